This design comes from an exercise in tuning for small area, a short achievable clock period and few clock cycles on the open sky130 flow, not from production work. Where RTL was checked, it was by simulation tests only, not by an equivalence proof against the original. Order is by start time. A run may have started before the one above it ended, and the first run may already hold edits. Not every run is shown, and edits may drop behaviour that the tests do not exercise. The RTL of runs 2 and 5 was laid out without a check of its function. The clock port is modelled as an ideal driver; clocking choices that lean on that would not hold on a real chip. Power figures rest on the tool's default switching activity, not on a simulated workload.

File: flow/design.v
`timescale 1ns/100ps
module priority_queue_top (
    input  logic                  clk,
    input  logic                  reset,
    input  logic                  insert,
    input  logic [32-1:0] insert_data,
    input  logic                  remove,
    output logic                  busy,
    output logic                  full,
    output logic                  empty,
    output logic [32-1:0] data_out,
    output logic                  data_valid
);
    localparam int N = 16;
    localparam int W = 32;
    logic [N-1:0][W-1:0] slot;      
    logic [N-1:0] valid;         
    logic [W-1:0] key_q;         
    logic         ins_q;         
    logic         rem_q;         
    logic [N-1:0] gt;
    always_comb begin
        for (int i = 0; i < N; i++) gt[i] = !valid[i] || (key_q > slot[i]);
    end
    logic [N-1:0] valid_nx;
    always_comb begin
        valid_nx = valid;
        if (ins_q) valid_nx = {valid[N-2:0], 1'b1};
        if (rem_q) valid_nx = {1'b0, valid[N-1:1]};
    end
    wire ins_ok = insert && !full;
    wire rem_ok = remove && !empty;
    always_ff @(posedge clk) begin
        key_q <= insert_data;
        for (int i = 0; i < N; i++) begin
            if (rem_q) begin
                if (i < N - 1) slot[i] <= slot[i+1];
            end else if (ins_q && gt[i]) begin
                if (i == 0) slot[i] <= key_q;
                else slot[i] <= gt[i-1] ? slot[i-1] : key_q;
            end
        end
    end
    always_ff @(posedge clk) begin
        if (reset) begin
            valid <= '0;
            ins_q <= 1'b0;
            rem_q <= 1'b0;
            full  <= 1'b0;
            empty <= 1'b1;
        end else begin
            valid <= valid_nx;
            ins_q <= ins_ok;
            rem_q <= rem_ok;
            full  <= ins_ok ? valid_nx[N-2] : (!rem_ok && valid_nx[N-1]);
            empty <= !ins_ok && (rem_ok ? !valid_nx[1] : !valid_nx[0]);
        end
    end
    assign busy       = 1'b0;
    assign data_valid = rem_q;
    assign data_out   = slot[0];
endmodule
File: flow/run.sh
#!/bin/bash
# synth_recipe.tcl (not shown) runs the flow's synth.tcl, then flattens the netlist and writes it again
# the make line also repeats each setting of config.mk as NAME=value (left out here)
make -C /OpenROAD-flow-scripts/flow DESIGN_CONFIG=/design/flow/config.mk WORK_HOME=/design/flow/orfs CLKGATE_MAP_FILE= SYNTH_SCRIPT=/design/flow/synth_recipe.tcl finish
File: flow/config.mk
export PLATFORM = sky130hd
export DESIGN_NAME = priority_queue_top
export DESIGN_NICKNAME = priority_queue_top
export VERILOG_FILES = /design/flow/design.v
export SDC_FILE = /design/flow/constraint.sdc
export NUM_CORES = 4
export LEC_CHECK = 0
export CAP_MARGIN = 20
export CORE_MARGIN = 2
export CORE_UTILIZATION = 40
export PLACE_DENSITY = 0.6
export SLEW_MARGIN = 20
File: flow/constraint.sdc
create_clock -name core_clock -period 6.0 [get_ports {clk}]
set_input_delay 1.2000 -clock core_clock [delete_from_list [all_inputs] [get_ports {clk}]]
set_output_delay 1.2000 -clock core_clock [all_outputs]
set_load 0.01 [all_outputs]
==> flow_summary.json, run 1 <==
{
  "min_from": "slot[374]$_DFFE_PP_",
  "total_power_w": 0.0116,
  "hold_viol_final": 0,
  "ys.flop_type": "edfxtp_1",
  "grt_max_degree": 139,
  "antenna_found_initial": 2,
  "min_to": "slot[342]$_DFFE_PP_",
  "hold_depth": 2,
  "hpwl_um": 96700,
  "grt_setup_unrepaired": "no",
  "grt_pass1_vias": 32955,
  "critPathSlowestCell": "dfxtp_1",
  "leakagePower_nw": 17.6,
  "crit_arrival_ps": 5080,
  "fillCellCount": 9789,
  "die_w_um": 326,
  "holdWs_ps": 567,
  "finalCritPeriodShare_pct": 79.1,
  "setup_viol": 0,
  "ff2ff_path_depth": 10,
  "synth_most_common_cell": "inv_1",
  "crit_path_end_kind": "flop",
  "synth-seq-cells": 564,
  "synth_top_area_share_pct": 37.0,
  "fin_skew_ps": 33.2,
  "cts_sinks": 564,
  "placed_cells": 5231,
  "cp.depth": 10,
  "crit_type": "flop to flop",
  "cap_violations": 0,
  "numCtsBuffers": 71,
  "cts_setup_buffers": 0,
  "grt-ovfl-total": 0,
  "clk_path_buf_depth": 3,
  "firstDrtPassIters": 6,
  "syn-num-nets": 4534,
  "hold_class": "flop to flop",
  "grt_pass1_wl_um": 199000,
  "postCtsHoldBufs": 0,
  "drive_above_1_share_pct": 10.7,
  "diodes": 0,
  "cts_root_buf": "clkbuf_16",
  "peakVddDrop_mv": 0.197,
  "synth_area_leader_cell": "edfxtp_1",
  "num_rows": 118,
  "synth-seq-area-share_pct": 39.5,
  "clk_pin_slew_ps": 60,
  "required_ps": 6330,
  "rrSetupSlack_ps": 1250,
  "crit_chain": "buf_4, ha_1, nand4_1, nor4_1, nand3_1, a21oi_2, buf_4, and2_4, buf_4, o31ai_1",
  "core_area_um2": 103000,
  "finalCriticalPeriod_ps": 4750,
  "gp_congestion": 0.870,
  "outcome": "complete, no violations",
  "synthCells": 3986,
  "clk_latency_ps": 650,
  "finalNonFillerCells": 5361,
  "initial_core_util_pct": 40.2,
  "cts.htree.levels": 3,
  "synth_common_cells": "inv_1, edfxtp_1, ha_1, a32oi_1, o31ai_1",
  "crit_family": "simple AND/OR/NAND/NOR gates",
  "first_iter_violations": 3139,
  "ioPinCount": 72,
  "ys_warn_count": 1,
  "die_height_um": 326,
  "synth_cell_types": 56,
  "io_buffers": 70,
  "dieArea_um2": 106000,
  "totalWireLength_um": 129000,
  "tns_ps": 0,
  "crit_path_frequent_cell": "buf_4",
  "relSlewSlack_pct": 18.5,
  "routedWlPerCell_um": 24.1,
  "vias": 33609,
  "syn_to_final_growth_pct": 10.4,
  "startpoint_type": "flop",
  "crit_fanout": 33,
  "slew_viol_final": 0,
  "ant_nets": 0,
  "synth.avg_cell_area_um2": 10.4,
  "cts_tree": "built",
  "r2r-start": "key_q[11]$_DFF_P_",
  "async_flop_share_pct": 0,
  "slowest_delay_ps": 920,
  "timing.rr.end": "slot[127]$_DFFE_PP_",
  "final_nets": 4473,
  "synth_area_um2": 41600,
  "p_per_area_nw_per_um2": 252,
  "max_freq_mhz": 211,
  "drc": 0,
  "worst_pin_slew_ps": 1210,
  "synth-edff-count": 512,
  "ctsResizeCount": 0,
  "grt.total_usage_pct": 23.6,
  "worst-path-buf-inv": 3,
  "synth_area_leaders": "edfxtp_1, ha_1, a32oi_1, o31ai_1, inv_1",
  "vias_per_cell": 6.27
}
stage by stage:
step                      area [µm²]  worst slack [ps]  utilization (%)
final                          45900              1250             44.4
after detailed placement       43600              1410             42.2
after global placement         43600              1280             42.2
after floorplan                41600              1360                -
after global routing           45900              1140             44.4
after CTS                      45800              1390             44.4
worst reg2reg max path, stage by stage, from the launching register on:
cell and delay (ps):
dfxtp_1 920, buf_4 420, ha_1 230, nand4_1 160, nor4_1 860, nand3_1 200, a21oi_2 170, buf_4 360
and2_4 260, buf_4 680, o31ai_1 180
cell type report:
type | instances | area (µm²) | area share, %
clock buffer | 93 | 1920 | 4.19
clock inverter | 36 | 349 | 0.761
inverter | 525 | 1970 | 4.30
multi-input combinational | 2544 | 21600 | 47.1
sequential | 564 | 16400 | 35.8
tap | 1380 | 1730 | 3.77
timing repair buffer | 219 | 1880 | 4.10
registers in the layout (all words and copies together), names as in the netlist:
signal	count
valid	16
empty	1
full	1
key_q	32
slot	512
rem_q	1
ins_q	1
power by group:
| part | switching [W] | internal, W |
|---|---|---|
| combinational | 0.00141 | 0.000866 |
| sequential | 0.000278 | 0.00471 |
| clock | 0.00182 | 0.00249 |
routing by layer:
layer / vias to the layer above / part of all wire [%] / GRT usage [%]
li1: 15639 / - / -
met1: 16558 / 43 / 31.5
met2: 1176 / 47 / 39.1
met3: 234 / 6.0 / 2.96
met4: 2 / 3.7 / 9.00
met5: - / 0.0085 / 0
logic make-up after synthesis:
logic type,Yosys count,synth area share [%]
muxes,46,1.20
AOI/OAI and AO/OA,1409,28.1
other,1,0.00902
and+or+nand+nor,576,6.83
adders and majority gates,512,15.4
buffers and inverters,878,8.94
DFF,564,39.5
worst max-delay path by stage:
stage,startpoint,endpoint,slack [ps]
finish,key_q[11]$_DFF_P_,slot[127]$_DFFE_PP_,1250
global placement,key_q[14]$_DFF_P_,slot[260]$_DFFE_PP_,1280
CTS,key_q[4]$_DFF_P_,slot[127]$_DFFE_PP_,1390
global route,key_q[11]$_DFF_P_,slot[96]$_DFFE_PP_,1140
floorplan,key_q[0]$_DFF_P_,slot[0]$_DFFE_PP_,1360
detailed placement,key_q[4]$_DFF_P_,slot[96]$_DFFE_PP_,1410
placed cells by master, fill, tap and decap left out, types with 8 or more instances in the layout:
cell type / instances
nand3_1: 102
o311ai_0: 32
nand2b_1: 23
mux2i_1: 15
a221o_1: 12
edfxtp_1: 512
nand4_1: 81
o31ai_4: 84
o22ai_1: 32
a311o_1: 11
ha_1: 512
o21bai_2: 10
o21ai_0: 77
a32oi_1: 448
mux2_2: 31
nor4_1: 19
clkbuf_1: 16
buf_4: 144
nand2_1: 191
o21ai_1: 13
a22oi_2: 12
nor2_1: 89
a221oi_1: 29
clkinv_2: 10
clkinv_1: 11
a21oi_1: 211
clkbuf_16: 71
inv_1: 525
dfxtp_1: 50
and4_1: 8
clkdlybuf4s50_1: 70
o31ai_1: 353
a21o_1: 23
and2_1: 11
nor2b_2: 11
nor2b_1: 12
a31oi_1: 32
o211ai_1: 8
Testbench counts, summed over its fixed seeds: cycles 3,600.
==> run 2, diff against run 1 <==
--- a/flow/design.v
+++ b/flow/design.v
@@ -20,5 +20,11 @@
     logic         rem_q;         
+    function automatic logic greater(input logic [W-1:0] a, input logic [W-1:0] b);
+        logic c;
+        c = 1'b0;
+        for (int j = 0; j < W; j++) c = (a[j] & ~b[j]) | (a[j] & c) | (~b[j] & c);
+        greater = c;
+    endfunction
     logic [N-1:0] gt;
     always_comb begin
-        for (int i = 0; i < N; i++) gt[i] = !valid[i] || (key_q > slot[i]);
+        for (int i = 0; i < N; i++) gt[i] = !valid[i] || greater(key_q, slot[i]);
     end
@@ -32,12 +38,22 @@
     wire rem_ok = remove && !empty;
+    logic [N-1:0] s_hold, s_key, s_up, s_dn;
+    always_comb begin
+        for (int i = 0; i < N; i++) begin
+            s_dn[i]   = rem_q;
+            s_key[i]  = ins_q && gt[i] && (i == 0 || !gt[i-1]);
+            s_up[i]   = ins_q && gt[i] && i != 0 && gt[i-1];
+            s_hold[i] = !rem_q && !(ins_q && gt[i]);
+        end
+    end
+    logic [N-1:0][W-1:0] slot_nx;
+    always_comb begin
+        for (int i = 0; i < N; i++) begin
+            slot_nx[i] = ({W{s_hold[i]}} & slot[i]) | ({W{s_key[i]}} & key_q);
+            if (i > 0)     slot_nx[i] = slot_nx[i] | ({W{s_up[i]}} & slot[i-1]);
+            if (i < N - 1) slot_nx[i] = slot_nx[i] | ({W{s_dn[i]}} & slot[i+1]);
+        end
+    end
     always_ff @(posedge clk) begin
         key_q <= insert_data;
-        for (int i = 0; i < N; i++) begin
-            if (rem_q) begin
-                if (i < N - 1) slot[i] <= slot[i+1];
-            end else if (ins_q && gt[i]) begin
-                if (i == 0) slot[i] <= key_q;
-                else slot[i] <= gt[i-1] ? slot[i-1] : key_q;
-            end
-        end
+        slot  <= slot_nx;
     end
--- a/flow/config.mk
+++ b/flow/config.mk
@@ -9,4 +9,5 @@
 export CORE_MARGIN = 2
-export CORE_UTILIZATION = 40
-export PLACE_DENSITY = 0.6
+export CORE_UTILIZATION = 55
+export PLACE_DENSITY = 0.7
+export SETUP_SLACK_MARGIN = 2.5
 export SLEW_MARGIN = 20
==> run 2 against run 1 <==
Still clean. Clock skew fell by 1.6 ps. Cell count down 8.7%. Area after synthesis is 18% lower. Global-route usage increased by 10 points. Flip-flop and latch count is the same. Sequential power grew 41%. Fmax up 35%. Cell area down 17%. Via count down 2.9%. Largest power group unchanged.
==> flow_summary.json, run 2 <==
{
  "tns_ps": 0,
  "cts_tree": "built",
  "slew_viol_final": 0,
  "cts_sinks": 564,
  "fin_skew_ps": 31.6,
  "grt_pass1_vias": 30231,
  "crit_type": "flop to flop",
  "initial_core_util_pct": 55.3,
  "grt_pass1_wl_um": 172000,
  "finalCriticalPeriod_ps": 3510,
  "ff2ff_path_depth": 12,
  "drt-met1-wl_um": 48100,
  "async_flop_share_pct": 0,
  "clk_path_buf_depth": 3,
  "mostFrequentLayoutCells": "dfxtp_1, nand2_1, mux2i_1",
  "antenna_found_initial": 1,
  "cts.htree.levels": 3,
  "setup_ws_ps": 2490,
  "gp_congestion": 0.918,
  "worstSetupStartpoint": "key_q[2]$_DFF_P_",
  "rrSetupSlack_ps": 2490,
  "die_w_um": 252,
  "synth_common_cells": "dfxtp_1, nand2_1, mux2i_1, o22ai_1, inv_1",
  "timing.rr.end": "slot[354]$_DFF_P_",
  "synth_top_area_share_pct": 33.3,
  "synth_cell_types": 76,
  "synth-seq-area-share_pct": 33.3,
  "largestRegisters": "slot x512, key_q x32, valid x16",
  "hold_class": "flop to flop",
  "worst_pin_slew_ps": 922,
  "final_common_cell": "dfxtp_1",
  "final_nets": 4092,
  "synthCells": 4170,
  "r2r-start": "key_q[2]$_DFF_P_",
  "firstDrtPassIters": 9,
  "hold_viol_final": 0,
  "hpwl_um": 77900,
  "crit_path_end_kind": "flop",
  "leakagePower_nw": 13.6,
  "setup_viol": 0,
  "ys_warn_count": 3,
  "diodes": 0,
  "crit_fanout": 32,
  "route.met3.wl_um": 8820,
  "p_per_area_nw_per_um2": 443,
  "postCtsHoldBufs": 0,
  "finalCritPeriodShare_pct": 58.4,
  "max_freq_mhz": 285,
  "relSlewSlack_pct": 38.4,
  "highest_layer": "met4",
  "core_area_um2": 61400,
  "synth_area_leaders": "dfxtp_1, mux2i_1, o22ai_1, nand2_1, a221o_1",
  "die_height_um": 252,
  "outcome": "complete, no violations",
  "min_to": "slot[476]$_DFF_P_",
  "grt_setup_unrepaired": "yes",
  "layout.area.seq_um2": 11300,
  "regMostFlops": "slot",
  "num_rows": 91,
  "synth_most_common_cell": "dfxtp_1",
  "ys.flop_type": "dfxtp_1",
  "synth-seq-cells": 564,
  "routedWlPerCell_um": 22.9,
  "vias_per_cell": 6.67,
  "wl_met2_um": 50700,
  "synth_area_leader_cell": "dfxtp_1",
  "drive_above_1_share_pct": 10.2,
  "synth-edff-count": 0,
  "clk_latency_ps": 620,
  "dp_slack_ps": 1700,
  "fillCellCount": 5388,
  "hold_depth": 2,
  "cts_root_buf": "clkbuf_16",
  "totalWireLength_um": 112000,
  "grt-ovfl-total": 0,
  "drc": 0,
  "dieArea_um2": 63700,
  "crit_arrival_ps": 3970,
  "grt.total_usage_pct": 33.6,
  "multiInputGateArea_um2": 20200,
  "ant_nets": 0,
  "clk_pin_slew_ps": 60,
  "required_ps": 6460,
  "largest_register_ffs": 512,
  "syn_to_final_growth_pct": 11.8,
  "ioPinCount": 72,
  "peakVddDrop_mv": 0.255,
  "min_from": "slot[508]$_DFF_P_",
  "startpoint_type": "flop",
  "vias": 32646,
  "synth_area_um2": 33900,
  "first_iter_violations": 3631,
  "io_buffers": 70,
  "grt_max_degree": 165,
  "synth.avg_cell_area_um2": 8.13,
  "numCtsBuffers": 67,
  "syn-num-nets": 4206,
  "cap_violations": 0
}
run 2: changes by cell type in the layout (fill, tap and decap cells not counted), moves of 131 or more:
cell      delta
a221o_1    +131
ha_1       -512
a32oi_1    -447
edfxtp_1   -512
nand2_1    +196
dfxtp_1    +507
o22ai_1    +205
inv_1      -302
mux2i_1    +254
o31ai_1    -332
run 2: worst max path at each step:
| stage | endpoint | depth (start not counted) |
|---|---|---|
| final | slot[354]$_DFF_P_ | 12 |
| after detailed placement | slot[354]$_DFF_P_ | 9 |
| after floorplan | slot[260]$_DFF_P_ | 12 |
| after CTS | slot[354]$_DFF_P_ | 10 |
| after global placement | slot[352]$_DFF_P_ | 9 |
| after global routing | slot[138]$_DFF_P_ | 12 |
run 2: metal layers:
metal / global-route usage [%] / vias up
met3: 4.11 / 266
met5: 0 / -
li1: - / 15335
met1: 46.4 / 15507
met2: 52.8 / 1538
met4: 14.4 / 0
run 2: cells by family after synthesis:
family / count (synthesis) / share of synthesized area (%)
flip-flops: 564 / 33.3
AND/OR/NAND/NOR: 1052 / 14.7
AO/OA/AOI/OAI: 1455 / 30.5
multiplexers: 308 / 9.23
buffers and inverters: 664 / 8.58
other: 1 / 0.0111
adder cells (fa/ha/maj): 126 / 3.74
run 2: worst max-delay path, stage by stage, from the launching register on:
cell and delay (ps):
dfxtp_1 460, clkinv_2 290, buf_4 270, o22a_1 160, a221oi_1 370, o221ai_1 280, a221oi_2 380, o21ba_4 270
buf_4 140, o21ai_2 50, buf_4 270, a31oi_1 240, o211ai_1 130
run 2: layout make-up:
cell class              instances  area share [%]
clock inverters                17           0.505
clock buffers                 102            5.47
flip-flops and latches        564            29.8
repair inverters                2          0.0396
multi-input cells            2951            53.4
inverters                     251            2.62
repair buffers                219            5.56
well taps                     790            2.61
run 2: power breakdown:
| part | switching (W) | internal [W] |
|---|---|---|
| logic | 0.00286 | 0.00272 |
| clock network | 0.00168 | 0.00255 |
| registers | 0.00182 | 0.00518 |
| total | 0.00636 | 0.0105 |
run 2: metrics by stage:
| step | hold slack [ps] | power (W) | instance area [µm²] | std cells | util (%) |
|---|---|---|---|---|---|
| 2_1_floorplan | 436 | 0.0106 | 33900 | 4170 | - |
| 3_3_place_gp | 445 | 0.0120 | 34600 | 4728 | 56.4 |
| 3_5_place_dp | 454 | 0.0122 | 34600 | 4728 | 56.4 |
| 4_1_cts | 474 | 0.0165 | 37400 | 4874 | 61.0 |
| 5_1_grt | 497 | 0.0177 | 37900 | 4896 | 61.8 |
| 6_report | 477 | 0.0168 | 37900 | 4896 | 61.8 |
run 2: repair_timing:
| item | in CTS | in global routing |
|---|---|---|
| pin swaps | 6 | 11 |
| gates cloned | 5 | 8 |
| setup buffers | 22 | 14 |
| resized for setup | 84 | 80 |
| setup endpoints to repair | 471 | 411 |
==> run 3, diff against run 2 <==
--- a/flow/design.v
+++ b/flow/design.v
@@ -26,5 +26,18 @@
     endfunction
+    logic [N-1:0] cmp_q;         
+    logic         cmp_key_q;     
+    logic [N-1:0] gt_q;          
+    logic         was_ins_q;     
+    logic         was_rem_q;     
     logic [N-1:0] gt;
     always_comb begin
-        for (int i = 0; i < N; i++) gt[i] = !valid[i] || greater(key_q, slot[i]);
+        for (int i = 0; i < N; i++) begin
+            if (was_rem_q) begin
+                gt[i] = (i == N - 1) ? 1'b1 : cmp_q[(i+1)%N];
+            end else if (was_ins_q && gt_q[i]) begin
+                gt[i] = (i == 0 || !gt_q[(i+N-1)%N]) ? cmp_key_q : cmp_q[(i+N-1)%N];
+            end else begin
+                gt[i] = cmp_q[i];
+            end
+        end
     end
@@ -56,4 +69,7 @@
     always_ff @(posedge clk) begin
-        key_q <= insert_data;
-        slot  <= slot_nx;
+        key_q     <= insert_data;
+        slot      <= slot_nx;
+        gt_q      <= gt;
+        cmp_key_q <= greater(insert_data, key_q);
+        for (int i = 0; i < N; i++) cmp_q[i] <= !valid[i] || greater(insert_data, slot[i]);
     end
@@ -61,5 +77,7 @@
         if (reset) begin
-            valid <= '0;
-            ins_q <= 1'b0;
-            rem_q <= 1'b0;
+            valid     <= '0;
+            ins_q     <= 1'b0;
+            rem_q     <= 1'b0;
+            was_ins_q <= 1'b0;
+            was_rem_q <= 1'b0;
             full  <= 1'b0;
@@ -67,5 +85,7 @@
         end else begin
-            valid <= valid_nx;
-            ins_q <= ins_ok;
-            rem_q <= rem_ok;
+            valid     <= valid_nx;
+            ins_q     <= ins_ok;
+            rem_q     <= rem_ok;
+            was_ins_q <= ins_q;
+            was_rem_q <= rem_q;
             full  <= ins_ok ? valid_nx[N-2] : (!rem_ok && valid_nx[N-1]);
--- a/flow/config.mk
+++ b/flow/config.mk
@@ -9,5 +9,5 @@
 export CORE_MARGIN = 2
-export CORE_UTILIZATION = 55
-export PLACE_DENSITY = 0.7
-export SETUP_SLACK_MARGIN = 2.5
+export CORE_UTILIZATION = 50
+export PLACE_DENSITY = 0.65
+export SETUP_SLACK_MARGIN = 2.9
 export SLEW_MARGIN = 20
==> run 3 against run 2 <==
Routed wire length up 33%. Worst hold slack better by 33 ps. Cell count down 8.6%. Fmax up 12%. Register-to-register slack better by 500 ps. Core utilization down 4.6 points. Sequential power up 5.7%. Synthesized cell count down 11%. Area after synthesis down 1.2%.
==> flow_summary.json, run 3 <==
{
  "outcome": "complete, no violations",
  "final_common_cell": "dfxtp_1",
  "ys.flop_type": "dfxtp_1",
  "synth_area_leader_cell": "dfxtp_1",
  "initial_core_util_pct": 50.7,
  "grt.total_usage_pct": 41.2,
  "grt_pass1_vias": 31943,
  "slew_viol_final": 0,
  "grt_pass1_wl_um": 218000,
  "die_height_um": 263,
  "ys_warn_count": 3,
  "leakagePower_nw": 14.2,
  "totalWireLength_um": 149000,
  "cts_root_buf": "clkbuf_16",
  "clk_latency_ps": 640,
  "cts_sinks": 599,
  "relSlewSlack_pct": 27.1,
  "regMostFlops": "slot",
  "hold_class": "flop to flop",
  "num_rows": 94,
  "worst_pin_slew_ps": 1090,
  "worstSetupStartpoint": "insert_data[16]",
  "drc": 0,
  "synth-seq-cells": 599,
  "grt_max_degree": 200,
  "mostFrequentLayoutCells": "dfxtp_1, a221o_1, a22o_1",
  "synth.avg_cell_area_um2": 9.02,
  "dieArea_um2": 69100,
  "antenna_found_initial": 1,
  "synth-seq-area-share_pct": 35.8,
  "synth_area_um2": 33500,
  "grt-ovfl-total": 0,
  "vias": 34455,
  "max_freq_mhz": 319,
  "cap_violations": 0,
  "synth-edff-count": 0,
  "finalCriticalPeriod_ps": 3140,
  "finalCritPeriodShare_pct": 52.3,
  "routedWlPerCell_um": 33.3,
  "setup_ws_ps": 2860,
  "tns_ps": 0,
  "postCtsHoldBufs": 0,
  "setup_viol": 0,
  "largestRegisters": "slot x512, key_q x32",
  "dp_slack_ps": 940,
  "first_iter_violations": 5857,
  "grt_setup_unrepaired": "yes",
  "final_nets": 3594,
  "final_core_utilization_pct": 57.2,
  "ant_nets": 0,
  "synth_most_common_cell": "dfxtp_1",
  "numCtsBuffers": 70,
  "synth_cell_types": 73,
  "cts.htree.levels": 3,
  "r2r-start": "key_q[26]$_DFF_P_",
  "synthCells": 3716,
  "die_w_um": 263,
  "clk_pin_slew_ps": 60,
  "async_flop_share_pct": 0,
  "syn-num-nets": 3752,
  "largest_register_ffs": 512,
  "placed_cells": 4314,
  "synth_common_cells": "dfxtp_1, a221o_1, a22o_1, nand2_1, clkbuf_1",
  "fin_skew_ps": 28.2,
  "synth_top_area_share_pct": 35.8,
  "diodes": 0,
  "crit_arrival_ps": 3640,
  "startpoint_type": "input port",
  "crit_type": "input port to flop",
  "p_per_area_nw_per_um2": 449,
  "firstDrtPassIters": 12,
  "clk_path_buf_depth": 3,
  "crit_path_end_kind": "flop",
  "drive_above_1_share_pct": 12.3,
  "gp_congestion": 0.983,
  "peakVddDrop_mv": 0.281,
  "cts_tree": "built",
  "required_ps": 6510,
  "syn_to_final_growth_pct": 12.8,
  "min_from": "slot[2]$_DFF_P_",
  "hold_viol_final": 0,
  "synth_area_leaders": "dfxtp_1, a221o_1, a22o_1, nand2_1, a22oi_1",
  "hpwl_um": 93900,
  "ioPinCount": 72,
  "io_buffers": 70,
  "vias_per_cell": 7.70,
  "crit_fanout": 23,
  "finalNonFillerCells": 4476,
  "core_area_um2": 66100
}
## run 3: cell count changes after synthesis, sizes merged, moves of 84 or more
cell	change
o211ai	-87
nor3	-84
mux2i	-205
a22o	+345
o21ai	-94
nand2	-128
inv	-133
a221o	+253
o22ai	-153
## run 3: area by class of cell
class | instances | area [µm²]
multi-input cells | 2569 | 19900
clock inverters | 21 | 229
inverters | 113 | 533
clock buffers | 105 | 2170
fillers | 5875 | 28300
repair buffers | 198 | 1850
repair inverters | 7 | 43.8
well taps | 864 | 1080
flip-flops and latches | 599 | 12000
## run 3: worst paths after layout
path / to / slack [ps] / cells past startpoint
worst max register to register: cmp_key_q$_DFF_P_ / 2990 / 10
worst min-delay path: slot[2]$_DFF_P_ / 510 / 2
worst max-delay path: cmp_q[15]$_DFF_P_ / 2860 / 9
worst min register to register: slot[2]$_DFF_P_ / 510 / 2
## run 3: where the power goes
group	switching, W	total [W]	internal (W)
registers	0.00218	0.00741	0.00523
clock network	0.00185	0.00452	0.00267
logic	0.00253	0.00504	0.00251
total	0.00656	0.0170	0.0104
## run 3: cell families after synthesis
family / Yosys count / share of synthesized area [%]
fa+ha+maj: 84 / 2.56
compound gates: 1692 / 41.5
mux: 64 / 1.91
flops: 599 / 35.8
other cells: 1 / 0.0112
simple gates: 728 / 10.9
buf+inv: 548 / 7.37
## run 3: routing by layer
layer  up-vias  global-route usage (%)  part of all wire, %
li1      14461                       -                    -
met1     16937                    54.2                   39
met2      2540                    61.7                   43
met3       515                    10.2                   12
met4         2                    22.8                  6.1
met5         -                       0               0.0087
## run 3: critical path, cell delays in order
cell             delay, ps
clkdlybuf4s50_1        500
inv_4                  110
buf_12                 180
o21ai_0                 80
or2_2                  370
o211ai_1               580
a211oi_2               110
a2111oi_1              380
o21ai_1                130
## run 3: timing repair
item                                    4_1_cts  5_1_grt
gates resized for setup                     179       33
endpoints found under the setup margin       18       49
setup buffers                                19        9
cloned                                        6        2
pin swaps                                    19       11
## run 3: stage by stage
| stage | total power [W] | hold WS (ps) | cell area (µm²) |
|---|---|---|---|
| 2_1_floorplan | 0.0100 | 386 | 33500 |
| 3_3_place_gp | 0.0119 | 480 | 34200 |
| 3_5_place_dp | 0.0120 | 488 | 34300 |
| 4_1_cts | 0.0166 | 502 | 37600 |
| 5_1_grt | 0.0175 | 524 | 37800 |
| 6_report | 0.0170 | 510 | 37800 |
Testbench counts for the RTL of run 3, summed over its fixed seeds: cycles 3,600.
==> run 4, diff against run 3 <==
--- a/flow/config.mk
+++ b/flow/config.mk
@@ -9,5 +9,5 @@
 export CORE_MARGIN = 2
-export CORE_UTILIZATION = 50
-export PLACE_DENSITY = 0.65
-export SETUP_SLACK_MARGIN = 2.9
+export CORE_UTILIZATION = 55
+export PLACE_DENSITY = 0.7
+export SETUP_SLACK_MARGIN = 3.3
 export SLEW_MARGIN = 20
==> run 4 against run 3 <==
Global-route usage grew 5.0 points. Largest cell class unchanged. Cell count is 1.5% lower. Critical endpoint is now cmp_key_q$_DFF_P_. Core utilization rose by 7.1 points. Fmax rose by 6.7%. First-iteration DRC count grew 3.1%.
==> flow_summary.json, run 4 <==
{
  "outcome": "complete, no violations",
  "largest_register_ffs": 512,
  "hold_class": "flop to flop",
  "dieArea_um2": 62900,
  "synth-edff-count": 0,
  "crit_family": "compound AO/OA/AOI/OAI gates",
  "initial_core_util_pct": 55.6,
  "r2r-start": "key_q[21]$_DFF_P_",
  "gp_congestion": 1.01,
  "core_area_um2": 60200,
  "crit_type": "input port to flop",
  "finalInstanceArea_um2": 38700,
  "synth-compound-area-share_pct": 41.5,
  "cts.htree.levels": 3,
  "final_nets": 3621,
  "firstDrtPassIters": 10,
  "fin_skew_ps": 19.6,
  "clk_pin_slew_ps": 60,
  "worst_pin_slew_ps": 1300,
  "max_freq_mhz": 340,
  "grt.total_usage_pct": 46.1,
  "synth_area_leader_cell": "dfxtp_1",
  "peakVddDrop_mv": 0.267,
  "io_buffers": 70,
  "hpwl_um": 92900,
  "cts_sinks": 599,
  "ff2ff_path_depth": 7,
  "placed_area_um2": 34200,
  "grt_setup_unrepaired": "yes",
  "crit_chain": "buf_8, buf_12, nor2b_1, or4_4, o2111ai_4, o22ai_1, a222oi_1, o32ai_1, o211ai_1",
  "synthCells": 3716,
  "synth-seq-area-share_pct": 35.8,
  "startpoint_type": "input port",
  "mostFrequentLayoutCells": "dfxtp_1, a221o_1, a22o_1",
  "crit_path_end_kind": "flop",
  "hold_viol_final": 0,
  "slowest_delay_ps": 870,
  "min_to": "slot[26]$_DFF_P_",
  "async_flop_share_pct": 0,
  "relSlewSlack_pct": 13.5,
  "antenna_found_initial": 3,
  "finalCritPeriodShare_pct": 49.0,
  "clk_path_buf_depth": 3,
  "synth_area_leaders": "dfxtp_1, a221o_1, a22o_1, nand2_1, a22oi_1",
  "p_per_area_nw_per_um2": 447,
  "synth.avg_cell_area_um2": 9.02,
  "worst-path-buf-inv": 2,
  "required_ps": 6540,
  "crit_arrival_ps": 3480,
  "num_rows": 90,
  "timing.rr.end": "cmp_key_q$_DFF_P_",
  "critPathSlowestCell": "a222oi_1",
  "postCtsHoldBufs": 0,
  "die_height_um": 251,
  "tns_ps": 0,
  "routedWlPerCell_um": 34.2,
  "synth-seq-cells": 599,
  "synth_cell_types": 73,
  "synth_top_area_share_pct": 35.8,
  "final_core_utilization_pct": 64.3,
  "ant_nets": 0,
  "finalCriticalPeriod_ps": 2940,
  "synth_most_common_cell": "dfxtp_1",
  "drc": 0,
  "regMostFlops": "slot",
  "syn-num-nets": 3752,
  "first_iter_violations": 6041,
  "synth_common_cells": "dfxtp_1, a221o_1, a22o_1, nand2_1, clkbuf_1",
  "synth-simple-area-share_pct": 10.9,
  "ys.flop_type": "dfxtp_1",
  "grt_pass1_wl_um": 220000,
  "die_w_um": 251,
  "cp.depth": 9,
  "largestRegisters": "slot x512, key_q x32",
  "slew_viol_final": 0,
  "grt_pass1_vias": 32950,
  "cap_violations": 0,
  "synth_comb_area_leader": "compound AO/OA/AOI/OAI gates",
  "numCtsBuffers": 69,
  "syn_to_final_growth_pct": 15.6,
  "drive_above_1_share_pct": 16.5,
  "hold_depth": 2,
  "cts_tree": "built",
  "final_common_cell": "dfxtp_1",
  "fillCellCount": 4963,
  "rrSetupSlack_ps": 3140,
  "ioPinCount": 72,
  "cts_root_buf": "clkbuf_16",
  "synth_fa_ha_area_share_pct": 2.56,
  "setup_viol": 0,
  "synthMuxAreaShare_pct": 1.91,
  "vias": 35010,
  "clk_latency_ps": 630,
  "grt_max_degree": 227,
  "ys_warn_count": 3,
  "crit_fanout": 3,
  "leakagePower_nw": 14.6,
  "grt-ovfl-total": 0,
  "synth_area_um2": 33500,
  "min_from": "slot[26]$_DFF_P_",
  "synth_xor_area_share_pct": 0,
  "totalWireLength_um": 151000,
  "vias_per_cell": 7.94
}
-- run 4: cell counts after synthesis --
No cell type changed its count.
-- run 4: cell families after synthesis --
group / after synthesis
buffers and inverters: 548
flip-flops: 599
AND/OR/NAND/NOR: 728
multiplexers: 64
other: 1
AO/OA/AOI/OAI: 1692
adder cells (fa/ha/maj): 84
-- run 4: worst max path at each step --
stage | startpoint | endpoint | slack, ps
5_1_grt | insert_data[20] | cmp_key_q$_DFF_P_ | 3030
3_5_place_dp | insert_data[0] | cmp_q[6]$_DFF_P_ | 900
4_1_cts | insert_data[11] | cmp_q[6]$_DFF_P_ | 3200
2_1_floorplan | insert_data[19] | cmp_key_q$_DFF_P_ | 3230
3_3_place_gp | insert_data[16] | cmp_q[15]$_DFF_P_ | 920
6_report | insert_data[20] | cmp_key_q$_DFF_P_ | 3060
-- run 4: worst reg2reg max path, cell delays in order, from the launching register on --
cell and delay (ps):
dfxtp_1 550, nor2b_4 240, or4_4 450, o2111ai_4 210, o22ai_1 100, a222oi_1 870
o32ai_1 210, o211ai_1 130
-- run 4: power by group --
| group | switching, W | internal (W) |
|---|---|---|
| clock | 0.00178 | 0.00261 |
| sequential | 0.00224 | 0.00524 |
| combinational | 0.00282 | 0.00264 |
| total | 0.00684 | 0.0105 |
-- run 4: metrics by stage --
stage / power [W] / worst slack [ps] / instances / hold slack, ps
final: 0.0173 / 3060 / 4409 / 484
after detailed placement: 0.0121 / 902 / 4213 / 470
after global placement: 0.0120 / 923 / 4209 / 467
after CTS: 0.0167 / 3200 / 4394 / 478
after global routing: 0.0178 / 3030 / 4408 / 500
after floorplan: 0.0101 / 3230 / 3716 / 386
-- run 4: cell type report --
class                   count  area (µm²)  share of cell area [%]
multi-input cells        2569       20600                    53.2
inverters                 113         579                    1.50
clock inverters            14         249                   0.643
flip-flops and latches    599       12100                    31.1
clock buffers              98        2010                    5.18
well taps                 782         978                    2.53
repair buffers            223        2200                    5.69
repair inverters           10        68.8                   0.178
diodes                      1        2.50                 0.00646
-- run 4: repair_timing --
action | CTS | global route
cloned | 15 | 0
pin swaps | 51 | 29
gates resized for setup | 413 | 86
setup endpoints to repair | 334 | 83
setup buffers | 54 | 13
hold endpoints to repair | 0 | 0
-- run 4: per-layer routing --
metal	track usage [%]	part of all wire (%)	vias to the layer above
met1	59.4	38	17023
li1	-	-	14496
met2	65.8	42	2813
met4	29.6	7.2	2
met5	0.772	0.041	-
met3	15.6	13	676
==> run 5, diff against run 4 <==
--- a/flow/design.v
+++ b/flow/design.v
@@ -26,16 +26,16 @@
     endfunction
-    logic [N-1:0] cmp_q;         
-    logic         cmp_key_q;     
     logic [N-1:0] gt_q;          
-    logic         was_ins_q;     
-    logic         was_rem_q;     
-    logic [N-1:0] gt;
+    logic [N-1:0] cmp;           
+    logic         cmp_key;       
+    logic [N-1:0] gt_nx;
     always_comb begin
+        cmp_key = greater(insert_data, key_q);
+        for (int i = 0; i < N; i++) cmp[i] = !valid[i] || greater(insert_data, slot[i]);
         for (int i = 0; i < N; i++) begin
-            if (was_rem_q) begin
-                gt[i] = (i == N - 1) ? 1'b1 : cmp_q[(i+1)%N];
-            end else if (was_ins_q && gt_q[i]) begin
-                gt[i] = (i == 0 || !gt_q[(i+N-1)%N]) ? cmp_key_q : cmp_q[(i+N-1)%N];
+            if (rem_q) begin
+                gt_nx[i] = (i == N - 1) ? 1'b1 : cmp[(i+1)%N];
+            end else if (ins_q && gt_q[i]) begin
+                gt_nx[i] = (i == 0 || !gt_q[(i+N-1)%N]) ? cmp_key : cmp[(i+N-1)%N];
             end else begin
-                gt[i] = cmp_q[i];
+                gt_nx[i] = cmp[i];
             end
@@ -43,2 +43,3 @@
     end
+    wire [N-1:0] gt = gt_q;
     logic [N-1:0] valid_nx;
@@ -71,5 +72,3 @@
         slot      <= slot_nx;
-        gt_q      <= gt;
-        cmp_key_q <= greater(insert_data, key_q);
-        for (int i = 0; i < N; i++) cmp_q[i] <= !valid[i] || greater(insert_data, slot[i]);
+        gt_q      <= gt_nx;
     end
@@ -80,4 +79,2 @@
             rem_q     <= 1'b0;
-            was_ins_q <= 1'b0;
-            was_rem_q <= 1'b0;
             full  <= 1'b0;
@@ -88,4 +85,2 @@
             rem_q     <= rem_ok;
-            was_ins_q <= ins_q;
-            was_rem_q <= rem_q;
             full  <= ins_ok ? valid_nx[N-2] : (!rem_ok && valid_nx[N-1]);
--- a/flow/config.mk
+++ b/flow/config.mk
@@ -11,3 +11,3 @@
 export PLACE_DENSITY = 0.7
-export SETUP_SLACK_MARGIN = 3.3
+export SETUP_SLACK_MARGIN = 3.5
 export SLEW_MARGIN = 20
==> run 5 against run 4 <==
Sequential power decreased by 3%. Critical path depth rose by 3. Synthesized cell count shrank 2.6%. Largest power group unchanged. Critical path type unchanged. Flip-flop and latch count down 19. Critical endpoint is now gt_q[5]$_DFF_P_. Largest cell class unchanged. First-iteration DRC count increased by 30%.
==> flow_summary.json, run 5 <==
{
  "dieArea_um2": 61200,
  "ys.flop_type": "dfxtp_1",
  "final_common_cell": "dfxtp_1",
  "synth-seq-cells": 580,
  "grt.total_usage_pct": 53.4,
  "synth_area_um2": 32600,
  "async_flop_share_pct": 0,
  "totalWireLength_um": 171000,
  "max_freq_mhz": 304,
  "comb_power_share_pct": 36.3,
  "rrSetupSlack_ps": 2770,
  "final_nets": 3732,
  "mostFrequentLayoutCells": "dfxtp_1, a221o_1, a22o_1",
  "grt_pass1_wl_um": 240000,
  "finalCriticalPeriod_ps": 3290,
  "placed_area_um2": 34000,
  "ioPinCount": 72,
  "clk_pin_slew_ps": 60,
  "ant_nets": 0,
  "drc": 0,
  "switching_share_pct": 40.9,
  "cts_tree": "built",
  "peakVddDrop_mv": 0.352,
  "crit_fanout": 4,
  "final_core_utilization_pct": 69.9,
  "leakagePower_nw": 15.8,
  "synth_area_leader_cell": "dfxtp_1",
  "num_rows": 89,
  "regMostFlops": "slot",
  "die_height_um": 247,
  "finalNonFillerCells": 4523,
  "numCtsBuffers": 66,
  "synth-seq-area-share_pct": 35.6,
  "antenna_found_initial": 9,
  "synth-edff-count": 0,
  "vias_per_cell": 8.25,
  "crit_type": "input port to flop",
  "synthCells": 3618,
  "grt_max_degree": 202,
  "ys_warn_count": 3,
  "seqPwrFrac_pct": 40.5,
  "synth_area_leaders": "dfxtp_1, a221o_1, a22o_1, clkbuf_1, maj3_1",
  "slew_viol_final": 0,
  "grt_setup_unrepaired": "yes",
  "synth_common_cells": "dfxtp_1, a221o_1, a22o_1, clkbuf_1, nand2_1",
  "hold_class": "flop to flop",
  "tns_ps": 0,
  "routedWlPerCell_um": 37.8,
  "fin_skew_ps": 20.0,
  "first_iter_violations": 7860,
  "required_ps": 6500,
  "syn-num-nets": 3654,
  "clk_latency_ps": 620,
  "finalInstanceArea_um2": 41100,
  "gp_congestion": 1.12,
  "vias": 37337,
  "synth_cell_types": 86,
  "drive_above_1_share_pct": 25.4,
  "finalCritPeriodShare_pct": 54.8,
  "cts.htree.levels": 3,
  "cap_violations": 0,
  "p_int_w": 0.0106,
  "hold_viol_final": 0,
  "initial_core_util_pct": 55.4,
  "crit_arrival_ps": 3790,
  "synth.avg_cell_area_um2": 9.00,
  "startpoint_type": "input port",
  "firstDrtPassIters": 12,
  "core_area_um2": 58800,
  "crit_path_end_kind": "flop",
  "setup_viol": 0,
  "p_sw_w": 0.00736,
  "largestRegisters": "slot x512, key_q x32",
  "largest_register_ffs": 512,
  "io_buffers": 70,
  "placed_cells": 4159,
  "worst_pin_slew_ps": 1050,
  "die_w_um": 247,
  "outcome": "complete, no violations",
  "p_clk_share_pct": 23.2,
  "synth_top_area_share_pct": 35.6,
  "cts_root_buf": "clkbuf_16",
  "hpwl_um": 106000,
  "p_per_area_nw_per_um2": 437,
  "syn_to_final_growth_pct": 26.2,
  "cts_sinks": 580,
  "synth_most_common_cell": "dfxtp_1",
  "clk_path_buf_depth": 3,
  "relSlewSlack_pct": 29.8,
  "grt-ovfl-total": 0,
  "grt_pass1_vias": 33832
}
run 5: repair_timing:
action,4_1_cts,5_1_grt
setup endpoints to repair,478,244
hold buffers,0,0
cloned,28,2
pin swaps,154,92
setup buffers,169,43
gates resized for setup,715,118
run 5: cell families after synthesis:
logic type               count (synthesis)  share of synthesized area, %
AND/OR/NAND/NOR                        719                          11.2
multiplexers                            49                          1.51
flip-flops                             580                          35.6
AO/OA/AOI/OAI                         1611                          41.2
buffers and inverters                  538                          6.77
other                                    1                        0.0115
adder cells (fa/ha/maj)                120                          3.73
run 5: metal layers:
layer,GRT usage [%],routed length (µm)
met1,69.5,61400
met2,71.9,66100
met3,22.6,29600
met4,34.2,13900
met5,0,50
run 5: worst paths after layout:
check / startpoint / cells past startpoint / to
min reg2reg: slot[1]$_DFF_P_ / 2 / slot[1]$_DFF_P_
min: slot[1]$_DFF_P_ / 2 / slot[1]$_DFF_P_
max reg2reg: key_q[26]$_DFF_P_ / 10 / gt_q[6]$_DFF_P_
max: insert_data[15] / 12 / gt_q[5]$_DFF_P_
run 5: metrics by stage:
stage | setup slack (ps) | power, W | hold slack (ps)
6_report | 2710 | 0.0180 | 464
2_1_floorplan | 2770 | 0.00997 | 448
3_3_place_gp | 694 | 0.0121 | 479
4_1_cts | 2670 | 0.0172 | 469
5_1_grt | 2690 | 0.0183 | 493
3_5_place_dp | 685 | 0.0122 | 474
run 5: layout make-up:
type                       count  area [µm²]
multi-input combinational   2503       21200
fill                        4418       17700
sequential                   580       11700
timing repair buffer         415        4360
clock buffer                  93        1930
tap                          773         967
inverter                     123         628
clock inverter                22         239
timing repair inverter         7        57.6
antenna                        7        17.5
run 5: power by group through the flow:
| stage | registers, W | logic (W) | clock network, W |
|---|---|---|---|
| 6_report | 0.00728 | 0.00653 | 0.00417 |
| 3_3_place_gp | 0.00700 | 0.00513 | 0 |
| 3_5_place_dp | 0.00704 | 0.00520 | 0 |
| 2_1_floorplan | 0.00621 | 0.00377 | 0 |
| 5_1_grt | 0.00730 | 0.00669 | 0.00428 |
| 4_1_cts | 0.00703 | 0.00600 | 0.00413 |
run 5: worst max-delay path, cell delays in order:
cell and delay [ps]:
buf_4 130, buf_12 140, bufbuf_16 260, nor2b_1 150
maj3_1 190, o21ai_0 310, o311ai_4 240, nor2_2 100
or4b_4 510, a21boi_4 210, a21oi_2 70, o221a_2 260
==> run 6, diff against run 5 <==
--- a/flow/design.v
+++ b/flow/design.v
@@ -26,16 +26,16 @@
     endfunction
+    logic [N-1:0] cmp_q;         
+    logic         cmp_key_q;     
     logic [N-1:0] gt_q;          
-    logic [N-1:0] cmp;           
-    logic         cmp_key;       
-    logic [N-1:0] gt_nx;
+    logic         was_ins_q;     
+    logic         was_rem_q;     
+    logic [N-1:0] gt;
     always_comb begin
-        cmp_key = greater(insert_data, key_q);
-        for (int i = 0; i < N; i++) cmp[i] = !valid[i] || greater(insert_data, slot[i]);
         for (int i = 0; i < N; i++) begin
-            if (rem_q) begin
-                gt_nx[i] = (i == N - 1) ? 1'b1 : cmp[(i+1)%N];
-            end else if (ins_q && gt_q[i]) begin
-                gt_nx[i] = (i == 0 || !gt_q[(i+N-1)%N]) ? cmp_key : cmp[(i+N-1)%N];
+            if (was_rem_q) begin
+                gt[i] = (i == N - 1) ? 1'b1 : cmp_q[(i+1)%N];
+            end else if (was_ins_q && gt_q[i]) begin
+                gt[i] = (i == 0 || !gt_q[(i+N-1)%N]) ? cmp_key_q : cmp_q[(i+N-1)%N];
             end else begin
-                gt_nx[i] = cmp[i];
+                gt[i] = cmp_q[i];
             end
@@ -43,3 +43,2 @@
     end
-    wire [N-1:0] gt = gt_q;
     logic [N-1:0] valid_nx;
@@ -72,3 +71,5 @@
         slot      <= slot_nx;
-        gt_q      <= gt_nx;
+        gt_q      <= gt;
+        cmp_key_q <= greater(insert_data, key_q);
+        for (int i = 0; i < N; i++) cmp_q[i] <= !valid[i] || greater(insert_data, slot[i]);
     end
@@ -79,2 +80,4 @@
             rem_q     <= 1'b0;
+            was_ins_q <= 1'b0;
+            was_rem_q <= 1'b0;
             full  <= 1'b0;
@@ -85,2 +88,4 @@
             rem_q     <= rem_ok;
+            was_ins_q <= ins_q;
+            was_rem_q <= rem_q;
             full  <= ins_ok ? valid_nx[N-2] : (!rem_ok && valid_nx[N-1]);
--- a/flow/config.mk
+++ b/flow/config.mk
@@ -10,4 +10,6 @@
 export CORE_UTILIZATION = 55
+export CTS_BUF_LIST = sky130_fd_sc_hd__clkbuf_4 sky130_fd_sc_hd__clkbuf_8
+export CTS_CLUSTER_SIZE = 20
 export PLACE_DENSITY = 0.7
-export SETUP_SLACK_MARGIN = 3.5
+export SETUP_SLACK_MARGIN = 3.3
 export SLEW_MARGIN = 20
==> run 6 against run 5 <==
Sequential power up 2%. Critical path type unchanged. Routed wire length is 12% lower. Register-to-register slack better by 330 ps. Cell count decreased by 1.5%. Cell area shrank 7.4%.
==> flow_summary.json, run 6 <==
{
  "num_rows": 90,
  "final_nets": 3631,
  "cts_sinks": 599,
  "initial_core_util_pct": 55.6,
  "async_flop_share_pct": 0,
  "numCtsBuffers": 104,
  "synth_area_um2": 33500,
  "required_ps": 6640,
  "drc": 0,
  "final_core_utilization_pct": 63.2,
  "synth-simple-area-share_pct": 10.9,
  "synthCells": 3716,
  "slew_viol_final": 0,
  "crit_fanout": 5,
  "vias_per_cell": 7.89,
  "total_power_w": 0.0168,
  "synth_fa_ha_area_share_pct": 2.56,
  "grt_max_degree": 227,
  "hold_viol_final": 0,
  "antenna_found_initial": 3,
  "io_buffers": 70,
  "largest_register_ffs": 512,
  "synth_most_common_cell": "dfxtp_1",
  "syn_to_final_growth_pct": 13.7,
  "clk_path_buf_depth": 3,
  "mostFrequentLayoutCells": "dfxtp_1, a221o_1, a22o_1",
  "hold_class": "flop to flop",
  "relSlewSlack_pct": 15.4,
  "synth-edff-count": 0,
  "max_freq_mhz": 339,
  "drive_above_1_share_pct": 17.0,
  "synth_cell_types": 73,
  "crit_arrival_ps": 3600,
  "routedWlPerCell_um": 33.8,
  "grt-ovfl-total": 0,
  "firstDrtPassIters": 10,
  "ys.flop_type": "dfxtp_1",
  "final_common_cell": "dfxtp_1",
  "cts_root_buf": "clkbuf_8",
  "synth_xor_area_share_pct": 0,
  "synth-seq-cells": 599,
  "synth.avg_cell_area_um2": 9.02,
  "cap_violations": 0,
  "p_per_area_nw_per_um2": 441,
  "crit_path_end_kind": "flop",
  "fillCellCount": 5080,
  "clk_latency_ps": 760,
  "critPathSlowestCell": "a222oi_1",
  "leakagePower_nw": 14.4,
  "die_w_um": 251,
  "cts_tree": "built",
  "finalCritPeriodShare_pct": 49.2,
  "synth_top_area_share_pct": 35.8,
  "grt_pass1_vias": 32990,
  "worst_pin_slew_ps": 1270,
  "ant_nets": 0,
  "grt_setup_unrepaired": "yes",
  "crit_chain": "buf_8, buf_12, nor2b_4, or4_4, o2111ai_4, o22ai_2, a222oi_1, o32ai_1, o211ai_1",
  "largestRegisters": "slot x512, key_q x32",
  "slowest_delay_ps": 900,
  "grt_pass1_wl_um": 219000,
  "ys_warn_count": 3,
  "ioPinCount": 72,
  "gp_congestion": 1.01,
  "dieArea_um2": 62900,
  "syn-num-nets": 3752,
  "setup_viol": 0,
  "vias": 35153,
  "totalWireLength_um": 151000,
  "finalCriticalPeriod_ps": 2950,
  "startpoint_type": "input port",
  "outcome": "complete, no violations",
  "regMostFlops": "slot",
  "clk_pin_slew_ps": 60,
  "grt.total_usage_pct": 45.8,
  "synth_area_leaders": "dfxtp_1, a221o_1, a22o_1, nand2_1, a22oi_1",
  "synth_common_cells": "dfxtp_1, a221o_1, a22o_1, nand2_1, clkbuf_1",
  "first_iter_violations": 5815,
  "synthMuxAreaShare_pct": 1.91,
  "tns_ps": 0,
  "core_area_um2": 60200,
  "fin_skew_ps": 46.0,
  "cts.htree.levels": 3,
  "synth_area_leader_cell": "dfxtp_1",
  "die_height_um": 251,
  "hpwl_um": 92900,
  "crit_type": "input port to flop",
  "peakVddDrop_mv": 0.259,
  "synth_comb_area_leader": "compound AO/OA/AOI/OAI gates",
  "synth-compound-area-share_pct": 41.5,
  "synth-seq-area-share_pct": 35.8
}
## run 6: changes by cell type in the layout (fill, tap and decap cells not counted), sizes merged, moves of 27 or more
cell,before,now
nor2,166,94
o22a,5,42
maj3,120,84
nand2,192,265
nand3b,7,34
a22oi,62,131
a221o,461,396
clkbuf,98,169
a22o,432,389
buf,356,138
nand3,16,53
## run 6: final cells by class
cell class / instances / area, µm² / area share [%]
Antenna cell: 1 / 2.50 / 0.00657
Clock buffer: 168 / 2110 / 5.53
Clock inverter: 17 / 110 / 0.289
Inverter: 113 / 541 / 1.42
Multi-Input combinational cell: 2569 / 20200 / 53.1
Sequential cell: 599 / 12100 / 31.7
Tap cell: 782 / 978 / 2.57
Timing Repair Buffer: 198 / 2000 / 5.25
Timing Repair inverter: 10 / 68.8 / 0.181
## run 6: worst max-delay path: cells and delay by family
kind | cells | cell delay [ps]
buffers and inverters | 2 | 180
and+or+nand+nor | 2 | 580
AOI/OAI and AO/OA | 5 | 1640
## run 6: metrics by stage
stage	cell area, µm²	setup WS, ps	hold WS (ps)	cells
6_report	38100	3050	480	4457
5_1_grt	38100	3180	500	4457
4_1_cts	37900	3270	482	4449
3_5_place_dp	34200	902	470	4213
3_3_place_gp	34100	923	467	4209
2_1_floorplan	33700	3230	386	3716
## run 6: worst paths after layout
| path | startpoint | to | slack (ps) | depth (start not counted) |
|---|---|---|---|---|
| max | insert_data[21] | cmp_key_q$_DFF_P_ | 3050 | 9 |
| min | slot[12]$_DFF_P_ | slot[12]$_DFF_P_ | 480 | 2 |
| max reg2reg | key_q[21]$_DFF_P_ | cmp_key_q$_DFF_P_ | 3100 | 7 |
| min reg2reg | slot[12]$_DFF_P_ | slot[12]$_DFF_P_ | 480 | 2 |
## run 6: power by group
group / switching [W] / total (W) / internal [W]
Combinational: 0.00273 / 0.00528 / 0.00255
Sequential: 0.00220 / 0.00745 / 0.00524
Clock: 0.00186 / 0.00407 / 0.00221
## run 6: timing repair
action | 4_1_cts | 5_1_grt
endpoints found under the hold margin | 0 | 0
resized for setup | 362 | 39
setup buffers | 37 | 5
hold buffers | 0 | 0
endpoints found under the setup margin | 301 | 80
pin swaps | 26 | 17
cloned | 14 | 1
## run 6: logic make-up after synthesis
logic type,count (synthesis)
adders and majority gates,84
AOI/OAI and AO/OA,1692
buffers and inverters,548
muxes,64
DFF,599
and+or+nand+nor,728
other,1
## run 6: layer usage
| metal | vias up | wire length [µm] | GRT usage, % |
|---|---|---|---|
| met5 | - | 94 | 0.927 |
| met2 | 2824 | 61700 | 65.1 |
| met3 | 681 | 20900 | 15.5 |
| met1 | 17109 | 56800 | 58.9 |
| met4 | 4 | 11100 | 30.2 |
| li1 | 14535 | - | - |
Testbench counts for the RTL of run 6, summed over its fixed seeds: cycles 3,600.
==> run 7, diff against run 6 <==
--- a/flow/design.v
+++ b/flow/design.v
@@ -28,5 +28,6 @@
     logic         cmp_key_q;     
-    logic [N-1:0] gt_q;          
-    logic         was_ins_q;     
-    logic         was_rem_q;     
+    logic [N-1:0] was_hold_q;    
+    logic [N-1:0] was_key_q;
+    logic [N-1:0] was_up_q;
+    logic         was_dn_q;
     logic [N-1:0] gt;
@@ -34,9 +35,6 @@
         for (int i = 0; i < N; i++) begin
-            if (was_rem_q) begin
-                gt[i] = (i == N - 1) ? 1'b1 : cmp_q[(i+1)%N];
-            end else if (was_ins_q && gt_q[i]) begin
-                gt[i] = (i == 0 || !gt_q[(i+N-1)%N]) ? cmp_key_q : cmp_q[(i+N-1)%N];
-            end else begin
-                gt[i] = cmp_q[i];
-            end
+            gt[i] = (was_hold_q[i] & cmp_q[i]) | (was_key_q[i] & cmp_key_q);
+            if (i > 0)     gt[i] = gt[i] | (was_up_q[i] & cmp_q[(i+N-1)%N]);
+            if (i < N - 1) gt[i] = gt[i] | (was_dn_q & cmp_q[(i+1)%N]);
+            else           gt[i] = gt[i] | was_dn_q;
         end
@@ -71,3 +69,6 @@
         slot      <= slot_nx;
-        gt_q      <= gt;
+        was_hold_q <= s_hold;
+        was_key_q  <= s_key;
+        was_up_q   <= s_up;
+        was_dn_q   <= rem_q;
         cmp_key_q <= greater(insert_data, key_q);
@@ -80,4 +81,2 @@
             rem_q     <= 1'b0;
-            was_ins_q <= 1'b0;
-            was_rem_q <= 1'b0;
             full  <= 1'b0;
@@ -88,4 +87,2 @@
             rem_q     <= rem_ok;
-            was_ins_q <= ins_q;
-            was_rem_q <= rem_q;
             full  <= ins_ok ? valid_nx[N-2] : (!rem_ok && valid_nx[N-1]);
==> run 7 against run 6 <==
Still clean on timing, DRC and antenna. Synthesized cell count increased by 20%. Global-route usage decreased by 11 points. Cell count increased by 18%. Critical path depth unchanged. Critical endpoint unchanged. Highest routed layer is now met4.
==> flow_summary.json, run 7 <==
{
  "crit_chain": "clkdlybuf4s50_1, inv_2, buf_8, o22a_1, o2111ai_4, o22ai_1, a222oi_1, o32ai_1, o211ai_1",
  "outcome": "complete, no violations",
  "ioPinCount": 72,
  "vias_per_cell": 6.77,
  "finalCritPeriodShare_pct": 46.3,
  "core_area_um2": 63000,
  "min_to": "slot[26]$_DFF_P_",
  "clk_latency_ps": 740,
  "synth.avg_cell_area_um2": 7.84,
  "clk_path_buf_depth": 3,
  "critPathSlowestCell": "a222oi_1",
  "highest_layer": "met4",
  "slew_viol_final": 0,
  "gp_congestion": 0.961,
  "worst_pin_slew_ps": 1100,
  "cap_violations": 0,
  "drive_above_1_share_pct": 13.3,
  "grt_pass1_wl_um": 188000,
  "multiInputGateArea_um2": 20600,
  "numCtsBuffers": 107,
  "wl_met2_um": 56700,
  "max_freq_mhz": 360,
  "drt-met1-wl_um": 50000,
  "route.met3.wl_um": 9530,
  "crit_arrival_ps": 3430,
  "firstDrtPassIters": 9,
  "placed_cells": 5016,
  "largest_register_ffs": 512,
  "die_height_um": 256,
  "timing.rr.end": "cmp_key_q$_DFF_P_",
  "finalCriticalPeriod_ps": 2780,
  "required_ps": 6650,
  "synth_cell_types": 66,
  "postCtsHoldBufs": 0,
  "synth_top_area_share_pct": 36.0,
  "synth-edff-count": 0,
  "crit_path_end_kind": "flop",
  "grt-ovfl-total": 0,
  "hold_depth": 2,
  "ys_warn_count": 3,
  "grt.total_usage_pct": 35.0,
  "cts.htree.levels": 3,
  "fillCellCount": 5648,
  "hold_viol_final": 0,
  "synth_most_common_cell": "nand2_1",
  "grt_max_degree": 256,
  "startpoint_type": "input port",
  "drc": 0,
  "slowest_delay_ps": 680,
  "crit_type": "input port to flop",
  "synth-seq-area-share_pct": 36.0,
  "async_flop_share_pct": 0,
  "ant_nets": 0,
  "hold_class": "flop to flop",
  "die_w_um": 256,
  "cts_root_buf": "clkbuf_8",
  "final_common_cell": "nand2_1",
  "routedWlPerCell_um": 23.0,
  "p_per_area_nw_per_um2": 445,
  "ff2ff_path_depth": 7,
  "ys.flop_type": "dfxtp_1",
  "relSlewSlack_pct": 26.8,
  "synth_area_um2": 35000,
  "tns_ps": 0,
  "final_nets": 4365,
  "syn_to_final_growth_pct": 12.6,
  "largestRegisters": "slot x512, key_q x32",
  "rrSetupSlack_ps": 3390,
  "first_iter_violations": 5079,
  "hpwl_um": 82000,
  "crit_fanout": 21,
  "vias": 35650,
  "syn-num-nets": 4500,
  "synth_area_leaders": "dfxtp_1, a221o_1, nand2_1, o21ai_0, a21oi_1",
  "clk_pin_slew_ps": 60,
  "peakVddDrop_mv": 0.231,
  "layout.area.seq_um2": 12600,
  "finalNonFillerCells": 5264,
  "dieArea_um2": 65700,
  "cts_sinks": 629,
  "mostFrequentLayoutCells": "nand2_1, dfxtp_1, a221o_1",
  "regMostFlops": "slot",
  "synthCells": 4464,
  "io_buffers": 70,
  "num_rows": 92,
  "leakagePower_nw": 14.9,
  "grt_pass1_vias": 33815,
  "setup_viol": 0,
  "initial_core_util_pct": 55.6,
  "synth-seq-cells": 629,
  "final_core_utilization_pct": 62.6,
  "r2r-start": "key_q[25]$_DFF_P_",
  "totalWireLength_um": 121000,
  "synth_common_cells": "nand2_1, dfxtp_1, a221o_1, o21ai_0, clkbuf_1",
  "min_from": "slot[26]$_DFF_P_",
  "antenna_found_initial": 1,
  "grt_setup_unrepaired": "yes",
  "cts_tree": "built",
  "fin_skew_ps": 29.4,
  "synth_area_leader_cell": "dfxtp_1"
}
==> run 7: cell count changes in the layout (fill, tap and decap cells not counted), moves of 30 or more <==
cell,previous run,this run
a21oi_1,99,310
a221o_1,396,463
a22o_1,389,7
a22oi_1,131,96
dfxtp_1,562,595
inv_1,89,144
mux2i_1,64,15
nand2_1,261,860
nand3b_1,34,4
o21ai_0,113,424
==> run 7: cell families after synthesis <==
family          count (synthesis)  synth area share (%)
fa+ha+maj                      81                  2.33
simple gates                 1269                  15.7
flops                         629                  36.0
mux                            15                 0.429
other cells                     1                0.0107
buf+inv                       638                  7.42
compound gates               1831                  38.2
==> run 7: how the worst max path moves through the flow <==
stage                                from           endpoint  slack, ps  cells after the start
after floorplan           insert_data[28]  cmp_q[14]$_DFF_P_       3300                      8
after global placement     insert_data[9]  cmp_q[14]$_DFF_P_       1470                      8
after detailed placement   insert_data[9]  cmp_q[14]$_DFF_P_       1380                      8
after CTS                 insert_data[17]  cmp_q[14]$_DFF_P_       3210                      9
after global routing      insert_data[17]  cmp_q[11]$_DFF_P_       3230                      9
final                     insert_data[29]  cmp_key_q$_DFF_P_       3220                      9
==> run 7: timing repair <==
item                                    in CTS  in global routing
resized for setup                          216                 96
pin swaps                                   13                 17
gates cloned                                 8                  0
setup buffers                               35                  7
endpoints found under the setup margin     319                 71
==> run 7: report_power, final <==
part / switching, W / total (W) / internal (W)
clock: 0.00189 / 0.00427 / 0.00238
combinational: 0.00275 / 0.00542 / 0.00267
sequential: 0.00220 / 0.00785 / 0.00565
==> run 7: routing by layer <==
layer  up-vias  track usage, %
li1      16419               -
met1     17205            46.0
met2      1715            56.9
met3       311            5.27
met4         0            16.0
met5         -               0
==> run 7: metrics by stage <==
stage | hold slack [ps] | area (µm²) | setup WS, ps | total power, W
detailed placement | 481 | 35800 | 1380 | 0.0128
global placement | 468 | 35800 | 1470 | 0.0127
CTS | 472 | 39000 | 3210 | 0.0172
floorplan | 387 | 35100 | 3300 | 0.0111
finish | 473 | 39400 | 3220 | 0.0175
global route | 491 | 39400 | 3230 | 0.0184
==> run 7: layout make-up <==
cell class	instances	area share (%)
diodes	1	0.00635
clock inverters	25	0.483
repair buffers	217	5.11
flip-flops and latches	629	32.1
well taps	846	2.69
clock buffers	172	5.51
multi-input cells	3197	52.1
repair inverters	7	0.127
inverters	170	1.85
==> run 7: critical path: cells and delay by family <==
family	cells	cell delay [ps]
compound gates	6	1440
buf+inv	3	800
Testbench counts for the RTL of run 7, summed over its fixed seeds: cycles 3,600.
==> run 8, diff against run 7 <==
--- a/flow/design.v
+++ b/flow/design.v
@@ -28,6 +28,5 @@
     logic         cmp_key_q;     
-    logic [N-1:0] was_hold_q;    
-    logic [N-1:0] was_key_q;
-    logic [N-1:0] was_up_q;
-    logic         was_dn_q;
+    logic [N-1:0] gt_q;          
+    logic         was_ins_q;     
+    logic         was_rem_q;     
     logic [N-1:0] gt;
@@ -35,6 +34,9 @@
         for (int i = 0; i < N; i++) begin
-            gt[i] = (was_hold_q[i] & cmp_q[i]) | (was_key_q[i] & cmp_key_q);
-            if (i > 0)     gt[i] = gt[i] | (was_up_q[i] & cmp_q[(i+N-1)%N]);
-            if (i < N - 1) gt[i] = gt[i] | (was_dn_q & cmp_q[(i+1)%N]);
-            else           gt[i] = gt[i] | was_dn_q;
+            if (was_rem_q) begin
+                gt[i] = (i == N - 1) ? 1'b1 : cmp_q[(i+1)%N];
+            end else if (was_ins_q && gt_q[i]) begin
+                gt[i] = (i == 0 || !gt_q[(i+N-1)%N]) ? cmp_key_q : cmp_q[(i+N-1)%N];
+            end else begin
+                gt[i] = cmp_q[i];
+            end
         end
@@ -69,6 +71,3 @@
         slot      <= slot_nx;
-        was_hold_q <= s_hold;
-        was_key_q  <= s_key;
-        was_up_q   <= s_up;
-        was_dn_q   <= rem_q;
+        gt_q      <= gt;
         cmp_key_q <= greater(insert_data, key_q);
@@ -81,2 +80,4 @@
             rem_q     <= 1'b0;
+            was_ins_q <= 1'b0;
+            was_rem_q <= 1'b0;
             full  <= 1'b0;
@@ -87,2 +88,4 @@
             rem_q     <= rem_ok;
+            was_ins_q <= ins_q;
+            was_rem_q <= rem_q;
             full  <= ins_ok ? valid_nx[N-2] : (!rem_ok && valid_nx[N-1]);
==> flow/flow/run.sh (new file) <==
#!/bin/bash
# Standard layout, with the delay cells kept out of port buffering and timing repair.
set -euo pipefail
bash standard.sh synth > synth.log 2>&1
export DONT_USE_CELLS="sky130_fd_sc_hd__clkdlybuf4s15_1 sky130_fd_sc_hd__clkdlybuf4s15_2 sky130_fd_sc_hd__clkdlybuf4s18_1 sky130_fd_sc_hd__clkdlybuf4s18_2 sky130_fd_sc_hd__clkdlybuf4s25_1 sky130_fd_sc_hd__clkdlybuf4s25_2 sky130_fd_sc_hd__clkdlybuf4s50_1 sky130_fd_sc_hd__clkdlybuf4s50_2 sky130_fd_sc_hd__dlygate4sd1_1 sky130_fd_sc_hd__dlygate4sd2_1 sky130_fd_sc_hd__dlygate4sd3_1 sky130_fd_sc_hd__dlymetal6s2s_1 sky130_fd_sc_hd__dlymetal6s4s_1 sky130_fd_sc_hd__dlymetal6s6s_1"
export BUFFER_PORTS_ARGS="-buffer_cell sky130_fd_sc_hd__buf_4"
bash standard.sh finish > finish.log 2>&1
==> flow/standard.sh (new file) <==
#!/bin/bash
# synth_recipe.tcl (not shown) runs the flow's synth.tcl, then flattens the netlist and writes it again
# the make line also repeats each setting of config.mk as NAME=value (left out here)
make -C /OpenROAD-flow-scripts/flow DESIGN_CONFIG=/design/flow/config.mk WORK_HOME=/design/flow/orfs CLKGATE_MAP_FILE= SYNTH_SCRIPT=/design/flow/synth_recipe.tcl "${@:-finish}"
removed: flow/run.sh
==> run 8 against run 7 <==
Still clean on timing, DRC and antenna. Non-clock buffer count decreased by 56. Sequential power decreased by 5.4%. Clock-buffer cell count decreased by 10. Setup slack got worse by 210 ps. Area after synthesis decreased by 4.3%. Global-route usage increased by 10 points. Core utilization decreased by 0.97 points. Power decreased by 5.6%. Via count decreased by 0.22%. Largest cell class unchanged. Largest power group unchanged. Highest routed layer is now met5.
==> flow_summary.json, run 8 <==
{
  "drc": 0,
  "synth_area_um2": 33500,
  "grt_pass1_vias": 33050,
  "largest_register_ffs": 512,
  "io_buffers": 70,
  "ff2ff_path_depth": 7,
  "numCtsBuffers": 105,
  "hpwl_um": 91400,
  "grt_use_met1_pct": 56.9,
  "syn_to_final_growth_pct": 10.8,
  "holdWs_ps": 489,
  "synth-edff-count": 0,
  "hold_depth": 1,
  "largestRegisters": "slot x512, key_q x32",
  "crit_path_end_kind": "flop",
  "synth-seq-cells": 599,
  "setup_ws_ps": 3010,
  "relSlewSlack_pct": 15.8,
  "fin_skew_ps": 47.5,
  "fillCellCount": 5156,
  "first_iter_violations": 6236,
  "clk_path_buf_depth": 3,
  "tns_ps": 0,
  "max_freq_mhz": 335,
  "setup_viol": 0,
  "core_area_um2": 60200,
  "dp_slack_ps": 1420,
  "num_rows": 90,
  "initial_core_util_pct": 55.6,
  "final_nets": 3595,
  "ys.flop_type": "dfxtp_1",
  "grt_max_degree": 144,
  "clk_pin_slew_ps": 60,
  "grt-ovfl-total": 0,
  "hold_class": "flop to flop",
  "vias_per_cell": 8.04,
  "placed_cells": 4203,
  "die_w_um": 251,
  "synth_top_area_share_pct": 35.8,
  "finalNonFillerCells": 4423,
  "cts_tree": "built",
  "async_flop_share_pct": 0,
  "startpoint_type": "input port",
  "p_per_area_nw_per_um2": 446,
  "clk_latency_ps": 760,
  "outcome": "complete, no violations",
  "met3_usage_pct": 13.4,
  "firstDrtPassIters": 10,
  "drive_above_1_share_pct": 15.5,
  "regMostFlops": "slot",
  "synth_most_common_cell": "dfxtp_1",
  "crit_fanout": 64,
  "cts_sinks": 599,
  "synth.avg_cell_area_um2": 9.02,
  "synth_area_leaders": "dfxtp_1, a221o_1, a22o_1, nand2_1, a22oi_1",
  "dieArea_um2": 62900,
  "mostFrequentLayoutCells": "dfxtp_1, a221o_1, a22o_1",
  "syn-num-nets": 3752,
  "ioPinCount": 72,
  "cts.htree.levels": 3,
  "grt_setup_unrepaired": "yes",
  "leakagePower_nw": 14.0,
  "crit_arrival_ps": 3640,
  "totalWireLength_um": 149000,
  "vias": 35570,
  "die_height_um": 251,
  "hold_viol_final": 0,
  "use_met2_pct": 65.5,
  "synthCells": 3716,
  "crit_type": "input port to flop",
  "grt_pass1_wl_um": 217000,
  "synth_area_leader_cell": "dfxtp_1",
  "required_ps": 6650,
  "finalCriticalPeriod_ps": 2990,
  "grt-busiest-layer": "met2",
  "antenna_found_initial": 9,
  "slew_viol_final": 0,
  "peakVddDrop_mv": 0.240,
  "finalCritPeriodShare_pct": 49.8,
  "grt.total_usage_pct": 45.1,
  "synth_cell_types": 73,
  "ys_warn_count": 3,
  "total_power_w": 0.0166,
  "cap_violations": 0,
  "gp_congestion": 1.01,
  "synth_common_cells": "dfxtp_1, a221o_1, a22o_1, nand2_1, clkbuf_1",
  "cts_root_buf": "clkbuf_8",
  "final_common_cell": "dfxtp_1",
  "worst_pin_slew_ps": 1260,
  "ant_nets": 0,
  "synth-seq-area-share_pct": 35.8,
  "routedWlPerCell_um": 33.6
}
-- run 8: repair_timing --
item / in CTS / in global routing
setup endpoints to repair: 371 / 100
hold buffers: 0 / 0
gates cloned: 7 / 5
setup buffers: 7 / 12
resized for setup: 103 / 57
pin swaps: 5 / 17
-- run 8: path summary, 6_finish.rpt --
check | from | to | slack, ps
hold reg to reg | valid[15]$_SDFF_PP0_ | cmp_q[15]$_DFF_P_ | 490
hold / removal | valid[15]$_SDFF_PP0_ | cmp_q[15]$_DFF_P_ | 490
setup / recovery | insert_data[25] | cmp_key_q$_DFF_P_ | 3010
setup reg to reg | key_q[19]$_DFF_P_ | cmp_key_q$_DFF_P_ | 3030
-- run 8: layer usage --
metal  wire (µm)  vias up
met2       61900     3192
met4       12000        4
met1       54800    17142
met3       20100      751
li1            -    14481
met5          32        -
-- run 8: worst max-delay path, cell delays in order --
cell      delay, ps
buf_16          220
nor2b_1         110
maj3_2          340
a211oi_4        220
o22ai_1         140
a222oi_1       1030
o32ai_1         220
o211ai_1        120
-- run 8: where the power goes --
group | leakage, nW | internal (W) | switching (W)
clock network | 1.14 | 0.00213 | 0.00185
registers | 4.95 | 0.00523 | 0.00219
logic | 7.93 | 0.00250 | 0.00265
-- run 8: logic make-up (layout without fill, tap and decap cells) --
logic type	Yosys count	count (layout)	synth area share [%]
AO/OA/AOI/OAI	1692	1692	41.5
AND/OR/NAND/NOR	728	729	10.9
flip-flops	599	599	35.8
buffers and inverters	548	465	7.37
adder cells (fa/ha/maj)	84	84	2.56
multiplexers	64	64	1.91
other	1	8	0.0112
-- run 8: cell type report --
cell class	count	area [µm²]	share of cell area, %
diodes	7	17.5	0.0472
clock buffers	162	2020	5.45
clock inverters	20	123	0.330
inverters	113	488	1.31
multi-input cells	2570	20000	53.7
flip-flops and latches	599	12000	32.4
well taps	782	978	2.64
repair buffers	161	1470	3.96
repair inverters	9	52.6	0.142
-- run 8: per-stage QoR --
step / instance area, µm² / util (%)
floorplan: 33700 / -
global placement: 33900 / 56.2
detailed placement: 33900 / 56.3
CTS: 36700 / 60.9
global route: 37100 / 61.6
finish: 37100 / 61.6
Testbench counts for the RTL of run 8, summed over its fixed seeds: cycles 3,600.
==> run 9, diff against run 8 <==
==> flow/flow/run.sh (replaced) <==
#!/bin/bash
# Standard layout, with the delay cells kept out of port buffering and timing repair,
# and long wires buffered after clock tree synthesis (flow/post_cts.tcl).
set -euo pipefail
bash standard.sh synth > synth.log 2>&1
export DONT_USE_CELLS="sky130_fd_sc_hd__clkdlybuf4s15_1 sky130_fd_sc_hd__clkdlybuf4s15_2 sky130_fd_sc_hd__clkdlybuf4s18_1 sky130_fd_sc_hd__clkdlybuf4s18_2 sky130_fd_sc_hd__clkdlybuf4s25_1 sky130_fd_sc_hd__clkdlybuf4s25_2 sky130_fd_sc_hd__clkdlybuf4s50_1 sky130_fd_sc_hd__clkdlybuf4s50_2 sky130_fd_sc_hd__dlygate4sd1_1 sky130_fd_sc_hd__dlygate4sd2_1 sky130_fd_sc_hd__dlygate4sd3_1 sky130_fd_sc_hd__dlymetal6s2s_1 sky130_fd_sc_hd__dlymetal6s4s_1 sky130_fd_sc_hd__dlymetal6s6s_1"
export POST_CTS_TCL="$PWD/flow/post_cts.tcl"
export BUFFER_PORTS_ARGS="-buffer_cell sky130_fd_sc_hd__buf_4"
bash standard.sh finish > finish.log 2>&1
==> flow/flow/post_cts.tcl (new file) <==
# Extra repair after clock tree synthesis: buffer long wires, then repair
# setup again with the placement parasitics.
estimate_parasitics -placement
repair_design -max_wire_length 200 -verbose
detailed_placement
estimate_parasitics -placement
repair_timing -setup -setup_margin $::env(SETUP_SLACK_MARGIN) -repair_tns 100 -verbose
detailed_placement
check_placement -verbose
--- a/flow/config.mk
+++ b/flow/config.mk
@@ -9,6 +9,6 @@
 export CORE_MARGIN = 2
-export CORE_UTILIZATION = 55
+export CORE_UTILIZATION = 45
 export CTS_BUF_LIST = sky130_fd_sc_hd__clkbuf_4 sky130_fd_sc_hd__clkbuf_8
 export CTS_CLUSTER_SIZE = 20
-export PLACE_DENSITY = 0.7
+export PLACE_DENSITY = 0.6
 export SETUP_SLACK_MARGIN = 3.3
==> run 9 against run 8 <==
Still clean. Cell count rose by 8.0%. Clock-buffer cell count rose by 12. Worst hold slack got worse by 35 ps. Clock power rose by 16%. Flip-flop and latch count did not move. Global-route usage fell by 6.9 points. Fmax rose by 8.2%. Synthesized cell count did not move. First-iteration DRC count fell by 6.1%. Sequential power barely moved. Critical endpoint unchanged. Largest cell class unchanged. Highest routed layer unchanged.
==> flow_summary.json, run 9 <==
{
  "async_flop_share_pct": 0,
  "holdWs_ps": 454,
  "clk_pin_slew_ps": 70,
  "syn_to_final_growth_pct": 18.5,
  "crit_arrival_ps": 3460,
  "highest_layer": "met5",
  "layout.area.seq_um2": 12000,
  "final_nets": 3752,
  "ioPinCount": 72,
  "gp_congestion": 1.00,
  "largestRegisters": "slot x512, key_q x32",
  "cap_violations": 0,
  "multiInputGateArea_um2": 20100,
  "drc": 0,
  "crit_chain": "buf_4, clkinv_2, buf_4, a22o_1, a2111oi_2, nand3_2, o21ba_1, o32ai_1, o211ai_1",
  "core_area_um2": 74100,
  "grt.total_usage_pct": 38.3,
  "grt_pass1_vias": 33080,
  "route.met3.wl_um": 17400,
  "grt_setup_unrepaired": "yes",
  "grt-ovfl-total": 0,
  "synth-edff-count": 0,
  "hold_viol_final": 0,
  "mostFrequentLayoutCells": "dfxtp_1, a221o_1, a22o_1",
  "peakVddDrop_mv": 0.222,
  "synth-seq-area-share_pct": 35.8,
  "fillCellCount": 6757,
  "leakagePower_nw": 15.3,
  "synth_common_cells": "dfxtp_1, a221o_1, a22o_1, nand2_1, clkbuf_1",
  "io_buffers": 70,
  "ys_warn_count": 3,
  "synth_cell_types": 73,
  "drt-met1-wl_um": 59200,
  "cts_tree": "built",
  "dieArea_um2": 76700,
  "crit_family": "compound AO/OA/AOI/OAI gates",
  "fin_skew_ps": 79.4,
  "largest_register_ffs": 512,
  "crit_path_end_kind": "flop",
  "synth_area_leaders": "dfxtp_1, a221o_1, a22o_1, nand2_1, a22oi_1",
  "synth.avg_cell_area_um2": 9.02,
  "synth-seq-cells": 599,
  "die_w_um": 277,
  "setup_viol": 0,
  "worst_pin_slew_ps": 991,
  "routedWlPerCell_um": 32.1,
  "critPathSlowestCell": "a2111oi_2",
  "regMostFlops": "slot",
  "outcome": "complete, no violations",
  "dp_slack_ps": 1340,
  "relSlewSlack_pct": 34.0,
  "tns_ps": 0,
  "synth_area_um2": 33500,
  "worst-path-buf-inv": 3,
  "slew_viol_final": 0,
  "vias": 35375,
  "antenna_found_initial": 4,
  "drive_above_1_share_pct": 19.7,
  "first_iter_violations": 5854,
  "num_rows": 100,
  "synth_most_common_cell": "dfxtp_1",
  "slowest_delay_ps": 400,
  "final_common_cell": "dfxtp_1",
  "crit_fanout": 18,
  "cts_sinks": 599,
  "die_height_um": 277,
  "crit_type": "input port to flop",
  "finalCritPeriodShare_pct": 46.0,
  "finalCriticalPeriod_ps": 2760,
  "clk_latency_ps": 790,
  "initial_core_util_pct": 45.2,
  "p_per_area_nw_per_um2": 437,
  "syn-num-nets": 3752,
  "ys.flop_type": "dfxtp_1",
  "wl_met2_um": 67200,
  "startpoint_type": "input port",
  "synth_area_leader_cell": "dfxtp_1",
  "setup_ws_ps": 3240,
  "max_freq_mhz": 362,
  "synth_top_area_share_pct": 35.8,
  "grt_max_degree": 59,
  "ant_nets": 0,
  "synthCells": 3716,
  "vias_per_cell": 7.41,
  "hold_class": "flop to flop",
  "required_ps": 6700,
  "totalWireLength_um": 153000,
  "firstDrtPassIters": 7,
  "grt_pass1_wl_um": 225000,
  "crit_path_frequent_cell": "buf_4",
  "hpwl_um": 96000
}
-- run 9: cell count changes in the layout (fill, tap and decap cells not counted), sizes merged --
cell,change
inv,+3
buf,+150
bufinv,+9
clkinvlp,-5
diode,-4
clkinv,-6
clkbuf,+19
-- run 9: routing by layer --
layer	global-route usage (%)	vias to the layer above
met2	59.2	2501
met4	21.0	4
li1	-	14802
met1	48.9	17502
met5	0	-
met3	9.51	566
-- run 9: final timing paths --
check | from | endpoint | slack (ps) | cells after the start
max | insert_data[13] | cmp_key_q$_DFF_P_ | 3240 | 9
min | valid[1]$_SDFF_PP0_ | cmp_q[1]$_DFF_P_ | 450 | 1
max reg2reg | key_q[22]$_DFF_P_ | cmp_key_q$_DFF_P_ | 3330 | 7
min reg2reg | valid[1]$_SDFF_PP0_ | cmp_q[1]$_DFF_P_ | 450 | 1
-- run 9: per-stage QoR --
step	total power [W]	cells	util [%]	cell area, µm²
global route	0.0179	4775	53.6	39700
floorplan	0.0101	3716	-	33700
global placement	0.0120	4391	46.1	34200
detailed placement	0.0121	4394	46.2	34200
finish	0.0173	4776	53.6	39700
-- run 9: logic make-up (layout without fill, tap and decap cells) --
| kind of cell | count (synthesis) | count (layout) | share of synthesized area, % |
|---|---|---|---|
| other cells | 1 | 4 | 0.0112 |
| mux | 64 | 64 | 1.91 |
| buf+inv | 548 | 635 | 7.37 |
| flops | 599 | 599 | 35.8 |
| fa+ha+maj | 84 | 84 | 2.56 |
| compound gates | 1692 | 1692 | 41.5 |
| simple gates | 728 | 729 | 10.9 |
-- run 9: power by group --
group	internal [W]	leakage (nW)	switching, W
clock	0.00266	1.32	0.00194
combinational	0.00262	8.98	0.00269
sequential	0.00523	4.95	0.00218
-- run 9: final cells by class --
type	instances	area share, %
clock buffer	174	5.42
sequential	599	30.3
timing repair inverter	5	0.0694
antenna	3	0.0189
multi-input combinational	2570	50.6
clock inverter	25	0.974
tap	969	3.05
timing repair buffer	318	8.45
inverter	113	1.19
==> run 10, diff against run 9 <==
--- a/flow/design.v
+++ b/flow/design.v
@@ -28,5 +28,6 @@
     logic         cmp_key_q;     
-    logic [N-1:0] gt_q;          
-    logic         was_ins_q;     
-    logic         was_rem_q;     
+    logic [N-1:0] was_hold_q;    
+    logic [N-1:0] was_key_q;
+    logic [N-1:0] was_up_q;
+    logic         was_dn_q;
     logic [N-1:0] gt;
@@ -34,9 +35,6 @@
         for (int i = 0; i < N; i++) begin
-            if (was_rem_q) begin
-                gt[i] = (i == N - 1) ? 1'b1 : cmp_q[(i+1)%N];
-            end else if (was_ins_q && gt_q[i]) begin
-                gt[i] = (i == 0 || !gt_q[(i+N-1)%N]) ? cmp_key_q : cmp_q[(i+N-1)%N];
-            end else begin
-                gt[i] = cmp_q[i];
-            end
+            gt[i] = (was_hold_q[i] & cmp_q[i]) | (was_key_q[i] & cmp_key_q);
+            if (i > 0)     gt[i] = gt[i] | (was_up_q[i] & cmp_q[(i+N-1)%N]);
+            if (i < N - 1) gt[i] = gt[i] | (was_dn_q & cmp_q[(i+1)%N]);
+            else           gt[i] = gt[i] | was_dn_q;
         end
@@ -71,3 +69,6 @@
         slot      <= slot_nx;
-        gt_q      <= gt;
+        was_hold_q <= s_hold;
+        was_key_q  <= s_key;
+        was_up_q   <= s_up;
+        was_dn_q   <= rem_q;
         cmp_key_q <= greater(insert_data, key_q);
@@ -80,4 +81,2 @@
             rem_q     <= 1'b0;
-            was_ins_q <= 1'b0;
-            was_rem_q <= 1'b0;
             full  <= 1'b0;
@@ -88,4 +87,2 @@
             rem_q     <= rem_ok;
-            was_ins_q <= ins_q;
-            was_rem_q <= rem_q;
             full  <= ins_ok ? valid_nx[N-2] : (!rem_ok && valid_nx[N-1]);
==> run 10 against run 9 <==
Still clean. Register-to-register slack better by 80 ps. Area after synthesis up 4.5%. Global-route usage down 7.9 points. Clock-buffer cell count up 5. Power up 2.7%. Via count up 1.1%. Flip-flop and latch count up 30. Synthesized cell count up 20%. Worst hold slack better by 43 ps. Core utilization down 1.2 points. Critical path type unchanged. Largest cell class unchanged.
==> flow_summary.json, run 10 <==
{
  "finalCriticalPeriod_ps": 2730,
  "cts_tree": "built",
  "regMostFlops": "slot",
  "ioPinCount": 72,
  "firstDrtPassIters": 7,
  "grt_pass1_vias": 34032,
  "crit_fanout": 18,
  "io_buffers": 70,
  "drc": 0,
  "synth_area_um2": 35000,
  "cts_sinks": 629,
  "grt_setup_unrepaired": "yes",
  "ant_nets": 0,
  "p_per_area_nw_per_um2": 440,
  "fin_skew_ps": 52.4,
  "grt_use_met1_pct": 41.9,
  "synth_area_leader_cell": "dfxtp_1",
  "die_height_um": 283,
  "crit_arrival_ps": 3360,
  "vias": 35778,
  "clk_pin_slew_ps": 60,
  "crit_type": "input port to flop",
  "synth-seq-cells": 629,
  "grt-ovfl-total": 0,
  "leakagePower_nw": 15.4,
  "hold_viol_final": 0,
  "tns_ps": 0,
  "dp_slack_ps": 1770,
  "vias_per_cell": 6.49,
  "antenna_found_initial": 3,
  "crit_chain": "buf_4, nand2_1, o22ai_1, o2bb2ai_1, a211oi_1, o2111ai_1, a31o_1",
  "ys.flop_type": "dfxtp_1",
  "synth_most_common_cell": "nand2_1",
  "outcome": "complete, no violations",
  "synth_common_cells": "nand2_1, dfxtp_1, a221o_1, o21ai_0, clkbuf_1",
  "synth.avg_cell_area_um2": 7.84,
  "final_nets": 4415,
  "dieArea_um2": 80000,
  "gp_congestion": 0.894,
  "clk_latency_ps": 760,
  "startpoint_type": "input port",
  "hold_class": "flop to flop",
  "met3_usage_pct": 4.54,
  "core_area_um2": 77200,
  "synth_area_leaders": "dfxtp_1, a221o_1, nand2_1, o21ai_0, a21oi_1",
  "grt-busiest-layer": "met2",
  "slew_viol_final": 0,
  "initial_core_util_pct": 45.3,
  "finalInstanceArea_um2": 40500,
  "largest_register_ffs": 512,
  "synth_cell_types": 66,
  "final_core_utilization_pct": 52.4,
  "largestRegisters": "slot x512, key_q x32",
  "ys_warn_count": 3,
  "syn-num-nets": 4500,
  "mostFrequentLayoutCells": "nand2_1, dfxtp_1, a221o_1",
  "syn_to_final_growth_pct": 15.6,
  "num_rows": 102,
  "placed_area_um2": 35700,
  "final_common_cell": "nand2_1",
  "peakVddDrop_mv": 0.195,
  "cap_violations": 0,
  "crit_path_end_kind": "flop",
  "use_met2_pct": 48.5,
  "slowest_delay_ps": 550,
  "async_flop_share_pct": 0,
  "required_ps": 6630,
  "synth-edff-count": 0,
  "finalCritPeriodShare_pct": 45.5,
  "grt.total_usage_pct": 30.4,
  "first_iter_violations": 4003,
  "synth_top_area_share_pct": 36.0,
  "grt_max_degree": 77,
  "hpwl_um": 84900,
  "die_w_um": 283,
  "synthCells": 4464,
  "synth-seq-area-share_pct": 36.0,
  "setup_ws_ps": 3270,
  "worst_pin_slew_ps": 1030,
  "drive_above_1_share_pct": 14.0,
  "totalWireLength_um": 127000,
  "relSlewSlack_pct": 31.2,
  "grt_pass1_wl_um": 199000,
  "critPathSlowestCell": "nand2_1",
  "routedWlPerCell_um": 22.9,
  "setup_viol": 0,
  "max_freq_mhz": 367
}
## run 10: changes by cell type after synthesis, moves of 35 or more
cell	before	now
nand2_1	264	868
a22o_1	389	7
o21ai_0	126	438
a21oi_1	129	331
clkbuf_1	235	352
a221o_1	396	463
inv_1	99	161
buf_2	110	50
mux2i_1	64	15
a22oi_1	131	96
## run 10: path summary, 6_finish.rpt
path	slack, ps	cells past startpoint	startpoint	endpoint
setup / recovery	3270	7	insert_data[9]	cmp_q[10]$_DFF_P_
setup reg to reg	3410	9	key_q[21]$_DFF_P_	cmp_key_q$_DFF_P_
hold / removal	500	2	slot[20]$_DFF_P_	slot[20]$_DFF_P_
hold reg to reg	500	2	slot[20]$_DFF_P_	slot[20]$_DFF_P_
## run 10: cell type report
cell class | count | area, µm²
repair inverters | 4 | 22.5
clock inverters | 29 | 305
fillers | 7433 | 36700
repair buffers | 267 | 3100
diodes | 1 | 2.50
well taps | 1040 | 1300
flip-flops and latches | 629 | 12600
multi-input cells | 3197 | 20200
inverters | 170 | 679
clock buffers | 179 | 2250
## run 10: power by group
group / internal (W) / switching [W] / total [W]
clock: 0.00263 / 0.00193 / 0.00456
combinational: 0.00272 / 0.00271 / 0.00543
sequential: 0.00564 / 0.00217 / 0.00781
## run 10: logic make-up (layout without fill, tap and decap cells)
family / count (synthesis) / count (layout) / synth area share, %
and+or+nand+nor: 1269 / 1269 / 15.7
adders and majority gates: 81 / 81 / 2.33
DFF: 629 / 629 / 36.0
buffers and inverters: 638 / 649 / 7.42
other: 1 / 2 / 0.0107
muxes: 15 / 15 / 0.429
AOI/OAI and AO/OA: 1831 / 1831 / 38.2
## run 10: routing by layer
| metal | up-vias | part of all wire [%] | wire length, µm |
|---|---|---|---|
| met1 | 17529 | 44 | 55300 |
| met3 | 221 | 7.5 | 9440 |
| li1 | 16557 | - | - |
| met2 | 1469 | 46 | 58400 |
| met5 | - | 0.0055 | 7 |
| met4 | 2 | 2.7 | 3470 |
## run 10: critical path: cells and delay by family
kind            cells  cell delay [ps]
simple gates        1              550
buf+inv             1              210
compound gates      5             1380
## run 10: through the flow
stage	total power (W)	hold slack (ps)	std cells
global route	0.0188	525	5516
finish	0.0178	498	5516
global placement	0.0128	468	5182
floorplan	0.0111	387	4464
detailed placement	0.0129	486	5182
Testbench counts for the RTL of run 10, summed over its fixed seeds: cycles 3,600.
==> run 11, diff against run 10 <==
==> flow/flow/run.sh (replaced) <==
#!/bin/bash
# Standard layout, with the delay cells kept out of port buffering and timing repair.
set -euo pipefail
bash standard.sh synth > synth.log 2>&1
export DONT_USE_CELLS="sky130_fd_sc_hd__clkdlybuf4s15_1 sky130_fd_sc_hd__clkdlybuf4s15_2 sky130_fd_sc_hd__clkdlybuf4s18_1 sky130_fd_sc_hd__clkdlybuf4s18_2 sky130_fd_sc_hd__clkdlybuf4s25_1 sky130_fd_sc_hd__clkdlybuf4s25_2 sky130_fd_sc_hd__clkdlybuf4s50_1 sky130_fd_sc_hd__clkdlybuf4s50_2 sky130_fd_sc_hd__dlygate4sd1_1 sky130_fd_sc_hd__dlygate4sd2_1 sky130_fd_sc_hd__dlygate4sd3_1 sky130_fd_sc_hd__dlymetal6s2s_1 sky130_fd_sc_hd__dlymetal6s4s_1 sky130_fd_sc_hd__dlymetal6s6s_1"
export BUFFER_PORTS_ARGS="-buffer_cell sky130_fd_sc_hd__buf_4"
bash standard.sh finish > finish.log 2>&1
--- a/flow/config.mk
+++ b/flow/config.mk
@@ -9,6 +9,6 @@
 export CORE_MARGIN = 2
-export CORE_UTILIZATION = 45
+export CORE_UTILIZATION = 55
 export CTS_BUF_LIST = sky130_fd_sc_hd__clkbuf_4 sky130_fd_sc_hd__clkbuf_8
 export CTS_CLUSTER_SIZE = 20
-export PLACE_DENSITY = 0.6
+export PLACE_DENSITY = 0.7
 export SETUP_SLACK_MARGIN = 3.3
removed: flow/flow/post_cts.tcl
==> run 11 against run 10 <==
Still clean. Critical path depth up 1. Clock-buffer cell count fell by 10. Via count down 1.3%. Setup slack got worse by 100 ps. Sequential power about the same. Synthesized cell count did not move. Sequential share of layout area up 2.0 points. Combinational power decreased by 4.2%. Clock power down 8.1%. Die area shrank 18%. Fmax decreased by 3.6%. Cell area fell by 6.0%. Largest cell class unchanged. Highest routed layer unchanged.
==> flow_summary.json, run 11 <==
{
  "outcome": "complete, no violations",
  "clk_path_buf_depth": 3,
  "slew_viol_final": 0,
  "synth_top_area_share_pct": 36.0,
  "grt_setup_unrepaired": "yes",
  "drc": 0,
  "grt.total_usage_pct": 34.1,
  "ys_warn_count": 3,
  "holdWs_ps": 492,
  "dp_slack_ps": 2060,
  "clk_latency_ps": 730,
  "slowest_delay_ps": 520,
  "synth-seq-cells": 629,
  "tns_ps": 0,
  "gp_congestion": 0.950,
  "initial_core_util_pct": 55.6,
  "core_area_um2": 63000,
  "fin_skew_ps": 26.5,
  "finalCritPeriodShare_pct": 47.2,
  "crit_family": "simple AND/OR/NAND/NOR gates",
  "grt_pass1_vias": 32969,
  "die_w_um": 256,
  "synth_common_cells": "nand2_1, dfxtp_1, a221o_1, o21ai_0, clkbuf_1",
  "vias_per_cell": 6.80,
  "ff2ff_path_depth": 7,
  "numCtsBuffers": 106,
  "dieArea_um2": 65700,
  "final_common_cell": "nand2_1",
  "peakVddDrop_mv": 0.250,
  "grt_pass1_wl_um": 185000,
  "routedWlPerCell_um": 22.6,
  "finalNonFillerCells": 5196,
  "p_per_area_nw_per_um2": 452,
  "crit_arrival_ps": 3470,
  "max_freq_mhz": 353,
  "startpoint_type": "input port",
  "synth-edff-count": 0,
  "grt_max_degree": 215,
  "hpwl_um": 81100,
  "regMostFlops": "slot",
  "synth.avg_cell_area_um2": 7.84,
  "hold_viol_final": 0,
  "num_rows": 92,
  "critPathSlowestCell": "maj3_1",
  "synthCells": 4464,
  "worst-path-buf-inv": 2,
  "synth-seq-area-share_pct": 36.0,
  "grt-ovfl-total": 0,
  "ioPinCount": 72,
  "setup_viol": 0,
  "leakagePower_nw": 14.4,
  "worst_pin_slew_ps": 995,
  "antenna_found_initial": 2,
  "cts_root_buf": "clkbuf_8",
  "crit_chain": "buf_4, inv_1, maj3_1, a2111oi_4, nand3_1, nor3_1, o32ai_1, o211ai_1",
  "placed_cells": 4993,
  "totalWireLength_um": 117000,
  "synth_cell_types": 66,
  "vias": 35326,
  "cts_tree": "built",
  "crit_fanout": 17,
  "first_iter_violations": 4529,
  "hold_depth": 2,
  "cap_violations": 0,
  "syn_to_final_growth_pct": 8.70,
  "mostFrequentLayoutCells": "nand2_1, dfxtp_1, a221o_1",
  "hold_class": "flop to flop",
  "required_ps": 6640,
  "cts.htree.levels": 3,
  "largestRegisters": "slot x512, key_q x32",
  "ys.flop_type": "dfxtp_1",
  "ant_nets": 0,
  "crit_type": "input port to flop",
  "clk_pin_slew_ps": 60,
  "synth_most_common_cell": "nand2_1",
  "synth_area_leader_cell": "dfxtp_1",
  "synth_area_leaders": "dfxtp_1, a221o_1, nand2_1, o21ai_0, a21oi_1",
  "synth_area_um2": 35000,
  "final_nets": 4303,
  "drive_above_1_share_pct": 11.1,
  "largest_register_ffs": 512,
  "firstDrtPassIters": 9,
  "crit_path_end_kind": "flop",
  "setup_ws_ps": 3170,
  "postCtsHoldBufs": 0,
  "syn-num-nets": 4500,
  "async_flop_share_pct": 0,
  "cts_sinks": 629,
  "cp.depth": 8,
  "relSlewSlack_pct": 33.6,
  "io_buffers": 70,
  "finalCriticalPeriod_ps": 2830,
  "die_height_um": 256
}
run 11: cell counts after synthesis:
Identical to the previous run, type by type.
run 11: worst register-to-register path: stages (launching register included):
cell	delay, ps
dfxtp_1	540
nor2b_1	260
a21oi_2	360
o221ai_1	310
a2111oi_1	490
nand2_1	110
o21ai_1	370
o21ai_0	160
run 11: area by class of cell:
cell class	instances	area (µm²)
diodes	2	5.00
clock buffers	169	2130
clock inverters	20	168
fillers	5755	24900
inverters	170	681
multi-input cells	3197	20100
flip-flops and latches	629	12600
well taps	846	1060
repair buffers	158	1290
repair inverters	5	32.5
run 11: where the power goes:
| part | switching [W] | total [W] | internal, W |
|---|---|---|---|
| registers | 0.00216 | 0.00780 | 0.00564 |
| logic | 0.00262 | 0.00520 | 0.00259 |
| clock network | 0.00186 | 0.00419 | 0.00233 |
| total | 0.00664 | 0.0172 | 0.0106 |
run 11: timing repair:
action / 4_1_cts / 5_1_grt
setup buffers: 5 / 2
cloned: 2 / 3
setup endpoints to repair: 28 / 86
resized for setup: 32 / 12
run 11: routing by layer:
layer | part of all wire (%) | wire, µm | GRT usage (%) | up-vias
met2 | 46 | 54400 | 54.1 | 1675
met5 | 0.011 | 13 | 0 | -
met4 | 2.9 | 3390 | 12.6 | 2
li1 | - | - | - | 16307
met1 | 42 | 49800 | 46.8 | 17117
met3 | 8.3 | 9770 | 5.19 | 225
run 11: worst paths after layout:
path | to | slack, ps | from
max reg2reg | cmp_q[4]$_DFF_P_ | 3270 | slot[145]$_DFF_P_
max | cmp_key_q$_DFF_P_ | 3170 | insert_data[29]
min | slot[4]$_DFF_P_ | 490 | slot[4]$_DFF_P_
min reg2reg | slot[4]$_DFF_P_ | 490 | slot[4]$_DFF_P_
run 11: cells by family (layout without fill, tap and decap cells):
logic type	count (synthesis)	in the layout	synth area share, %
AND/OR/NAND/NOR	1269	1269	15.7
multiplexers	15	15	0.429
buffers and inverters	638	522	7.42
AO/OA/AOI/OAI	1831	1831	38.2
flip-flops	629	629	36.0
adder cells (fa/ha/maj)	81	81	2.33
other	1	3	0.0107
run 11: stage by stage:
| stage | util (%) | cell area, µm² | total power, W |
|---|---|---|---|
| final | 60.4 | 38100 | 0.0172 |
| after global routing | 60.4 | 38100 | 0.0181 |
| after CTS | 60.3 | 38000 | 0.0170 |
| after detailed placement | 56.4 | 35500 | 0.0128 |
| after global placement | 56.4 | 35500 | 0.0127 |
| after floorplan | - | 35100 | 0.0111 |
==> run 12, diff against run 11 <==
--- a/flow/config.mk
+++ b/flow/config.mk
@@ -11,3 +11,3 @@
 export CTS_BUF_LIST = sky130_fd_sc_hd__clkbuf_4 sky130_fd_sc_hd__clkbuf_8
-export CTS_CLUSTER_SIZE = 20
+export CTS_CLUSTER_SIZE = 40
 export PLACE_DENSITY = 0.7
==> run 12 against run 11 <==
Power about the same. Critical endpoint unchanged. First-iteration DRC count increased by 2.9%. Clock skew about the same. Critical path type unchanged. Flip-flop and latch count unchanged. Worst hold slack about the same.
==> flow_summary.json, run 12 <==
{
  "crit_arrival_ps": 3440,
  "synth_comb_area_leader": "compound AO/OA/AOI/OAI gates",
  "drc": 0,
  "initial_core_util_pct": 55.6,
  "synth_cell_types": 66,
  "synth_area_leader_cell": "dfxtp_1",
  "synth-compound-area-share_pct": 38.2,
  "cts.htree.levels": 3,
  "slew_viol_final": 0,
  "crit_family": "compound AO/OA/AOI/OAI gates",
  "outcome": "complete, no violations",
  "multiInputGateArea_um2": 20100,
  "syn_to_final_growth_pct": 8.71,
  "hold_class": "flop to flop",
  "async_flop_share_pct": 0,
  "crit_path_end_kind": "flop",
  "synth_area_um2": 35000,
  "drive_above_1_share_pct": 11.1,
  "io_buffers": 70,
  "routedWlPerCell_um": 22.6,
  "min_to": "slot[4]$_DFF_P_",
  "first_iter_violations": 4662,
  "synth-seq-cells": 629,
  "numCtsBuffers": 106,
  "core_area_um2": 63000,
  "peakVddDrop_mv": 0.250,
  "setup_viol": 0,
  "fillCellCount": 5756,
  "synth-simple-area-share_pct": 15.7,
  "synth-edff-count": 0,
  "worst_pin_slew_ps": 1010,
  "die_w_um": 256,
  "totalWireLength_um": 118000,
  "worst-path-buf-inv": 2,
  "crit_chain": "buf_8, inv_1, maj3_1, a211oi_2, nand3_1, nor3_1, o32ai_1, o211ai_1",
  "placed_area_um2": 35500,
  "ys_warn_count": 3,
  "grt_pass1_wl_um": 185000,
  "ff2ff_path_depth": 7,
  "finalCritPeriodShare_pct": 46.7,
  "synth.avg_cell_area_um2": 7.84,
  "gp_congestion": 0.950,
  "hpwl_um": 81100,
  "relSlewSlack_pct": 32.3,
  "timing.rr.end": "cmp_q[4]$_DFF_P_",
  "tns_ps": 0,
  "regMostFlops": "slot",
  "vias_per_cell": 6.81,
  "synthMuxAreaShare_pct": 0.429,
  "syn-num-nets": 4500,
  "cts_sinks": 629,
  "synthCells": 4464,
  "largestRegisters": "slot x512, key_q x32",
  "mostFrequentLayoutCells": "nand2_1, dfxtp_1, a221o_1",
  "die_height_um": 256,
  "clk_pin_slew_ps": 70,
  "finalCriticalPeriod_ps": 2800,
  "synth_area_leaders": "dfxtp_1, a221o_1, nand2_1, o21ai_0, a21oi_1",
  "clk_latency_ps": 730,
  "p_per_area_nw_per_um2": 452,
  "synth_top_area_share_pct": 36.0,
  "finalInstanceArea_um2": 38100,
  "ant_nets": 0,
  "max_freq_mhz": 357,
  "layout.area.seq_um2": 12600,
  "synth_most_common_cell": "nand2_1",
  "postCtsHoldBufs": 0,
  "clk_path_buf_depth": 3,
  "cts_tree": "built",
  "synth-seq-area-share_pct": 36.0,
  "vias": 35376,
  "dieArea_um2": 65700,
  "rrSetupSlack_ps": 3340,
  "final_common_cell": "nand2_1",
  "holdWs_ps": 492,
  "total_power_w": 0.0172,
  "cts_root_buf": "clkbuf_8",
  "critPathSlowestCell": "nor3_1",
  "antenna_found_initial": 2,
  "crit_fanout": 65,
  "slowest_delay_ps": 490,
  "num_rows": 92,
  "final_nets": 4303,
  "ioPinCount": 72,
  "crit_type": "input port to flop",
  "largest_register_ffs": 512,
  "grt_pass1_vias": 32969,
  "startpoint_type": "input port",
  "hold_viol_final": 0,
  "required_ps": 6640,
  "leakagePower_nw": 14.4,
  "r2r-start": "slot[145]$_DFF_P_",
  "fin_skew_ps": 26.5,
  "hold_depth": 2,
  "grt_setup_unrepaired": "yes",
  "ys.flop_type": "dfxtp_1",
  "grt-ovfl-total": 0,
  "grt.total_usage_pct": 34.1,
  "synth_common_cells": "nand2_1, dfxtp_1, a221o_1, o21ai_0, clkbuf_1",
  "firstDrtPassIters": 9,
  "min_from": "slot[4]$_DFF_P_",
  "synth_xor_area_share_pct": 0,
  "synth_fa_ha_area_share_pct": 2.33,
  "grt_max_degree": 215,
  "cap_violations": 0
}
## run 12: cell counts after synthesis
No cell type changed its count.
## run 12: layer usage
metal	GRT usage [%]	vias to the layer above	wire length, µm
met5	0	-	13
met4	12.6	2	3540
met3	5.19	245	9670
met2	54.1	1691	54400
met1	46.8	17118	49900
li1	-	16320	-
## run 12: cells by family after synthesis
group / after synthesis
buffers and inverters: 638
AO/OA/AOI/OAI: 1831
flip-flops: 629
AND/OR/NAND/NOR: 1269
adder cells (fa/ha/maj): 81
multiplexers: 15
other: 1
## run 12: what timing repair did
| item | CTS | global route |
|---|---|---|
| setup buffers | 5 | 2 |
| resized for setup | 32 | 12 |
| cloned | 2 | 3 |
| endpoints found under the setup margin | 28 | 86 |
## run 12: per-stage QoR
step / setup WS, ps / std cells / util (%)
after floorplan: 3300 / 4464 / -
after global placement: 2040 / 4993 / 56.4
after CTS: 3310 / 5189 / 60.3
after detailed placement: 2060 / 4993 / 56.4
after global routing: 3140 / 5195 / 60.4
final: 3200 / 5197 / 60.4
## run 12: cell type report
type / instances / share of cell area (%)
clock buffers: 169 / 5.60
diodes: 3 / 0.0197
clock inverters: 20 / 0.441
repair inverters: 5 / 0.0855
inverters: 170 / 1.79
multi-input cells: 3197 / 52.8
repair buffers: 158 / 3.40
flip-flops and latches: 629 / 33.1
well taps: 846 / 2.78
## run 12: worst max path at each step
stage	startpoint	end	slack [ps]	depth (start not counted)
2_1_floorplan	insert_data[28]	cmp_q[14]$_DFF_P_	3300	8
4_1_cts	insert_data[0]	cmp_q[2]$_DFF_P_	3310	8
6_report	insert_data[26]	cmp_key_q$_DFF_P_	3200	8
3_5_place_dp	insert_data[11]	cmp_q[14]$_DFF_P_	2060	8
3_3_place_gp	insert_data[11]	cmp_q[14]$_DFF_P_	2040	8
5_1_grt	insert_data[16]	cmp_q[15]$_DFF_P_	3140	9
## run 12: worst register-to-register path, stage by stage, from the launching register on
cell and delay [ps]:
dfxtp_1 540, nor2b_1 260, a21oi_2 360, o221ai_1 310
a2111oi_1 490, nand2_1 110, o21ai_1 330, o21ai_0 150
## run 12: power by group
| part | switching (W) | internal (W) | total (W) |
|---|---|---|---|
| clock | 0.00187 | 0.00233 | 0.00420 |
| combinational | 0.00262 | 0.00259 | 0.00521 |
| sequential | 0.00215 | 0.00564 | 0.00780 |
==> run 13, diff against run 12 <==
--- a/flow/config.mk
+++ b/flow/config.mk
@@ -11,5 +11,5 @@
 export CTS_BUF_LIST = sky130_fd_sc_hd__clkbuf_4 sky130_fd_sc_hd__clkbuf_8
-export CTS_CLUSTER_SIZE = 40
+export CTS_CLUSTER_SIZE = 20
 export PLACE_DENSITY = 0.7
-export SETUP_SLACK_MARGIN = 3.3
+export SETUP_SLACK_MARGIN = 3.45
 export SLEW_MARGIN = 20
==> run 13 against run 12 <==
Clock skew is 10 ps higher. Non-clock buffer count up 13. Fmax up 5.6%. Setup slack better by 150 ps. Sequential power increased by 0.6%. Critical path depth unchanged. Sequential share of layout area shrank 0.32 points. Area after synthesis is the same. First-iteration DRC count is 1.5% lower. Critical endpoint is now cmp_q[13]$_DFF_P_.
==> flow_summary.json, run 13 <==
{
  "hold_class": "flop to flop",
  "ant_nets": 0,
  "crit_fanout": 21,
  "synth-seq-area-share_pct": 36.0,
  "synth_area_leaders": "dfxtp_1, a221o_1, nand2_1, o21ai_0, a21oi_1",
  "p_int_w": 0.0106,
  "syn_to_final_growth_pct": 10.1,
  "syn-num-nets": 4500,
  "finalInstanceArea_um2": 38500,
  "vias_per_cell": 6.82,
  "firstDrtPassIters": 10,
  "relSlewSlack_pct": 31.7,
  "cts.htree.levels": 3,
  "grt_max_degree": 220,
  "required_ps": 6640,
  "hold_viol_final": 0,
  "synth_cell_types": 66,
  "crit_arrival_ps": 3290,
  "mostFrequentLayoutCells": "nand2_1, dfxtp_1, a221o_1",
  "crit_type": "input port to flop",
  "clk_pin_slew_ps": 60,
  "antenna_found_initial": 5,
  "final_core_utilization_pct": 61.2,
  "synth_most_common_cell": "nand2_1",
  "multiInputGateArea_um2": 20300,
  "hpwl_um": 80700,
  "final_common_cell": "nand2_1",
  "p_per_area_nw_per_um2": 449,
  "grt_setup_unrepaired": "yes",
  "finalCriticalPeriod_ps": 2650,
  "die_w_um": 256,
  "comb_power_share_pct": 30.6,
  "core_area_um2": 63000,
  "outcome": "complete, no violations",
  "clk_latency_ps": 750,
  "io_buffers": 70,
  "cts_sinks": 629,
  "cap_violations": 0,
  "slew_viol_final": 0,
  "synth_common_cells": "nand2_1, dfxtp_1, a221o_1, o21ai_0, clkbuf_1",
  "ys_warn_count": 3,
  "largest_register_ffs": 512,
  "synth_area_leader_cell": "dfxtp_1",
  "final_nets": 4319,
  "seqPwrFrac_pct": 45.3,
  "routedWlPerCell_um": 22.9,
  "gp_congestion": 0.954,
  "rrSetupSlack_ps": 3480,
  "layout.area.seq_um2": 12600,
  "startpoint_type": "input port",
  "max_freq_mhz": 377,
  "fillCellCount": 5662,
  "worst_pin_slew_ps": 1020,
  "fin_skew_ps": 36.9,
  "regMostFlops": "slot",
  "p_clk_share_pct": 24.1,
  "vias": 35533,
  "grt.total_usage_pct": 34.4,
  "dieArea_um2": 65700,
  "totalWireLength_um": 119000,
  "largestRegisters": "slot x512, key_q x32",
  "grt_pass1_wl_um": 186000,
  "initial_core_util_pct": 55.6,
  "num_rows": 92,
  "async_flop_share_pct": 0,
  "holdWs_ps": 475,
  "leakagePower_nw": 14.6,
  "first_iter_violations": 4590,
  "grt_pass1_vias": 33039,
  "synth_top_area_share_pct": 36.0,
  "clk_path_buf_depth": 3,
  "p_sw_w": 0.00671,
  "synth_area_um2": 35000,
  "crit_path_end_kind": "flop",
  "die_height_um": 256,
  "finalNonFillerCells": 5213,
  "ys.flop_type": "dfxtp_1",
  "peakVddDrop_mv": 0.224,
  "drc": 0,
  "drive_above_1_share_pct": 13.1,
  "cts_tree": "built",
  "switching_share_pct": 38.7,
  "tns_ps": 0,
  "synth.avg_cell_area_um2": 7.84,
  "ioPinCount": 72,
  "finalCritPeriodShare_pct": 44.2,
  "synth-seq-cells": 629,
  "placed_area_um2": 35500,
  "grt-ovfl-total": 0,
  "placed_cells": 4988,
  "cts_root_buf": "clkbuf_8",
  "numCtsBuffers": 108,
  "setup_viol": 0,
  "synth-edff-count": 0,
  "synthCells": 4464
}
## run 13: cell counts after synthesis
Identical to the previous run, type by type.
## run 13: layer usage
layer / routed length (µm) / vias to the layer above / global-route usage [%]
met5: 38 / - / 0
met3: 9710 / 303 / 6.05
li1: - / 16335 / -
met1: 50700 / 17134 / 46.3
met2: 55000 / 1755 / 55.0
met4: 4100 / 6 / 12.9
## run 13: final timing paths
path,start,endpoint,depth (start not counted)
max,insert_data[1],cmp_q[13]$_DFF_P_,8
min,slot[21]$_DFF_P_,slot[21]$_DFF_P_,2
max reg2reg,slot[145]$_DFF_P_,cmp_q[4]$_DFF_P_,7
min reg2reg,slot[21]$_DFF_P_,slot[21]$_DFF_P_,2
## run 13: metrics by stage
stage               setup slack, ps  power (W)
floorplan                      3300     0.0112
global placement               1900     0.0127
detailed placement             1920     0.0128
CTS                            3270     0.0170
global route                   3360     0.0182
finish                         3350     0.0173
## run 13: power groups by stage
stage	logic (W)	registers, W	clock network, W
3_5_place_dp	0.00504	0.00778	0
5_1_grt	0.00584	0.00799	0.00439
4_1_cts	0.00512	0.00772	0.00419
3_3_place_gp	0.00490	0.00782	0
2_1_floorplan	0.00420	0.00697	0
6_report	0.00529	0.00785	0.00417
## run 13: layout make-up
cell class | instances | share of cell area (%)
multi-input combinational | 3197 | 52.8
sequential | 629 | 32.8
clock buffer | 171 | 5.51
timing repair buffer | 171 | 3.83
tap | 846 | 2.75
inverter | 170 | 1.79
clock inverter | 20 | 0.432
timing repair inverter | 6 | 0.110
antenna | 3 | 0.0195
## run 13: cell families (layout without fill, tap and decap cells)
logic type	count (synthesis)	count (layout)	share of synthesized area (%)
AO/OA/AOI/OAI	1831	1831	38.2
buffers and inverters	638	538	7.42
adder cells (fa/ha/maj)	81	81	2.33
other	1	4	0.0107
AND/OR/NAND/NOR	1269	1269	15.7
multiplexers	15	15	0.429
flip-flops	629	629	36.0
## run 13: critical path: stages
cell and delay, ps:
buf_4 200, nand2_2 320, o21ai_0 200, a31oi_1 230
o31ai_1 90, a211oi_1 580, o2111ai_1 210, a31o_2 240
## run 13: what timing repair did
item | 4_1_cts | 5_1_grt
setup endpoints to repair | 376 | 207
pin swaps | 2 | 12
setup buffers | 11 | 13
hold buffers | 0 | 0
resized for setup | 74 | 50
gates cloned | 4 | 3
==> run 14, diff against run 13 <==
--- a/flow/config.mk
+++ b/flow/config.mk
@@ -13,3 +13,3 @@
 export PLACE_DENSITY = 0.7
-export SETUP_SLACK_MARGIN = 3.45
+export SETUP_SLACK_MARGIN = 3.7
 export SLEW_MARGIN = 20
==> run 14 against run 13 <==
Critical path depth stayed put. Still clean on timing, DRC and antenna. Setup slack better by 200 ps. Die area stayed put. Sequential share of layout area is 1.1 points lower. Core utilization is 2.4 points higher. Highest routed layer is now met4. Clock-buffer cell count is 4 lower. Largest cell class unchanged. Largest power group unchanged. Cell area is 4.0% higher.
==> flow_summary.json, run 14 <==
{
  "slowest_delay_ps": 400,
  "io_buffers": 70,
  "hold_class": "flop to flop",
  "comb_power_share_pct": 32.2,
  "dp_slack_ps": 1860,
  "synth-seq-cells": 629,
  "p_per_area_nw_per_um2": 442,
  "synth_area_um2": 35000,
  "synth.avg_cell_area_um2": 7.84,
  "final_nets": 4380,
  "synth_most_common_cell": "nand2_1",
  "final_common_cell": "nand2_1",
  "ant_nets": 0,
  "grt_max_degree": 241,
  "ys.flop_type": "dfxtp_1",
  "cts_root_buf": "clkbuf_8",
  "routedWlPerCell_um": 23.4,
  "drive_above_1_share_pct": 16.0,
  "slew_viol_final": 0,
  "crit_fanout": 22,
  "postCtsHoldBufs": 0,
  "synth_top_area_share_pct": 36.0,
  "ioPinCount": 72,
  "seqPwrFrac_pct": 44.0,
  "cts.htree.levels": 3,
  "synth_area_leader_cell": "dfxtp_1",
  "setup_ws_ps": 3550,
  "totalWireLength_um": 123000,
  "mostFrequentLayoutCells": "nand2_1, dfxtp_1, a221o_1",
  "worst_pin_slew_ps": 1020,
  "largestRegisters": "slot x512, key_q x32",
  "grt-ovfl-total": 0,
  "grt_pass1_vias": 33878,
  "tns_ps": 0,
  "setup_viol": 0,
  "total_power_w": 0.0177,
  "crit_arrival_ps": 3090,
  "grt_pass1_wl_um": 189000,
  "vias": 36123,
  "syn-num-nets": 4500,
  "startpoint_type": "input port",
  "leakagePower_nw": 15.1,
  "hold_viol_final": 0,
  "peakVddDrop_mv": 0.277,
  "die_w_um": 256,
  "p_int_w": 0.0109,
  "antenna_found_initial": 1,
  "num_rows": 92,
  "cts_tree": "built",
  "grt.total_usage_pct": 35.0,
  "cts_sinks": 629,
  "crit_path_end_kind": "flop",
  "fin_skew_ps": 44.3,
  "first_iter_violations": 5160,
  "critPathSlowestCell": "maj3_2",
  "synth_common_cells": "nand2_1, dfxtp_1, a221o_1, o21ai_0, clkbuf_1",
  "initial_core_util_pct": 55.6,
  "crit_type": "input port to flop",
  "async_flop_share_pct": 0,
  "die_height_um": 256,
  "finalCriticalPeriod_ps": 2450,
  "firstDrtPassIters": 10,
  "placed_cells": 4988,
  "clk_pin_slew_ps": 60,
  "synth-edff-count": 0,
  "vias_per_cell": 6.85,
  "synthCells": 4464,
  "clk_path_buf_depth": 3,
  "synth_cell_types": 66,
  "dieArea_um2": 65700,
  "finalNonFillerCells": 5272,
  "switching_share_pct": 38.8,
  "cap_violations": 0,
  "ys_warn_count": 3,
  "p_clk_share_pct": 23.8,
  "hpwl_um": 80400,
  "relSlewSlack_pct": 31.9,
  "p_sw_w": 0.00688,
  "regMostFlops": "slot",
  "fillCellCount": 5540,
  "grt_setup_unrepaired": "yes",
  "max_freq_mhz": 408,
  "final_core_utilization_pct": 63.7,
  "drc": 0,
  "outcome": "complete, no violations",
  "crit_chain": "buf_6, inv_4, maj3_2, a2111oi_4, nand3_2, o21ba_2, o32ai_1, o211ai_1",
  "largest_register_ffs": 512,
  "core_area_um2": 63000,
  "required_ps": 6640,
  "synth_area_leaders": "dfxtp_1, a221o_1, nand2_1, o21ai_0, a21oi_1",
  "gp_congestion": 0.950,
  "synth-seq-area-share_pct": 36.0,
  "finalCritPeriodShare_pct": 40.8,
  "clk_latency_ps": 750,
  "syn_to_final_growth_pct": 14.5,
  "numCtsBuffers": 107
}
-- run 14: cell types whose count changed in the layout (fill, tap and decap cells not counted), sizes merged --
| cell | before | now |
|---|---|---|
| clkinv | 19 | 24 |
| clkinvlp | 18 | 23 |
| bufinv | 2 | 3 |
| nand2 | 868 | 869 |
| inv | 157 | 152 |
| clkbuf | 172 | 171 |
| diode | 3 | 1 |
| bufbuf | 0 | 1 |
| buf | 170 | 223 |
| nor2 | 86 | 87 |
-- run 14: final timing paths --
kind	cells past startpoint	start	endpoint	slack, ps
min reg2reg	2	slot[451]$_DFF_P_	slot[483]$_DFF_P_	490
max reg2reg	7	key_q[17]$_DFF_P_	cmp_key_q$_DFF_P_	3640
max	8	insert_data[29]	cmp_key_q$_DFF_P_	3550
min	2	slot[451]$_DFF_P_	slot[483]$_DFF_P_	490
-- run 14: critical path, delay by kind of cell --
family | cells | cell delay, ps
fa+ha+maj | 1 | 400
simple gates | 1 | 190
buf+inv | 2 | 380
compound gates | 4 | 880
-- run 14: per-stage QoR --
stage	hold WS (ps)	cell area (µm²)
after floorplan	387	35400
after global placement	471	35600
after detailed placement	480	35600
after CTS	488	39300
after global routing	512	40100
final	490	40100
-- run 14: logic make-up after synthesis --
kind of cell / count (synthesis) / share of synthesized area [%]
simple gates: 1269 / 15.7
fa+ha+maj: 81 / 2.33
flops: 629 / 36.0
compound gates: 1831 / 38.2
other cells: 1 / 0.0107
buf+inv: 638 / 7.42
mux: 15 / 0.429
-- run 14: area by class of cell --
| class | instances | area, µm² | area share [%] |
|---|---|---|---|
| sequential | 629 | 12700 | 31.7 |
| tap | 846 | 1060 | 2.64 |
| multi-input combinational | 3199 | 20800 | 51.8 |
| antenna | 1 | 2.50 | 0.00624 |
| clock buffer | 167 | 2100 | 5.25 |
| timing repair inverter | 9 | 62.6 | 0.156 |
| inverter | 170 | 753 | 1.88 |
| timing repair buffer | 228 | 2400 | 6.00 |
| clock inverter | 23 | 205 | 0.512 |
-- run 14: power by group through the flow --
stage | sequential [W] | combinational [W] | clock (W)
after floorplan | 0.00698 | 0.00421 | 0
final | 0.00781 | 0.00570 | 0.00422
after global placement | 0.00778 | 0.00491 | 0
after CTS | 0.00766 | 0.00540 | 0.00424
after global routing | 0.00795 | 0.00627 | 0.00442
after detailed placement | 0.00775 | 0.00505 | 0
-- run 14: metal layers --
metal / track usage, % / part of all wire, % / vias up
met3: 4.75 / 8.2 / 315
met4: 14.7 / 3.7 / 0
met1: 46.6 / 41 / 17448
met2: 56.9 / 47 / 1886
met5: 0 / 0 / -
li1: - / - / 16474
-- run 14: timing repair --
item,4_1_cts,5_1_grt
setup endpoints to repair,561,438
resized for setup,213,122
pin swaps,11,37
setup buffers,65,12
gates cloned,9,7
==> run 15, diff against run 14 <==
--- a/flow/config.mk
+++ b/flow/config.mk
@@ -13,3 +13,3 @@
 export PLACE_DENSITY = 0.7
-export SETUP_SLACK_MARGIN = 3.7
+export SETUP_SLACK_MARGIN = 3.55
 export SLEW_MARGIN = 20
==> run 15 against run 14 <==
Fmax down 6.4%. First-iteration DRC count is 0.25% higher. Clock power is essentially flat. Clock-buffer cell count unchanged. Largest power group unchanged. Power down 1.5%. Setup slack worse by 170 ps. Clock skew decreased by 1.3 ps. Critical path depth did not move. Non-clock buffer count fell by 25. Routed wire length is 1.8% lower. Die area unchanged. Highest routed layer unchanged. Global-route usage shrank 0.41 points.
==> flow_summary.json, run 15 <==
{
  "outcome": "complete, no violations",
  "finalNonFillerCells": 5248,
  "vias": 35855,
  "synth-simple-area-share_pct": 15.7,
  "die_w_um": 256,
  "synth-seq-area-share_pct": 36.0,
  "clk_latency_ps": 740,
  "synth_xor_area_share_pct": 0,
  "cts_root_buf": "clkbuf_8",
  "grt_pass1_vias": 33396,
  "clk_pin_slew_ps": 60,
  "crit_fanout": 22,
  "grt_max_degree": 241,
  "comb_power_share_pct": 31.4,
  "syn-num-nets": 4500,
  "hold_class": "flop to flop",
  "placed_area_um2": 35600,
  "fin_skew_ps": 43.0,
  "synthMuxAreaShare_pct": 0.429,
  "p_int_w": 0.0107,
  "synth_area_leader_cell": "dfxtp_1",
  "core_area_um2": 63000,
  "switching_share_pct": 38.5,
  "final_common_cell": "nand2_1",
  "p_clk_share_pct": 24.1,
  "hpwl_um": 80400,
  "ff2ff_path_depth": 7,
  "synth_cell_types": 66,
  "finalInstanceArea_um2": 39100,
  "ys_warn_count": 3,
  "cts.htree.levels": 3,
  "max_freq_mhz": 382,
  "synth_comb_area_leader": "compound AO/OA/AOI/OAI gates",
  "first_iter_violations": 5173,
  "grt.total_usage_pct": 34.6,
  "numCtsBuffers": 107,
  "synth_most_common_cell": "nand2_1",
  "layout.area.seq_um2": 12700,
  "postCtsHoldBufs": 0,
  "p_sw_w": 0.00673,
  "required_ps": 6630,
  "critPathSlowestCell": "maj3_1",
  "num_rows": 92,
  "ant_nets": 0,
  "antenna_found_initial": 1,
  "grt_pass1_wl_um": 187000,
  "totalWireLength_um": 121000,
  "initial_core_util_pct": 55.6,
  "leakagePower_nw": 14.8,
  "relSlewSlack_pct": 21.2,
  "hold_viol_final": 0,
  "synth_fa_ha_area_share_pct": 2.33,
  "cts_tree": "built",
  "vias_per_cell": 6.83,
  "p_per_area_nw_per_um2": 447,
  "worstSetupStartpoint": "insert_data[29]",
  "ys.flop_type": "dfxtp_1",
  "synthCells": 4464,
  "grt_setup_unrepaired": "yes",
  "crit_type": "input port to flop",
  "finalCriticalPeriod_ps": 2620,
  "worst_pin_slew_ps": 1180,
  "cts_sinks": 629,
  "final_nets": 4356,
  "synth_top_area_share_pct": 36.0,
  "crit_path_end_kind": "flop",
  "multiInputGateArea_um2": 20400,
  "synth.avg_cell_area_um2": 7.84,
  "holdWs_ps": 465,
  "crit_chain": "buf_6, inv_4, maj3_1, a2111oi_4, nand3_2, o21ba_1, o32ai_1, o211ai_1",
  "slowest_delay_ps": 490,
  "io_buffers": 70,
  "peakVddDrop_mv": 0.276,
  "firstDrtPassIters": 10,
  "rrSetupSlack_ps": 3500,
  "routedWlPerCell_um": 23.1,
  "regMostFlops": "slot",
  "synth_common_cells": "nand2_1, dfxtp_1, a221o_1, o21ai_0, clkbuf_1",
  "gp_congestion": 0.950,
  "cap_violations": 0,
  "async_flop_share_pct": 0,
  "critPathCapture": "cmp_key_q$_DFF_P_",
  "crit_arrival_ps": 3250,
  "synth_area_leaders": "dfxtp_1, a221o_1, nand2_1, o21ai_0, a21oi_1",
  "clk_path_buf_depth": 3,
  "synth-edff-count": 0,
  "synth-seq-cells": 629,
  "fillCellCount": 5672,
  "placed_cells": 4988,
  "seqPwrFrac_pct": 44.5,
  "synth-compound-area-share_pct": 38.2,
  "synth_area_um2": 35000,
  "slew_viol_final": 0,
  "timing.rr.end": "cmp_key_q$_DFF_P_",
  "dieArea_um2": 65700,
  "startpoint_type": "input port",
  "largest_register_ffs": 512,
  "drive_above_1_share_pct": 14.3,
  "tns_ps": 0,
  "mostFrequentLayoutCells": "nand2_1, dfxtp_1, a221o_1",
  "die_height_um": 256,
  "ioPinCount": 72,
  "largestRegisters": "slot x512, key_q x32",
  "syn_to_final_growth_pct": 11.6,
  "r2r-start": "key_q[22]$_DFF_P_",
  "setup_viol": 0,
  "drc": 0,
  "grt-ovfl-total": 0,
  "finalCritPeriodShare_pct": 43.6
}
==> run 15: cell counts after synthesis <==
Identical to the previous run, type by type.
==> run 15: metrics by stage <==
stage | power (W) | util, % | setup slack (ps)
detailed placement | 0.0128 | 56.5 | 1860
floorplan | 0.0112 | - | 3300
finish | 0.0175 | 62.1 | 3380
global route | 0.0184 | 62.1 | 3380
CTS | 0.0172 | 61.3 | 3300
global placement | 0.0127 | 56.5 | 1850
==> run 15: how the worst min path moves through the flow <==
stage / to / slack [ps] / cells past startpoint / startpoint
final: slot[20]$_DFF_P_ / 460 / 2 / slot[20]$_DFF_P_
after global routing: slot[20]$_DFF_P_ / 480 / 2 / slot[20]$_DFF_P_
after global placement: slot[510]$_DFF_P_ / 470 / 2 / slot[510]$_DFF_P_
after detailed placement: slot[483]$_DFF_P_ / 480 / 2 / slot[451]$_DFF_P_
after floorplan: cmp_q[15]$_DFF_P_ / 390 / 1 / valid[15]$_SDFF_PP0_
after CTS: slot[4]$_DFF_P_ / 470 / 2 / slot[4]$_DFF_P_
==> run 15: final cells by class <==
class	count	share of cell area, %
repair buffers	203	4.61
clock inverters	23	0.525
multi-input cells	3197	52.2
clock buffers	167	5.39
well taps	846	2.71
inverters	170	1.83
flip-flops and latches	629	32.5
diodes	1	0.00640
repair inverters	12	0.205
==> run 15: critical path: cells and delay by family <==
kind / cells / cell delay [ps]
adders and majority gates: 1 / 490
and+or+nand+nor: 1 / 200
AOI/OAI and AO/OA: 4 / 950
buffers and inverters: 2 / 380
==> run 15: routing by layer <==
layer | share of wire [%] | GRT usage, %
met5 | 0 | 0
met4 | 3.3 | 13.5
met1 | 41 | 46.6
met2 | 47 | 56.1
met3 | 8.6 | 4.49
==> run 15: cell families (layout without fill, tap and decap cells) <==
family          after synthesis  after routing
compound gates             1831           1831
fa+ha+maj                    81             81
buf+inv                     638            575
flops                       629            629
mux                          15             15
other cells                   1              2
simple gates               1269           1269
==> run 15: power by group through the flow <==
stage          logic [W]  clock network (W)  registers [W]
2_1_floorplan    0.00421                  0        0.00698
3_3_place_gp     0.00491                  0        0.00778
3_5_place_dp     0.00505                  0        0.00775
4_1_cts          0.00527            0.00424        0.00766
5_1_grt          0.00605            0.00442        0.00792
6_report         0.00548            0.00421        0.00778
==> run 15: repair_timing <==
action | CTS | global route
setup endpoints to repair | 387 | 276
pin swaps | 2 | 9
cloned | 8 | 6
setup buffers | 41 | 14
gates resized for setup | 122 | 60

static timing again, ports no longer ideal:
In the flow no input, the clock included, has a driving cell. The finished layouts below were timed again as built, in two steps. Step 1 sets driving cells, clkbuf_16 on the clock port and buf_2 on the other inputs (assumed; they add their load-dependent delay and slew). Step 2 moves the port delays by t, midway between the first and last clock arrival at a register: inputs arrive t later, outputs are due t later. That takes back most of the time a late clock gives input paths. a / b / c = no drivers / after step 1 / after step 2; a / b = the first two.
run	t, ns	setup slack, ns	worst setup path after step 2
run 1	0.710	1.255 / 1.255 / 1.255	register to register
run 2	0.671	2.493 / 2.493 / 2.493	register to register
run 3	0.690	2.863 / 2.875 / 2.216	input to register
run 4	0.690	3.059 / 3.033 / 2.343	input to register
run 5	0.684	2.710 / 2.753 / 2.069	input to register
run 6	0.805	3.048 / 3.061 / 2.255	input to register
run 7	0.792	3.221 / 3.222 / 2.430	input to register
run 8	0.806	3.014 / 2.917 / 2.111	input to register
run 9	0.807	3.239 / 3.247 / 2.439	input to register
run 10	0.798	3.273 / 3.308 / 2.510	input to register
run 11	0.784	3.170 / 3.209 / 2.425	input to register
run 12	0.787	3.199 / 3.195 / 2.408	input to register
run 13	0.794	3.347 / 3.337 / 2.543	input to register
run 14	0.789	3.552 / 3.524 / 2.747	input to register
run 15	0.782	3.383 / 3.404 / 2.622	input to register
After both steps setup and hold are still met in every run listed. The setup slack of run 8, which loses most, moves by -0.097 ns with the drivers and by -0.903 ns with both steps.
